This is an optimization exercise on Yosys and OpenROAD, whose aim is small area, a short achievable clock period and few clock cycles per item, not a production implementation. The RTL was checked by simulation tests, not by an equivalence proof against the original design. The runs stand in the order in which they began. Some may have run side by side, so a run need not build on the results above it, and the first need not be the original design. Not every run is shown, and edits may drop behaviour that the tests do not exercise.

--- flow/run.sh ---
#!/bin/bash
# synth_recipe.tcl (not shown) runs the flow's synth.tcl, then flattens the netlist and writes it again
# the make line also repeats each setting of config.mk as NAME=value (left out here)
make -C /OpenROAD-flow-scripts/flow DESIGN_CONFIG=/design/flow/config.mk WORK_HOME=/design/flow/orfs CLKGATE_MAP_FILE= SYNTH_SCRIPT=/design/flow/synth_recipe.tcl finish
--- flow/config.mk ---
export PLATFORM = sky130hd
export DESIGN_NAME = q16_16_fixed_point_alu
export DESIGN_NICKNAME = q16_16_fixed_point_alu
export VERILOG_FILES = /design/flow/design.v
export SDC_FILE = /design/flow/constraint.sdc
export NUM_CORES = 4
export LEC_CHECK = 0
export CAP_MARGIN = 20
export CORE_MARGIN = 2
export CORE_UTILIZATION = 40
export SLEW_MARGIN = 20
--- flow/constraint.sdc ---
create_clock -name core_clock -period 12.0 [get_ports {clock}]
set_input_delay 2.4000 -clock core_clock [delete_from_list [all_inputs] [get_ports {clock}]]
set_output_delay 2.4000 -clock core_clock [all_outputs]
set_load 0.01 [all_outputs]
--- flow/design.v ---
`timescale 1ns / 1ps
package q16_pkg;
   localparam int unsigned DataWidth  = 32;
   localparam int unsigned OpWidth    = 3;
   localparam int unsigned StatWidth  = 2;
   localparam int unsigned DivBits    = 49;    
   localparam int unsigned CntWidth   = 6;
   localparam logic [OpWidth-1:0] OpAdd = 3'd0;
   localparam logic [OpWidth-1:0] OpSub = 3'd1;
   localparam logic [OpWidth-1:0] OpMul = 3'd2;
   localparam logic [OpWidth-1:0] OpDiv = 3'd3;
   localparam logic [OpWidth-1:0] OpRem = 3'd4;
   localparam logic [StatWidth-1:0] StOk   = 2'd0;
   localparam logic [StatWidth-1:0] StOvf  = 2'd1;
   localparam logic [StatWidth-1:0] StDiv0 = 2'd2;
   localparam logic [DataWidth-1:0] OvfCode = 32'h8000_0000;
   typedef struct packed {
      logic load;     
      logic step;     
      logic finish;   
   } q16_cmd_type;
   typedef struct packed {
      logic iter_done;
      logic is_div;
   } q16_stat_type;
endpackage
`timescale 1ns / 1ps
module q16_16_fixed_point_alu (
   input  logic                                 clock,
   input  logic                                 reset,
   input  logic                                 req_valid,
   output logic                                 req_ready,
   input  logic [q16_pkg::OpWidth-1:0]          req_type,
   input  logic signed [q16_pkg::DataWidth-1:0] operand_a,
   input  logic signed [q16_pkg::DataWidth-1:0] operand_b,
   output logic                                 rsp_valid,
   input  logic                                 rsp_ready,
   output logic signed [q16_pkg::DataWidth-1:0] result_value,
   output logic [q16_pkg::StatWidth-1:0]        status
);
   localparam logic [1:0] KMul  = 2'd0;    
   localparam logic [1:0] KDiv  = 2'd1;
   localparam logic [1:0] KRem  = 2'd2;
   localparam logic [1:0] KZero = 2'd3;
   logic [31:0] aq, bq;
   logic [2:0]  opq;
   logic        sbq;       
   logic        bzq;       
   logic        e_busy, e_first, e_ovf;
   logic [4:0]  e_cnt;
   logic [66:0] S;         
   logic        f_valid, f_s, f_ovf, f_div0;
   logic [1:0]  f_kind;
   logic        h_valid, k_valid;
   logic [33:0] h_val, k_val;
   logic is_add, is_sub, is_mul, is_div, is_rem, is_zero, is_dr;
   assign is_add  = (opq == q16_pkg::OpAdd);
   assign is_sub  = (opq == q16_pkg::OpSub);
   assign is_mul  = (opq == q16_pkg::OpMul);
   assign is_div  = (opq == q16_pkg::OpDiv);
   assign is_rem  = (opq == q16_pkg::OpRem);
   assign is_zero = (opq[2] & (opq[1] | opq[0]));
   assign is_dr   = is_div | is_rem;
   logic e_done, e_adv, f_fire, cap;
   always_comb begin
      if (is_dr)       e_done = e_first ? bzq : (e_cnt <= 5'd1);
      else if (is_mul) e_done = (e_cnt == 5'd0);
      else             e_done = 1'b1;
   end
   assign f_fire    = f_valid & ~k_valid;
   assign e_adv     = ~(f_valid & k_valid);
   assign req_ready = e_adv & (~e_busy | e_done);
   assign cap       = req_valid & req_ready;
   logic [32:0] sum;
   assign sum = is_sub ? ({aq[31], aq} - {bq[31], bq}) : ({aq[31], aq} + {bq[31], bq});
   logic [7:0]         mbyte;
   logic signed [8:0]  mb9;
   logic signed [40:0] mprod;
   logic [63:0]        macc, mnext;
   always_comb begin
      case (e_cnt[1:0])
         2'd0: mbyte = bq[7:0];
         2'd1: mbyte = bq[15:8];
         2'd2: mbyte = bq[23:16];
         default: mbyte = bq[31:24];
      endcase
   end
   assign mb9   = {e_first & mbyte[7], mbyte};
   logic signed [31:0] aq_s;
   assign aq_s  = aq;
   assign mprod = aq_s * mb9;
   assign macc  = e_first ? 64'd0 : S[63:0];
   assign mnext = {macc[55:0], 8'd0} + {{23{mprod[40]}}, mprod};
   logic [1:0] mj_in;
   always_comb begin
      if (operand_b[31:23] != {9{operand_b[31]}})      mj_in = 2'd3;
      else if (operand_b[23:15] != {9{operand_b[23]}}) mj_in = 2'd2;
      else if (operand_b[15:7] != {9{operand_b[15]}})  mj_in = 2'd1;
      else                                              mj_in = 2'd0;
   end
   function automatic logic [5:0] len_sig(input logic [31:0] x);
      logic [31:0] y;
      logic [5:0]  l;
      y = x ^ {32{x[31]}};
      l = 6'd0;
      for (int i = 0; i < 32; i++) if (y[i]) l = i + 1;
      len_sig = l;
   endfunction
   logic [31:0] amag, bmag;
   logic [5:0]  la, lb;
   logic signed [7:0] z, la_s, lb_s, sa_s;
   logic [2:0]  ssel;      
   logic        preovf;
   logic [4:0]  steps;
   logic [66:0] sinit;
   assign amag = aq[31] ? (~aq + 32'd1) : aq;
   assign bmag = bq[31] ? (~bq + 32'd1) : bq;
   assign la   = len_sig(aq);
   assign lb   = len_sig(bq);
   always_comb begin
      la_s = {2'b00, la};
      lb_s = {2'b00, lb};
      sa_s = {7'd0, aq[31]};
      z = (is_div ? 8'sd18 : 8'sd31) - la_s - sa_s + lb_s;
      preovf = is_div & z[7];
      if (z >= 8'sd32)      ssel = 3'd4;
      else if (z >= 8'sd24) ssel = 3'd3;
      else if (z >= 8'sd16) ssel = 3'd2;
      else if (z >= 8'sd8)  ssel = 3'd1;
      else                  ssel = 3'd0;
      if (preovf) steps = 5'd0;
      else        steps = (is_div ? 5'd18 : 5'd16) - {ssel, 2'b00};
      case ({is_div, ssel})
         4'b0000: sinit = {35'd0, amag} << 4;
         4'b0001: sinit = {35'd0, amag} << 12;
         4'b0010: sinit = {35'd0, amag} << 20;
         4'b0011: sinit = {35'd0, amag} << 28;
         4'b0100: sinit = {35'd0, amag} << 36;
         4'b1000: sinit = {35'd0, amag} << 17;
         4'b1001: sinit = {35'd0, amag} << 25;
         4'b1010: sinit = {35'd0, amag} << 33;
         4'b1011: sinit = {35'd0, amag} << 41;
         default: sinit = {35'd0, amag} << 49;
      endcase
   end
   logic [31:0] r1, r2;
   logic [32:0] t1, t2;
   logic        q1, q2;
   logic [30:0] rem1, rem2;
   logic [66:0] snext_div;
   assign r1   = {S[66:36], S[35]};
   assign t1   = {1'b0, r1} - {1'b0, bq};
   assign q1   = ~t1[32];
   assign rem1 = q1 ? t1[30:0] : r1[30:0];
   assign r2   = {rem1, S[34]};
   assign t2   = {1'b0, r2} - {1'b0, bq};
   assign q2   = ~t2[32];
   assign rem2 = q2 ? t2[30:0] : r2[30:0];
   assign snext_div = {rem2, S[33:0], q1, q2};
   always_ff @(posedge clock) begin
      if (cap) begin
         aq    <= operand_a;
         bq    <= operand_b;
         opq   <= req_type;
         sbq   <= operand_b[31];
         bzq   <= (operand_b == 32'd0);
         e_cnt <= {3'd0, mj_in};
      end else if (e_busy && e_adv) begin
         if (is_dr) begin
            if (e_first) begin
               bq    <= bmag;
               e_cnt <= steps;
            end else if (e_cnt != 5'd0) begin
               e_cnt <= e_cnt - 5'd1;
            end
         end else if (is_mul) begin
            e_cnt <= e_cnt - 5'd1;
         end
      end
   end
   always_ff @(posedge clock) begin
      if (e_busy && e_adv) begin
         if (is_add || is_sub) begin
            S[63:0] <= {{15{sum[32]}}, sum, 16'd0};
         end else if (is_mul) begin
            S[63:0] <= mnext;
         end else if (is_dr) begin
            if (e_first)              S <= sinit;
            else if (e_cnt != 5'd0)   S <= snext_div;
         end
      end
   end
   always_ff @(posedge clock) begin
      if (e_busy && e_adv && is_dr && e_first) e_ovf <= preovf;
   end
   always_ff @(posedge clock) begin
      if (reset) begin
         e_busy  <= 1'b0;
         e_first <= 1'b0;
      end else if (cap) begin
         e_busy  <= 1'b1;
         e_first <= 1'b1;
      end else if (e_busy && e_adv) begin
         e_first <= 1'b0;
         if (e_done) e_busy <= 1'b0;
      end
   end
   always_ff @(posedge clock) begin
      if (e_busy && e_done && e_adv) begin
         f_div0 <= is_dr & bzq;
         f_ovf  <= is_div & e_ovf;
         f_s    <= is_div ? (aq[31] ^ sbq) : aq[31];
         if (is_mul || is_add || is_sub) f_kind <= KMul;
         else if (is_div)                f_kind <= KDiv;
         else if (is_rem)                f_kind <= KRem;
         else                            f_kind <= KZero;
      end
   end
   always_ff @(posedge clock) begin
      if (reset)                         f_valid <= 1'b0;
      else if (e_busy && e_done && e_adv) f_valid <= 1'b1;
      else if (f_fire)                   f_valid <= 1'b0;
   end
   logic [31:0] fx, fres, fval;
   logic        fc, fs, fovf;
   logic [1:0]  fst;
   always_comb begin
      fx   = 32'd0;
      fc   = 1'b0;
      fs   = 1'b0;
      fovf = 1'b0;
      case (f_kind)
         KMul: begin
            fx   = S[47:16];
            fc   = S[15] & (S[63] ? (S[14:0] != 15'd0) : 1'b1);
            fovf = ((S[63:47] != 17'd0) && (S[63:47] != 17'h1FFFF)) ||
                   (!S[47] && (S[46:16] == 31'h7FFFFFFF) && fc);
         end
         KDiv: begin
            fx   = {1'b0, S[31:1]};
            fc   = S[0];
            fs   = f_s;
            fovf = f_ovf || (S[35:32] != 4'd0) || (S[31:0] == 32'hFFFFFFFF);
         end
         KRem: begin
            fx = {1'b0, S[66:36]};
            fs = f_s;
         end
         default: ;
      endcase
      fres = (fx ^ {32{fs}}) + {31'd0, fc ^ fs};
      if (f_div0) begin
         fval = (f_kind == KDiv) ? q16_pkg::OvfCode : 32'd0;
         fst  = q16_pkg::StDiv0;
      end else if (fovf) begin
         fval = q16_pkg::OvfCode;
         fst  = q16_pkg::StOvf;
      end else if (f_kind == KZero) begin
         fval = 32'd0;
         fst  = q16_pkg::StOk;
      end else begin
         fval = fres;
         fst  = q16_pkg::StOk;
      end
   end
   logic pop;
   assign pop = h_valid & rsp_ready;
   always_ff @(posedge clock) begin
      if (reset) begin
         h_valid <= 1'b0;
         k_valid <= 1'b0;
      end else begin
         if (pop || !h_valid) begin
            if (k_valid) begin
               h_valid <= 1'b1;
               k_valid <= 1'b0;
            end else begin
               h_valid <= f_fire;
            end
         end else if (f_fire) begin
            k_valid <= 1'b1;
         end
      end
   end
   always_ff @(posedge clock) begin
      if (pop || !h_valid) begin
         if (k_valid)     h_val <= k_val;
         else if (f_fire) h_val <= {fst, fval};
      end
      if (f_fire) k_val <= {fst, fval};
   end
   assign rsp_valid    = h_valid;
   assign result_value = h_val[31:0];
   assign status       = h_val[33:32];
endmodule
==> impl_metrics.csv, run 1 <==
group,metric,value,unit
synth,yosys.area.top_type,"edfxtp_1",
synth,synth_area_leaders,"edfxtp_1 19%, fa_1 14%, ha_1 9.9%",
synth,synth_seq_cells,220,
floorplan,dieArea,88300,um^2
worst_setup_path,crit_end,"S[62]",
worst_setup_path,cp-start-kind,"register",
final_layout,syn_to_final_growth,9.99,%
global_route,grt_max_degree,73,
worst_setup_path,reg2reg_depth,42,
cts,cts_buffer_depth,3,
timing,final-setup-viol-count,0,
timing,fin_crit,11360,ps
timing,fin_crit_sh,94.7,%
synth,ys_seq_area_share,19.0,%
timing,finalHoldViolations,0,
synth,netlist_instances,4151,
routing,ant_nets,0,
synth,synth_cell_type_count,85,
routing,vias,32200,
worst_setup_path,crit_path_end_kind,"register",
floorplan,initial_core_util,40.4,%
routing,wl_per_cell,24.1,um
placed_design,numPortBuffers,106,
final_layout,layout.cells.non_filler,5292,
global_route,use_met3,5.30,%
final_layout,multi_input_area,25800,um^2
worst_setup_path,timing.rr.start,"e_cnt[0]",
timing,grt_setup_unrepaired,"no",
floorplan,io_pins,107,
timing,fmaxAchievable,0.0880,GHz
floorplan,std_cell_rows,107,
worst_setup_path,critPathMostFrequentCell,"a21oi_1",
placed_design,hpwlAfterDp,97.6,mm
global_route,grt_first_pass_wirelength,191,mm
cts,hold_buffers,0,
routing,firstDrtPassIters,10,
final_layout,drive_above_1_share,5.72,%
worst_setup_path,r2r-end,"S[62]",
timing,finalSetupTns,0,ps
worst_setup_path,crit_start,"e_cnt[0]",
timing,fin_skew,15.3,ps
routing,drtIter0Drc,4000,
floorplan,die_h,297,um
global_route,grt_use_met2,42.3,%
synth,synth_edf_count,212,
final_layout,final_cell_mix,"442 x nand2_1, 337 x inv_1, 276 x a21oi_1",
synth,syn_area_per_cell,8.28,um^2
cts,numCtsBuffers,30,
global_route,grt_use_met1,39.1,%
timing,max_slew_margin,18.1,%
floorplan,coreArea,85100,um^2
final_layout,seq_area,6530,um^2
final_layout,fillerInstances,8567,
global_route,grt_pass1_vias,30500,
synth,syn-cell-area,34400,um^2
worst_setup_path,slowest_delay,680,ps
global_route,overflow,0,
placed_design,gp_congestion,0.987,
final_layout,layout_commonest_cell,"nand2_1",
timing,drv_slew,0,
outcome,status,"finished clean",
worst_setup_path,crit_path_top_delay_cell,"mux2i_4",
synth,synth_ff_type,"edfxtp_1",
routing,drc,0,
worst_setup_path,path_class,"reg2reg",
synth,syn-num-nets,4731,
cts,cts.clk_slew.worst_paths,60,ps
cts,clk_latency,620,ps
global_route,antenna_found_initial,0,
synth,synth-async-reset-ratio,0,%
synth,yosys_warnings,1,
worst_setup_path,r2r_setup_slack,640,ps
worst_setup_path,required,12330,ps
placed_design,dpl.cell_count,5226,
worst_hold_path,hold_path_class,"reg2reg",
routing,viasPerCell,6.09,
timing,tightest_slew,1220,ps
floorplan,die_w,297,um
global_route,grt.busiest_layer,"met2",
cts,cts_tree,"done",
global_route,grt_util_all_layers,27.9,%
cts,htreeDepth,1,
cts,cts.sinks,220,
final_layout,nets,4702,
synth,yosysTopAreaCellShare,18.5,%
job,maxCapViolCount,0,
routing,wl,128,mm
cts,root_buffer,"clkbuf_16",
worst_setup_path,arrival,11690,ps
worst_setup_path,path_max_fanout,15,
[critical path: cells and delay by family (launching register included)]
kind	cells	cell delay (ps)
AO/OA/AOI/OAI	23	5250
XOR/XNOR	2	370
adder cells (fa/ha/maj)	9	3520
buffers and inverters	4	280
flip-flops	1	440
multiplexers	1	680
AND/OR/NAND/NOR	3	490
[synth_stat cells, types with 67 or more instances]
master,number
nor2b_1,83
xnor2_1,250
nand2_1,442
nand2b_1,67
a21oi_1,276
clkbuf_1,225
ha_1,273
xor2_1,75
nor2_1,276
edfxtp_1,212
nand3_1,73
a21o_1,111
o21ai_0,181
and2_1,117
inv_1,337
o22ai_1,75
fa_1,236
[kinds of logic (layout without fill, tap and decap cells)]
group | count (synthesis) | after routing | synth area share (%)
multiplexers | 60 | 62 | 1.89
flip-flops | 220 | 220 | 19.0
adder cells (fa/ha/maj) | 509 | 509 | 23.7
buffers and inverters | 596 | 589 | 6.54
AO/OA/AOI/OAI | 1133 | 1133 | 22.2
XOR/XNOR | 327 | 327 | 8.37
AND/OR/NAND/NOR | 1306 | 1306 | 18.3
other | 0 | 2 | 0
[what timing repair did]
item                                    in CTS  in global routing
endpoints found under the setup margin       0                  5
resized for setup                            0                  3
setup buffers                                0                  5
[metrics by stage]
step	util, %	cell area (um^2)	hold WS, ps	setup WS [ps]
4_1_cts	44.3	37700	526	445
3_3_place_gp	43.0	36600	507	721
6_report	44.4	37800	521	636
5_1_grt	44.4	37800	545	16.9
3_5_place_dp	43.0	36600	510	439
2_1_floorplan	-	34400	497	1290
[area by class of cell]
cell class	count	share of cell area (%)
clock buffers	34	2.02
multi-input cells	3337	68.2
flip-flops and latches	220	17.3
clock inverters	22	0.837
diodes	2	0.0132
well taps	1144	3.79
repair buffers	190	4.51
inverters	343	3.40
[worst min-delay path by stage]
stage / startpoint / endpoint / cells after the start
3_5_place_dp: k_val[16] / h_val[16] / 2
4_1_cts: k_val[16] / h_val[16] / 2
2_1_floorplan: e_ovf / f_ovf / 1
3_3_place_gp: k_val[26] / h_val[26] / 2
6_report: h_valid / k_valid / 2
5_1_grt: k_val[0] / h_val[0] / 2
[flip-flops by register name, indices dropped and copies added, names as in the netlist]
signal / flops
h_val: 34
e_first: 1
h_valid: 1
opq: 3
f_s: 1
f_ovf: 1
bq: 32
f_div0: 1
sbq: 1
e_cnt: 5
k_valid: 1
e_ovf: 1
aq: 32
f_kind: 2
e_busy: 1
f_valid: 1
k_val: 34
bzq: 1
S: 67
[metal layers]
metal | share of wire, % | vias up
li1 | - | 14700
met1 | 43 | 15600
met2 | 43 | 1649
met3 | 9.4 | 287
met4 | 4.6 | 0
met5 | 0 | -
Testbench counts, summed over its fixed seeds: cycles 16,071, ops 4,800.
Power of run 1 is not shown: default switching activity piles up to over one toggle a cycle in this logic, so the estimate is an artifact.
==> run 2, diff against run 1 <==
--- a/flow/design.v
+++ b/flow/design.v
@@ -75,21 +75,15 @@
    assign sum = is_sub ? ({aq[31], aq} - {bq[31], bq}) : ({aq[31], aq} + {bq[31], bq});
-   logic [7:0]         mbyte;
-   logic signed [8:0]  mb9;
-   logic signed [40:0] mprod;
-   logic [63:0]        macc, mnext;
-   always_comb begin
-      case (e_cnt[1:0])
-         2'd0: mbyte = bq[7:0];
-         2'd1: mbyte = bq[15:8];
-         2'd2: mbyte = bq[23:16];
-         default: mbyte = bq[31:24];
-      endcase
-   end
-   assign mb9   = {e_first & mbyte[7], mbyte};
-   logic signed [31:0] aq_s;
-   assign aq_s  = aq;
-   assign mprod = aq_s * mb9;
-   assign macc  = e_first ? 64'd0 : S[63:0];
-   assign mnext = {macc[55:0], 8'd0} + {{23{mprod[40]}}, mprod};
+   function automatic logic [14:0] booth_enc(input logic [8:0] b9);
+      logic [10:0] bx;
+      logic [14:0] c;
+      bx = {b9[8], b9, 1'b0};
+      for (int j = 0; j < 5; j++) begin
+         c[3*j]   = bx[2*j+1] ^ bx[2*j];
+         c[3*j+1] = (bx[2*j+2] & ~bx[2*j+1] & ~bx[2*j]) | (~bx[2*j+2] & bx[2*j+1] & bx[2*j]);
+         c[3*j+2] = bx[2*j+2] & ~(bx[2*j+1] & bx[2*j]);
+      end
+      booth_enc = c;
+   endfunction
    logic [1:0] mj_in;
+   logic [7:0] mtop_in, mnxt;
    always_comb begin
@@ -99,3 +93,36 @@
       else                                              mj_in = 2'd0;
+      case (mj_in)
+         2'd0: mtop_in = operand_b[7:0];
+         2'd1: mtop_in = operand_b[15:8];
+         2'd2: mtop_in = operand_b[23:16];
+         default: mtop_in = operand_b[31:24];
+      endcase
+      case (e_cnt[1:0])
+         2'd1: mnxt = bq[7:0];
+         2'd2: mnxt = bq[15:8];
+         default: mnxt = bq[23:16];
+      endcase
+   end
+   logic [14:0] mctl;
+   always_ff @(posedge clock) begin
+      if (cap)                          mctl <= booth_enc({mtop_in[7], mtop_in});
+      else if (e_busy && e_adv && is_mul) mctl <= booth_enc({1'b0, mnxt});
    end
+   logic [63:0] mrow [5];
+   logic [63:0] mneg, macc, mnext;
+   always_comb begin
+      mneg = 64'd0;
+      for (int j = 0; j < 5; j++) begin
+         logic [33:0] m, r;
+         m = mctl[3*j] ? {{2{aq[31]}}, aq} : (mctl[3*j+1] ? {aq[31], aq, 1'b0} : 34'd0);
+         r = m ^ {34{mctl[3*j+2]}};
+         mrow[j] = {30'd0, ~r[33], r[32:0]} << (2*j);
+         mneg[2*j] = mctl[3*j+2];
+      end
+   end
+   localparam logic [63:0] MK = 64'd0 - (64'd1 << 33) - (64'd1 << 35) - (64'd1 << 37)
+                                      - (64'd1 << 39) - (64'd1 << 41);
+   assign macc  = e_first ? 64'd0 : S[63:0];
+   assign mnext = {macc[55:0], 8'd0} + mrow[0] + mrow[1] + mrow[2] + mrow[3] + mrow[4]
+                  + mneg + MK;
    function automatic logic [5:0] len_sig(input logic [31:0] x);
==> run 2 against run 1 <==
Still clean. Setup slack improved by 2500 ps. Register-to-register slack improved by 2500 ps. Global-route usage is 0.96 points higher. Hold slack worse by 8.3 ps. Sequential cell count up 13. Sequential share of layout area grew 1.3 points. Design area fell by 1.6%. Die area is 0.36% lower. Clock-buffer cell count decreased by 2. Final cell count rose by 3.0%. Non-clock buffer count decreased by 10. Critical path type unchanged. Largest cell class unchanged.
==> impl_metrics.csv, run 2 <==
group,metric,value,unit
synth,syn-num-nets,4890,
global_route,use_met3,5.53,%
synth,synth_common_cells,"576 x nand2_1, 324 x o21ai_0, 323 x ha_1",
timing,finalSetupTns,0,ps
timing,tightest_slew,1250,ps
cts,hold_buffers,0,
global_route,grt.busiest_layer,"met2",
worst_setup_path,cp-start-kind,"register",
worst_hold_path,hold_path_class,"reg2reg",
worst_setup_path,path_class,"reg2reg",
final_layout,syn_to_final_growth,8.62,%
timing,drv_slew,0,
global_route,overflow,0,
timing,max_slew_margin,16.6,%
cts,cts_buffer_depth,3,
timing,final-setup-viol-count,0,
final_layout,largest_reg_flops,67,
global_route,grt_pass1_vias,30300,
final_layout,regMostFlops,"S",
synth,syn-cell-area,34300,um^2
outcome,status,"finished clean",
worst_setup_path,required,12290,ps
timing,fin_crit,8840,ps
floorplan,std_cell_rows,107,
routing,wl_per_cell,23.8,um
final_layout,nets,4807,
cts,root_buffer,"clkbuf_16",
worst_setup_path,r2r_setup_slack,3160,ps
worst_setup_path,timing.rr.start,"aq[0]",
placed_design,gp_congestion,0.985,
worst_setup_path,crit_path_top_delay_cell,"edfxtp_1",
job,maxCapViolCount,0,
final_layout,multi_input_area,25200,um^2
global_route,grt_first_pass_wirelength,193,mm
synth,syn_area_per_cell,7.84,um^2
final_layout,layout_commonest_cell,"nand2_1",
cts,htreeDepth,1,
global_route,grt_max_degree,88,
routing,ant_nets,0,
worst_setup_path,slowest_delay,770,ps
worst_setup_path,critPathMostFrequentCell,"a21oi_1",
routing,wl,130,mm
synth,synth_area_leaders,"edfxtp_1 20%, ha_1 12%, fa_1 7.5%",
synth,yosys.area.top_type,"edfxtp_1",
floorplan,initial_core_util,40.3,%
cts,cts_resized,0,
floorplan,coreArea,85000,um^2
synth,netlist_instances,4368,
routing,firstDrtPassIters,12,
floorplan,die_h,297,um
timing,grt_setup_unrepaired,"no",
synth,yosys_warnings,2,
synth,synth_seq_cells,233,
synth,ys_seq_area_share,20.2,%
timing,finalHoldViolations,0,
worst_hold_path,min-delay-start,"e_busy",
worst_setup_path,crit_path_end_kind,"register",
synth,synth_edf_count,224,
timing,fin_crit_sh,73.7,%
final_layout,seq_area,6910,um^2
worst_setup_path,path_max_fanout,22,
final_layout,reg_top3,"S x67, h_val x34, k_val x34",
synth,synth_cell_type_count,88,
cts,cts_tree,"done",
worst_setup_path,arrival,9130,ps
routing,vias,33300,
floorplan,io_pins,107,
floorplan,die_w,297,um
synth,synth_most_common_cell,"nand2_1",
final_layout,drive_above_1_share,4.69,%
global_route,grt_use_met2,43.4,%
synth,yosysTopAreaCellShare,19.6,%
placed_design,numPortBuffers,106,
timing,fmaxAchievable,0.113,GHz
final_layout,diodes,0,
cts,cts.clk_slew.worst_paths,60,ps
global_route,grt_util_all_layers,28.8,%
worst_hold_path,hold_path_depth,2,
routing,drc,0,
synth,synth_ff_type,"edfxtp_1",
cts,clk_latency,600,ps
timing,worst_slack,3160,ps
placed_design,hpwlAfterDp,99.5,mm
placed_design,post-place-ws,3570,ps
final_layout,final_cell_mix,"575 x nand2_1, 323 x o21ai_0, 323 x ha_1",
worst_hold_path,hold_path_end,"e_busy",
cts,cts.sinks,233,
worst_setup_path,r2r-end,"S[42]",
worst_setup_path,reg2reg_depth,36,
floorplan,dieArea,88000,um^2
final_layout,fillerInstances,8624,
cts,numCtsBuffers,28,
routing,drtIter0Drc,4315,
routing,viasPerCell,6.11,
timing,fin_skew,40.6,ps
synth,synth-async-reset-ratio,0,%
cts,postCtsSetupRepairBufs,0,
global_route,grt_use_met1,40.1,%
global_route,antenna_found_initial,6,
run 2: cell types whose count changed after synthesis, sizes merged, moves of 28 or more:
| cell | before | now |
|---|---|---|
| and2 | 119 | 46 |
| clkbuf | 225 | 266 |
| fa | 236 | 128 |
| ha | 273 | 323 |
| inv | 337 | 294 |
| nand2 | 442 | 576 |
| nand2b | 67 | 39 |
| nor2 | 276 | 314 |
| o21ai | 183 | 328 |
| xor2 | 77 | 131 |
run 2: through the flow:
stage	cell area [um^2]	utilization [%]	cells	hold slack, ps
6_report	37200	43.8	5451	513
5_1_grt	37200	43.8	5451	522
4_1_cts	37200	43.7	5449	503
3_5_place_dp	36200	42.6	5397	490
3_3_place_gp	36200	42.6	5397	475
2_1_floorplan	34300	-	4368	454
run 2: worst max path at each step:
stage,start,end,cells after the start
4_1_cts,aq[0],S[42],36
3_3_place_gp,aq[0],S[41],36
2_1_floorplan,aq[10],S[60],23
5_1_grt,aq[31],S[42],36
3_5_place_dp,aq[31],S[42],36
6_report,aq[0],S[42],36
run 2: kinds of logic (layout without fill, tap and decap cells):
logic type	count (synthesis)	count (layout)	synth area share, %
AOI/OAI and AO/OA	1255	1255	23.8
xor gates and xnor gates	401	401	10.3
buffers and inverters	594	533	6.54
DFF	233	233	20.2
adders and majority gates	451	451	19.3
muxes	37	37	1.18
and+or+nand+nor	1397	1397	18.7
run 2: final cells by class:
type                            count  share of cell area, %
Multi-Input combinational cell   3541                   67.7
Sequential cell                   233                   18.6
Timing Repair Buffer              180                   4.33
Tap cell                         1144                   3.85
Inverter                          301                   3.04
Clock buffer                       32                   1.98
Clock inverter                     20                  0.535
run 2: critical path, delay by kind of cell (launching register included):
kind / cells / cell delay [ps]
buffers and inverters: 3 / 390
and+or+nand+nor: 7 / 1880
DFF: 1 / 770
AOI/OAI and AO/OA: 21 / 4120
adders and majority gates: 5 / 1350
run 2: layer usage:
layer | vias to the layer above | part of all wire [%]
li1 | 15500 | -
met1 | 15700 | 42
met2 | 1809 | 42
met3 | 348 | 10
met4 | 4 | 5.4
met5 | - | 0.021
Testbench counts for the RTL of run 2, summed over its fixed seeds: cycles 16,071, ops 4,800.
Power of run 2 is not shown: the default activity estimate is doubtful for this run.
==> run 3, diff against run 2 <==
--- a/flow/config.mk
+++ b/flow/config.mk
@@ -7,5 +7,7 @@
 export LEC_CHECK = 0
+export ABC_AREA = 1
 export CAP_MARGIN = 20
 export CORE_MARGIN = 2
-export CORE_UTILIZATION = 40
+export CORE_UTILIZATION = 55
+export SETUP_SLACK_MARGIN = 5
 export SLEW_MARGIN = 20
==> run 3 against run 2 <==
Synthesized area is 2.0% higher. Still clean. Critical path depth is 10 lower. Final cell count is 8.8% higher. Design area is 4.4% higher. Maximum frequency is 29% higher. Die area is 26% lower. Register-to-register slack better by 2000 ps.
==> impl_metrics.csv, run 3 <==
group,metric,value,unit
floorplan,coreArea,63000,um^2
synth,synthAdderAreaFrac,18.9,%
final_layout,drive_above_1_share,7.55,%
final_layout,fillerInstances,6012,
routing,wl,145,mm
final_layout,syn_to_final_growth,11.2,%
cts,clk_latency,610,ps
timing,fin_skew,31.9,ps
timing,fin_crit_sh,57.3,%
floorplan,initial_core_util,55.5,%
global_route,grt_pass1_vias,33200,
floorplan,std_cell_rows,92,
global_route,grt_max_degree,70,
placed_design,hpwlAfterDp,113,mm
worst_setup_path,required,12350,ps
synth,syn-cell-area,34900,um^2
floorplan,die_h,256,um
placed_design,dpl.cell_count,5769,
timing,finalHoldViolations,0,
worst_hold_path,hold_path_class,"reg2reg",
cts,cts_tree,"done",
job,maxCapViolCount,0,
synth,synth_area_leaders,"edfxtp_1 19%, ha_1 12%, nand2_1 11%",
synth,synth_cell_type_count,74,
final_layout,reg_top3,"S x67, h_val x34, k_val x34",
synth,synth_common_cells,"1,024 x nand2_1, 735 x inv_1, 465 x o21ai_0",
synth,yosys_warnings,2,
synth,yosys.area_share.simple,20.4,%
routing,drc,0,
timing,max_slew_margin,18.4,%
final_layout,nets,5586,
final_layout,seq_area,6910,um^2
synth,synth-async-reset-ratio,0,%
synth,yosysTopAreaCellShare,19.3,%
synth,synth_seq_cells,233,
cts,root_buffer,"clkbuf_16",
synth,muxShareOfSynthArea,0.0609,%
final_layout,regMostFlops,"S",
synth,netlist_instances,4986,
cts,hold_buffers,0,
global_route,grt_util_all_layers,42.4,%
final_layout,layout.cells.non_filler,5931,
synth,synth_comb_area_leader,"simple AND/OR/NAND/NOR gates",
global_route,overflow,0,
synth,yosys.area.top_type,"edfxtp_1",
cts,cts.clk_slew.worst_paths,70,ps
floorplan,io_pins,107,
timing,grt_setup_unrepaired,"no",
final_layout,layout_commonest_cell,"nand2_1",
timing,finalSetupTns,0,ps
timing,fin_crit,6870,ps
outcome,status,"finished clean",
cts,cts.sinks,233,
worst_setup_path,path_class,"reg2reg",
placed_design,gp_congestion,1.10,
worst_setup_path,path_max_fanout,15,
timing,tightest_slew,1210,ps
floorplan,dieArea,65500,um^2
final_layout,multi_input_area,24500,um^2
routing,firstDrtPassIters,11,
synth,syn-num-nets,5508,
timing,final-setup-viol-count,0,
cts,htreeDepth,1,
synth,syn_area_per_cell,7.01,um^2
timing,drv_slew,0,
synth,synth_most_common_cell,"nand2_1",
routing,ant_nets,0,
routing,vias,36600,
synth,synth_ff_type,"edfxtp_1",
cts,numCtsBuffers,29,
synth,synth_edf_count,224,
cts,cts_buffer_depth,3,
global_route,grt_first_pass_wirelength,210,mm
routing,viasPerCell,6.18,
final_layout,final_cell_mix,"1,017 x nand2_1, 720 x inv_1, 450 x o21ai_0",
worst_setup_path,arrival,7220,ps
synth,ys_seq_area_share,19.8,%
floorplan,die_w,256,um
worst_setup_path,crit_path_end_kind,"register",
synth,synth_compound_area_share,20.1,%
final_layout,largest_reg_flops,67,
synth,synthXorXnorAreaFrac,9.86,%
timing,fmaxAchievable,0.146,GHz
worst_setup_path,cp-start-kind,"register",
placed_design,numPortBuffers,106,
routing,wl_per_cell,24.5,um
global_route,antenna_found_initial,5,
routing,drtIter0Drc,5574,
final_layout,utilization,61.7,%
## run 3: cell count changes after synthesis, sizes merged, moves of 63 or more
cell	change
clkbuf	-119
nor2b	-63
xor2	+155
nand2	+467
inv	+473
o21ai	+212
nand3	+66
xnor2	-170
a21o	-88
## run 3: worst paths after layout
path,startpoint,end,slack (ps),cells past startpoint
worst max-delay path,mctl[7],S[60],5130,26
worst min-delay path,e_busy,e_busy,490,2
worst max register to register,mctl[7],S[60],5130,26
worst min register to register,e_busy,e_busy,490,2
## run 3: timing repair
action / CTS / global route
setup buffers: 5 / 92
resized for setup: 34 / 89
setup endpoints to repair: 57 / 63
pin swaps: 4 / 16
cloned: 6 / 7
endpoints found under the hold margin: 0 / 0
## run 3: per-layer routing
| layer | up-vias | part of all wire, % | wire [um] | track usage (%) |
|---|---|---|---|---|
| li1 | 16800 | - | - | - |
| met4 | 6 | 6.0 | 8680 | 20.0 |
| met2 | 2472 | 41 | 59600 | 62.2 |
| met3 | 475 | 14 | 20600 | 15.2 |
| met5 | - | 0.10 | 152 | 1.61 |
| met1 | 16900 | 39 | 56000 | 55.2 |
## run 3: final cells by class
| cell class | count | share of cell area, % |
|---|---|---|
| repair buffers | 256 | 6.08 |
| inverters | 770 | 7.65 |
| clock buffers | 30 | 1.88 |
| well taps | 846 | 2.73 |
| diodes | 1 | 0.00644 |
| clock inverters | 21 | 0.731 |
| flip-flops and latches | 233 | 17.8 |
| repair inverters | 8 | 0.142 |
| multi-input cells | 3766 | 63.0 |
## run 3: worst max-delay path, cell delays in order, from the launching register on
cell	delay, ps
edfxtp_1	600
clkinvlp_4	450
o21ai_0	250
o21ai_0	120
xor2_1	190
fa_1	580
fa_1	460
fa_1	550
ha_1	320
ha_1	370
nand2_1	90
inv_1	50
a21oi_2	360
o21ai_1	160
a21oi_1	200
o21ai_1	260
nand3_1	170
nand3_1	190
nand2_1	110
o211ai_1	130
a21oi_1	300
o21ai_1	130
xor2_1	160
nand2_1	240
nand2_1	80
nand2_1	60
nand2_1	50
## run 3: kinds of logic (layout without fill, tap and decap cells)
kind of cell	count (synthesis)	in the layout
AO/OA/AOI/OAI	1234	1234
AND/OR/NAND/NOR	1691	1693
buffers and inverters	989	1085
multiplexers	2	2
adder cells (fa/ha/maj)	451	451
other	0	1
XOR/XNOR	386	386
flip-flops	233	233
## run 3: stage by stage
| step | hold WS, ps | area (um^2) | setup slack (ps) |
|---|---|---|---|
| global route | 523 | 38800 | 4900 |
| finish | 485 | 38800 | 5130 |
| floorplan | 452 | 34900 | 5860 |
| CTS | 486 | 37700 | 5010 |
| detailed placement | 476 | 36500 | 3600 |
| global placement | 470 | 36500 | 3660 |
Power of run 3 is not shown: the default activity estimate is doubtful for this run.
==> run 4, diff against run 3 <==
--- a/flow/design.v
+++ b/flow/design.v
@@ -53,4 +53,2 @@
    logic [1:0]  f_kind;
-   logic        h_valid, k_valid;
-   logic [33:0] h_val, k_val;
    logic is_add, is_sub, is_mul, is_div, is_rem, is_zero, is_dr;
@@ -63,3 +61,3 @@
    assign is_dr   = is_div | is_rem;
-   logic e_done, e_adv, f_fire, cap;
+   logic e_done, e_adv, cap;
    always_comb begin
@@ -69,4 +67,3 @@
    end
-   assign f_fire    = f_valid & ~k_valid;
-   assign e_adv     = ~(f_valid & k_valid);
+   assign e_adv     = ~f_valid | rsp_ready;
    assign req_ready = e_adv & (~e_busy | e_done);
@@ -86,15 +83,30 @@
    endfunction
-   logic [1:0] mj_in;
-   logic [7:0] mtop_in, mnxt;
-   always_comb begin
-      if (operand_b[31:23] != {9{operand_b[31]}})      mj_in = 2'd3;
-      else if (operand_b[23:15] != {9{operand_b[23]}}) mj_in = 2'd2;
-      else if (operand_b[15:7] != {9{operand_b[15]}})  mj_in = 2'd1;
-      else                                              mj_in = 2'd0;
-      case (mj_in)
-         2'd0: mtop_in = operand_b[7:0];
-         2'd1: mtop_in = operand_b[15:8];
-         2'd2: mtop_in = operand_b[23:16];
-         default: mtop_in = operand_b[31:24];
+   function automatic logic [1:0] top_byte(input logic [31:0] x);
+      if (x[31:23] != {9{x[31]}})      top_byte = 2'd3;
+      else if (x[23:15] != {9{x[23]}}) top_byte = 2'd2;
+      else if (x[15:7] != {9{x[15]}})  top_byte = 2'd1;
+      else                             top_byte = 2'd0;
+   endfunction
+   function automatic logic [7:0] byte_sel(input logic [31:0] x, input logic [1:0] j);
+      case (j)
+         2'd0: byte_sel = x[7:0];
+         2'd1: byte_sel = x[15:8];
+         2'd2: byte_sel = x[23:16];
+         default: byte_sel = x[31:24];
       endcase
+   endfunction
+   logic [1:0]  mja, mjb, mj_in;
+   logic [7:0]  mtopa, mtopb, mtop_in, mnxt;
+   logic        swap_in;
+   logic [31:0] a_in, b_in;
+   always_comb begin
+      mja     = top_byte(operand_a);
+      mjb     = top_byte(operand_b);
+      mtopa   = byte_sel(operand_a, mja);
+      mtopb   = byte_sel(operand_b, mjb);
+      swap_in = (req_type == q16_pkg::OpMul) && (mja < mjb);
+      mj_in   = swap_in ? mja : mjb;
+      mtop_in = swap_in ? mtopa : mtopb;
+      a_in    = swap_in ? operand_b : operand_a;
+      b_in    = swap_in ? operand_a : operand_b;
       case (e_cnt[1:0])
@@ -144,7 +156,8 @@
    assign bmag = bq[31] ? (~bq + 32'd1) : bq;
-   assign la   = len_sig(aq);
-   assign lb   = len_sig(bq);
+   assign la   = len_sig(operand_a);
+   assign lb   = len_sig(operand_b);
+   logic [5:0] la_q, lb_q;
    always_comb begin
-      la_s = {2'b00, la};
-      lb_s = {2'b00, lb};
+      la_s = {2'b00, la_q};
+      lb_s = {2'b00, lb_q};
       sa_s = {7'd0, aq[31]};
@@ -157,4 +170,17 @@
       else                  ssel = 3'd0;
-      if (preovf) steps = 5'd0;
-      else        steps = (is_div ? 5'd18 : 5'd16) - {ssel, 2'b00};
+      case ({preovf, is_div, ssel})
+         5'b00000: steps = 5'd16;
+         5'b00001: steps = 5'd12;
+         5'b00010: steps = 5'd8;
+         5'b00011: steps = 5'd4;
+         5'b00100: steps = 5'd0;
+         5'b01000: steps = 5'd18;
+         5'b01001: steps = 5'd14;
+         5'b01010: steps = 5'd10;
+         5'b01011: steps = 5'd6;
+         5'b01100: steps = 5'd2;
+         default:  steps = 5'd0;
+      endcase
+   end
+   always_comb begin
       case ({is_div, ssel})
@@ -188,4 +214,4 @@
       if (cap) begin
-         aq    <= operand_a;
-         bq    <= operand_b;
+         aq    <= a_in;
+         bq    <= b_in;
          opq   <= req_type;
@@ -194,2 +220,4 @@
          e_cnt <= {3'd0, mj_in};
+         la_q  <= la;
+         lb_q  <= lb;
       end else if (e_busy && e_adv) begin
@@ -199,2 +227,3 @@
                e_cnt <= steps;
+               e_ovf <= preovf;
             end else if (e_cnt != 5'd0) begin
@@ -220,5 +249,2 @@
    always_ff @(posedge clock) begin
-      if (e_busy && e_adv && is_dr && e_first) e_ovf <= preovf;
-   end
-   always_ff @(posedge clock) begin
       if (reset) begin
@@ -237,3 +263,3 @@
          f_div0 <= is_dr & bzq;
-         f_ovf  <= is_div & e_ovf;
+         f_ovf  <= is_div & ~e_first & e_ovf;
          f_s    <= is_div ? (aq[31] ^ sbq) : aq[31];
@@ -248,3 +274,3 @@
       else if (e_busy && e_done && e_adv) f_valid <= 1'b1;
-      else if (f_fire)                   f_valid <= 1'b0;
+      else if (rsp_ready)                f_valid <= 1'b0;
    end
@@ -292,31 +318,5 @@
    end
-   logic pop;
-   assign pop = h_valid & rsp_ready;
-   always_ff @(posedge clock) begin
-      if (reset) begin
-         h_valid <= 1'b0;
-         k_valid <= 1'b0;
-      end else begin
-         if (pop || !h_valid) begin
-            if (k_valid) begin
-               h_valid <= 1'b1;
-               k_valid <= 1'b0;
-            end else begin
-               h_valid <= f_fire;
-            end
-         end else if (f_fire) begin
-            k_valid <= 1'b1;
-         end
-      end
-   end
-   always_ff @(posedge clock) begin
-      if (pop || !h_valid) begin
-         if (k_valid)     h_val <= k_val;
-         else if (f_fire) h_val <= {fst, fval};
-      end
-      if (f_fire) k_val <= {fst, fval};
-   end
-   assign rsp_valid    = h_valid;
-   assign result_value = h_val[31:0];
-   assign status       = h_val[33:32];
+   assign rsp_valid    = f_valid;
+   assign result_value = fval;
+   assign status       = fst;
 endmodule
==> run 4 against run 3 <==
Still clean on timing, DRC and antenna. Final cell count shrank 0.39%. Synthesized cell count increased by 2.0%. Setup slack improved by 22 ps. Critical path depth unchanged. Non-clock buffer count shrank 57. Wire length rose by 3.0%. Register-to-register slack better by 30 ps. Critical path type is now reg2out. Largest cell class unchanged.
==> impl_metrics.csv, run 4 <==
group,metric,value,unit
worst_setup_path,worst-path-stages,26,
global_route,grt_first_pass_wirelength,215,mm
synth,yosys.area.top_type,"edfxtp_1",
timing,grt_setup_unrepaired,"yes",
placed_design,gp_congestion,1.11,
floorplan,io_pins,107,
timing,drv_slew,0,
placed_design,post_dp_cell_area,35400,um^2
cts,cts_tree,"done",
timing,tightest_slew,1140,ps
floorplan,coreArea,60600,um^2
final_layout,reg_top3,"S x67, aq x32, bq x32",
placed_design,hpwlAfterDp,120,mm
worst_setup_path,worst-path-buf-inv,2,
cts,hold_buffers,0,
worst_setup_path,r2r-end,"S[32]",
routing,ant_nets,0,
timing,fin_skew,15.4,ps
synth,synth_most_common_cell,"nand2_1",
cts,cts.clk_slew.worst_paths,80,ps
routing,drc,0,
placed_design,dpl.cell_count,5825,
timing,fin_crit,6850,ps
timing,finalSetupTns,0,ps
worst_hold_path,hold_path_depth,2,
worst_setup_path,crit_path_top_delay_cell,"edfxtp_1",
synth,syn-cell-area,33800,um^2
worst_setup_path,slowest_delay,440,ps
synth,syn_area_per_cell,6.65,um^2
timing,finalHoldViolations,0,
global_route,grt_pass1_vias,34200,
global_route,antenna_found_initial,5,
worst_setup_path,critPathTopFamily,"simple AND/OR/NAND/NOR gates",
synth,yosys_warnings,2,
cts,clk_latency,480,ps
synth,synth_common_cells,"948 x nand2_1, 811 x inv_1, 586 x o21ai_0",
floorplan,initial_core_util,55.8,%
routing,firstDrtPassIters,9,
outcome,status,"finished clean",
global_route,grt_util_all_layers,45.4,%
final_layout,nets,5631,
final_layout,final_cell_mix,"943 x nand2_1, 801 x inv_1, 581 x o21ai_0",
cts,numCtsBuffers,17,
worst_setup_path,timing.rr.start,"opq[2]",
worst_setup_path,path_max_fanout,4,
global_route,grt_max_degree,89,
final_layout,fillerInstances,6001,
synth,yosysTopAreaCellShare,14.8,%
worst_setup_path,required,9600,ps
cts,root_buffer,"clkbuf_16",
timing,worst_slack,5150,ps
routing,wl,149,mm
synth,ys_seq_area_share,15.2,%
synth,synth_edf_count,166,
worst_setup_path,path_class,"reg2out",
floorplan,die_w,252,um
timing,max_slew_margin,23.5,%
placed_design,post-place-ws,4770,ps
job,maxCapViolCount,0,
final_layout,layout.cells.non_filler,5908,
routing,wl_per_cell,25.3,um
worst_hold_path,hold_path_class,"reg2reg",
routing,viasPerCell,6.37,
timing,final-setup-viol-count,0,
timing,fin_crit_sh,57.1,%
final_layout,drive_above_1_share,5.44,%
synth,synth_seq_cells,173,
worst_setup_path,reg2reg_depth,28,
synth,synth-async-reset-ratio,0,%
synth,syn-num-nets,5605,
worst_setup_path,cp-start-kind,"register",
routing,vias,37600,
synth,netlist_instances,5085,
worst_hold_path,min-delay-start,"e_busy",
global_route,overflow,0,
worst_setup_path,arrival,4450,ps
final_layout,syn_to_final_growth,8.31,%
synth,synth_ff_type,"edfxtp_1",
placed_design,numPortBuffers,106,
final_layout,largest_reg_flops,67,
cts,cts_buffer_depth,2,
cts,htreeDepth,4,
final_layout,layout_commonest_cell,"nand2_1",
final_layout,design_area,36600,um^2
worst_setup_path,r2r_setup_slack,5160,ps
routing,drtIter0Drc,5943,
worst_hold_path,hold_path_end,"e_busy",
synth,synth_area_leaders,"edfxtp_1 15%, ha_1 12%, nand2_1 11%",
floorplan,die_h,252,um
worst_setup_path,critPathMostFrequentCell,"nor2_4",
worst_setup_path,crit_path_end_kind,"output pin",
floorplan,dieArea,63400,um^2
floorplan,std_cell_rows,90,
timing,fmaxAchievable,0.146,GHz
cts,cts.sinks,173,
synth,synth_cell_type_count,60,
final_layout,regMostFlops,"S",
-- run 4: cell types whose count changed after synthesis, moves of 11 or more --
cell	change
o21ai_1	-45
nand2_1	-76
inv_1	+76
a31oi_1	-11
nand3_1	+30
o211ai_1	-31
o21ai_0	+121
a21oi_1	+19
buf_2	-20
nor3_1	+21
o221ai_1	+17
nor2_1	+33
edfxtp_1	-58
nand4_1	+19
-- run 4: how the worst max path moves through the flow --
stage          startpoint               end  slack, ps
6_report            S[10]  result_value[29]       5150
5_1_grt             S[11]  result_value[28]       4870
4_1_cts             S[11]  result_value[26]       4800
3_5_place_dp      mctl[9]             S[43]       4770
3_3_place_gp      mctl[9]             S[43]       4790
2_1_floorplan   f_kind[0]  result_value[28]       5690
-- run 4: cell type report --
class / instances / area, um^2 / share of cell area [%]
Antenna cell: 2 / 5.00 / 0.0137
Clock buffer: 18 / 439 / 1.20
Clock inverter: 14 / 160 / 0.438
Inverter: 850 / 3230 / 8.83
Multi-Input combinational cell: 3863 / 24800 / 67.9
Sequential cell: 173 / 5130 / 14.0
Tap cell: 782 / 978 / 2.67
Timing Repair Buffer: 199 / 1770 / 4.84
Timing Repair inverter: 7 / 50.0 / 0.137
-- run 4: through the flow --
stage	hold slack (ps)	util [%]
after floorplan	466	-
final	501	60.4
after global routing	533	60.4
after detailed placement	488	58.5
after CTS	500	59.5
after global placement	484	58.5
-- run 4: logic make-up after synthesis --
| group | count (synthesis) | share of synthesized area (%) |
|---|---|---|
| buf+inv | 1049 | 11.8 |
| simple gates | 1721 | 21.7 |
| fa+ha+maj | 449 | 19.5 |
| flops | 173 | 15.2 |
| compound gates | 1310 | 21.8 |
| xor+xnor | 382 | 9.97 |
| mux | 1 | 0.0333 |
-- run 4: worst reg2reg max path: cells and delay by family, from the launching register on --
kind / cells / cell delay [ps]
flip-flops: 1 / 590
adder cells (fa/ha/maj): 5 / 1420
buffers and inverters: 6 / 1260
AND/OR/NAND/NOR: 11 / 1870
AO/OA/AOI/OAI: 5 / 1290
XOR/XNOR: 1 / 140
-- run 4: repair_timing --
item | CTS | global route
pin swaps | 1 | 9
setup buffers | 6 | 36
resized for setup | 13 | 84
setup endpoints to repair | 18 | 54
cloned | 0 | 7
-- run 4: per-layer routing --
layer  global-route usage, %  wire length (um)  up-vias
met5                    1.16               138        -
met4                    29.2             12300        8
met3                    13.6             20800      666
met2                    67.7             61000     2798
met1                    57.1             55100    17200
li1                        -                 -    17000
Testbench counts for the RTL of run 4, summed over its fixed seeds: cycles 15,166, ops 4,800.
Power of run 4 is left out: the tool's default activity adds up to more than one toggle a clock period on the data nets, which glitch-free logic cannot reach.
==> run 5, diff against run 4 <==
--- a/flow/design.v
+++ b/flow/design.v
@@ -48,3 +48,3 @@
    logic        bzq;       
-   logic        e_busy, e_first, e_ovf;
+   logic        e_busy, e_first, e_ovf, e_nost;
    logic [4:0]  e_cnt;
@@ -63,3 +63,3 @@
    always_comb begin
-      if (is_dr)       e_done = e_first ? bzq : (e_cnt <= 5'd1);
+      if (is_dr)       e_done = e_first ? (bzq | e_nost) : (e_cnt <= 5'd1);
       else if (is_mul) e_done = (e_cnt == 5'd0);
@@ -137,4 +137,23 @@
    assign macc  = e_first ? 64'd0 : S[63:0];
-   assign mnext = {macc[55:0], 8'd0} + mrow[0] + mrow[1] + mrow[2] + mrow[3] + mrow[4]
-                  + mneg + MK;
+   function automatic logic [127:0] csa(input logic [63:0] x, input logic [63:0] y,
+                                        input logic [63:0] w);
+      logic [63:0] sm, cy;
+      sm = x ^ y ^ w;
+      cy = (x & y) | (x & w) | (y & w);
+      csa = {sm, cy[62:0], 1'b0};
+   endfunction
+   logic [63:0] mr1, mr2, mr3, mr4, mrk, ms1, mc1, ms2, mc2, ms3, mc3, ms4, mc4, ms5, mc5;
+   always_comb begin
+      mr1 = mrow[1] | {63'd0, mneg[0]};
+      mr2 = mrow[2] | {61'd0, mneg[2], 2'b00};
+      mr3 = mrow[3] | {59'd0, mneg[4], 4'b0000};
+      mr4 = mrow[4] | {57'd0, mneg[6], 6'b000000};
+      mrk = MK | {55'd0, mneg[8], 8'd0};
+      {ms1, mc1} = csa(mrow[0], mr1, mr2);
+      {ms2, mc2} = csa(mr3, mr4, {macc[55:0], 8'd0});
+      {ms3, mc3} = csa(ms1, mc1, ms2);
+      {ms4, mc4} = csa(ms3, mc3, mc2);
+      {ms5, mc5} = csa(ms4, mc4, mrk);
+   end
+   assign mnext = ms5 + mc5;
    function automatic logic [5:0] len_sig(input logic [31:0] x);
@@ -150,3 +169,3 @@
    logic signed [7:0] z, la_s, lb_s, sa_s;
-   logic [2:0]  ssel;      
+   logic [3:0]  ssel;      
    logic        preovf;
@@ -165,34 +184,10 @@
       preovf = is_div & z[7];
-      if (z >= 8'sd32)      ssel = 3'd4;
-      else if (z >= 8'sd24) ssel = 3'd3;
-      else if (z >= 8'sd16) ssel = 3'd2;
-      else if (z >= 8'sd8)  ssel = 3'd1;
-      else                  ssel = 3'd0;
-      case ({preovf, is_div, ssel})
-         5'b00000: steps = 5'd16;
-         5'b00001: steps = 5'd12;
-         5'b00010: steps = 5'd8;
-         5'b00011: steps = 5'd4;
-         5'b00100: steps = 5'd0;
-         5'b01000: steps = 5'd18;
-         5'b01001: steps = 5'd14;
-         5'b01010: steps = 5'd10;
-         5'b01011: steps = 5'd6;
-         5'b01100: steps = 5'd2;
-         default:  steps = 5'd0;
-      endcase
+      if (z >= 8'sd32)      ssel = 4'd8;
+      else if (z[7])        ssel = 4'd0;
+      else                  ssel = {1'b0, z[4:2]};
+      if (preovf) steps = 5'd0;
+      else        steps = (is_div ? 5'd18 : 5'd16) - {ssel, 1'b0};
    end
    always_comb begin
-      case ({is_div, ssel})
-         4'b0000: sinit = {35'd0, amag} << 4;
-         4'b0001: sinit = {35'd0, amag} << 12;
-         4'b0010: sinit = {35'd0, amag} << 20;
-         4'b0011: sinit = {35'd0, amag} << 28;
-         4'b0100: sinit = {35'd0, amag} << 36;
-         4'b1000: sinit = {35'd0, amag} << 17;
-         4'b1001: sinit = {35'd0, amag} << 25;
-         4'b1010: sinit = {35'd0, amag} << 33;
-         4'b1011: sinit = {35'd0, amag} << 41;
-         default: sinit = {35'd0, amag} << 49;
-      endcase
+      sinit = is_div ? ({35'd0, amag} << (17 + 4 * ssel)) : ({35'd0, amag} << (4 + 4 * ssel));
    end
@@ -222,2 +217,4 @@
          lb_q  <= lb;
+         e_nost <= (req_type == q16_pkg::OpRem) ? ({1'b0, lb} > {1'b0, la} + {6'd0, operand_a[31]}) :
+                   ({1'b0, la} + {6'd0, operand_a[31]} >= {1'b0, lb} + 7'd19);
       end else if (e_busy && e_adv) begin
@@ -263,3 +260,3 @@
          f_div0 <= is_dr & bzq;
-         f_ovf  <= is_div & ~e_first & e_ovf;
+         f_ovf  <= is_div & (e_first ? e_nost : e_ovf);
          f_s    <= is_div ? (aq[31] ^ sbq) : aq[31];
==> run 5 against run 4 <==
Design area is 1.4% lower. Setup slack worse by 220 ps. Critical path type unchanged. Critical endpoint is now result_value[31]. Still clean on timing, DRC and antenna. Core utilization is 0.75 points higher. Wire length is 3.6% lower.
==> impl_metrics.csv, run 5 <==
group,metric,value,unit
global_route,overflow,0,
worst_hold_path,hold_path_depth,2,
worst_setup_path,reg2reg_depth,28,
timing,grt_setup_unrepaired,"yes",
worst_setup_path,timing.rr.start,"bq[0]",
timing,tightest_slew,1100,ps
worst_setup_path,required,9600,ps
timing,drv_slew,0,
synth,yosys.area.top_type,"edfxtp_1",
synth,synth_common_cells,"1,104 x nand2_1, 748 x inv_1, 628 x o21ai_0",
timing,final-setup-viol-count,0,
cts,cts.sinks,174,
timing,fin_crit,7070,ps
worst_setup_path,cp-start-kind,"register",
timing,finalSetupTns,0,ps
final_layout,drive_above_1_share,6.39,%
synth,synth_area_leaders,"edfxtp_1 15%, nand2_1 13%, ha_1 10%",
synth,yosys.area_share.simple,23.5,%
routing,viasPerCell,6.27,
cts,cts_buffer_depth,2,
cts,cts_tree,"done",
floorplan,die_h,248,um
placed_design,gp_congestion,1.07,
synth,ys_seq_area_share,15.7,%
worst_setup_path,path_class,"reg2out",
synth,synth_most_common_cell,"nand2_1",
worst_hold_path,hold_path_end,"e_busy",
worst_setup_path,worst-path-buf-inv,2,
routing,drtIter0Drc,5540,
placed_design,dpl.cell_count,5721,
routing,drc,0,
floorplan,std_cell_rows,89,
routing,firstDrtPassIters,14,
worst_setup_path,critPathTopFamily,"simple AND/OR/NAND/NOR gates",
synth,synth_edf_count,167,
cts,hold_buffers,0,
worst_setup_path,arrival,4670,ps
final_layout,largest_reg_flops,67,
final_layout,regMostFlops,"S",
cts,cts.clk_slew.worst_paths,80,ps
synth,synthAdderAreaFrac,18.0,%
job,maxCapViolCount,0,
synth,yosysTopAreaCellShare,15.3,%
synth,syn-num-nets,5481,
floorplan,coreArea,59000,um^2
timing,fin_hold_ws,514,ps
timing,fmaxAchievable,0.142,GHz
placed_design,numPortBuffers,106,
timing,max_slew_margin,26.8,%
placed_design,post-place-ws,4380,ps
timing,finalHoldViolations,0,
synth,synth-async-reset-ratio,0,%
timing,worst_slack,4930,ps
synth,syn-cell-area,32900,um^2
cts,numCtsBuffers,17,
floorplan,io_pins,107,
synth,synth_compound_area_share,21.0,%
worst_setup_path,path_max_fanout,4,
final_layout,syn_to_final_growth,9.79,%
worst_hold_path,min-delay-start,"e_busy",
synth,synth_seq_cells,174,
worst_hold_path,hold_path_class,"reg2reg",
synth,synth_comb_area_leader,"simple AND/OR/NAND/NOR gates",
synth,synthXorXnorAreaFrac,10.0,%
worst_setup_path,crit_path_top_delay_cell,"edfxtp_1",
synth,netlist_instances,5014,
final_layout,final_cell_mix,"1,095 x nand2_1, 735 x inv_1, 619 x o21ai_0",
worst_setup_path,critPathMostFrequentCell,"nand2_1",
timing,fin_skew,16.3,ps
synth,synth_cell_type_count,70,
synth,muxShareOfSynthArea,0.396,%
cts,clk_latency,490,ps
outcome,status,"finished clean",
floorplan,die_w,248,um
cts,htreeDepth,4,
floorplan,initial_core_util,55.7,%
worst_setup_path,r2r-end,"S[55]",
synth,syn_area_per_cell,6.56,um^2
routing,ant_nets,0,
final_layout,layout_commonest_cell,"nand2_1",
floorplan,dieArea,61700,um^2
final_layout,layout.cells.non_filler,5848,
timing,fin_crit_sh,58.9,%
synth,yosys_warnings,2,
synth,synth_ff_type,"edfxtp_1",
final_layout,nets,5527,
routing,wl,144,mm
global_route,grt_pass1_vias,33400,
global_route,grt_max_degree,112,
global_route,antenna_found_initial,4,
global_route,grt_first_pass_wirelength,208,mm
final_layout,reg_top3,"S x67, aq x32, bq x32",
placed_design,hpwlAfterDp,112,mm
worst_setup_path,r2r_setup_slack,5180,ps
worst_setup_path,slowest_delay,580,ps
routing,wl_per_cell,24.6,um
cts,root_buffer,"clkbuf_16",
global_route,grt_util_all_layers,44.7,%
routing,vias,36700,
worst_setup_path,crit_path_end_kind,"output pin",
[run 5: changes by cell type after synthesis, sizes merged, moves of 30 or more]
cell   before   now
nand2     956  1113
inv       841   761
o22ai     104    39
o21ai     615   670
ha        321   267
a21oi     343   313
[run 5: worst reg2reg max path: cells and delay by family (launching register included)]
kind | cells | cell delay (ps)
AO/OA/AOI/OAI | 14 | 4060
XOR/XNOR | 1 | 170
adder cells (fa/ha/maj) | 3 | 920
buffers and inverters | 3 | 430
flip-flops | 1 | 580
AND/OR/NAND/NOR | 7 | 510
[run 5: timing repair]
item                                    CTS  global route
gates resized for setup                  46           111
pin swaps                                15            20
setup buffers                            26            60
endpoints found under the setup margin   70            79
cloned                                    5             1
[run 5: cell type report]
type | count | area, um^2
timing repair inverter | 5 | 35.0
fill | 5765 | 22900
sequential | 174 | 5150
antenna | 2 | 5.00
inverter | 767 | 2930
clock inverter | 15 | 171
tap | 773 | 967
timing repair buffer | 233 | 2110
multi-input combinational | 3862 | 24300
clock buffer | 17 | 425
[run 5: worst max-delay path by stage]
stage | start | endpoint | cells past startpoint | slack [ps]
final | S[14] | result_value[31] | 31 | 4930
after global routing | S[11] | result_value[31] | 31 | 4790
after CTS | S[8] | result_value[30] | 31 | 4890
after detailed placement | opq[2] | S[47] | 36 | 4380
after global placement | opq[2] | S[47] | 36 | 4430
after floorplan | f_kind[0] | result_value[30] | 32 | 5540
[run 5: cells by family (layout without fill, tap and decap cells)]
family,after synthesis,count (layout)
and+or+nand+nor,1827,1827
AOI/OAI and AO/OA,1251,1251
buffers and inverters,978,1037
adders and majority gates,396,396
xor gates and xnor gates,375,375
DFF,174,174
muxes,13,13
other,0,2
[run 5: layer usage]
metal  part of all wire [%]  GRT usage, %  vias to the layer above
li1                       -             -                    16700
met4                    7.5          27.2                        2
met1                     37          57.0                    16900
met2                     42          67.1                     2581
met3                     13          12.3                      567
met5                  0.013             0                        -
[run 5: stage by stage]
stage	util [%]	instance area (um^2)
6_report	61.2	36100
5_1_grt	61.2	36100
4_1_cts	59.8	35300
3_5_place_dp	58.2	34300
3_3_place_gp	58.2	34300
2_1_floorplan	-	32900
Testbench counts for the RTL of run 5, summed over its fixed seeds: cycles 14,006, ops 4,800.
Power of run 5 is left out for the same reason.
==> run 6, diff against run 5 <==
--- a/flow/design.v
+++ b/flow/design.v
@@ -169,3 +169,3 @@
    logic signed [7:0] z, la_s, lb_s, sa_s;
-   logic [3:0]  ssel;      
+   logic [2:0]  ssel;      
    logic        preovf;
@@ -182,17 +182,29 @@
       sa_s = {7'd0, aq[31]};
-      z = (is_div ? 8'sd18 : 8'sd31) - la_s - sa_s + lb_s;
+      z = (is_div ? 8'sd18 : 8'sd35) - la_s - sa_s + lb_s;
       preovf = is_div & z[7];
-      if (z >= 8'sd32)      ssel = 4'd8;
-      else if (z[7])        ssel = 4'd0;
-      else                  ssel = {1'b0, z[4:2]};
+      if (z >= 8'sd36 && !is_div) ssel = 3'd6;
+      else if (z >= 8'sd30)       ssel = 3'd5;
+      else if (z >= 8'sd24)       ssel = 3'd4;
+      else if (z >= 8'sd18)       ssel = 3'd3;
+      else if (z >= 8'sd12)       ssel = 3'd2;
+      else if (z >= 8'sd6)        ssel = 3'd1;
+      else                        ssel = 3'd0;
+      case (ssel)
+         3'd0: steps = 5'd12;
+         3'd1: steps = 5'd10;
+         3'd2: steps = 5'd8;
+         3'd3: steps = 5'd6;
+         3'd4: steps = 5'd4;
+         3'd5: steps = 5'd2;
+         default: steps = 5'd0;
+      endcase
       if (preovf) steps = 5'd0;
-      else        steps = (is_div ? 5'd18 : 5'd16) - {ssel, 1'b0};
    end
    always_comb begin
-      sinit = is_div ? ({35'd0, amag} << (17 + 4 * ssel)) : ({35'd0, amag} << (4 + 4 * ssel));
+      sinit = is_div ? ({35'd0, amag} << (17 + 6 * ssel)) : ({35'd0, amag} << (6 * ssel));
    end
-   logic [31:0] r1, r2;
-   logic [32:0] t1, t2;
-   logic        q1, q2;
-   logic [30:0] rem1, rem2;
+   logic [31:0] r1, r2, r3;
+   logic [32:0] t1, t2, t3;
+   logic        q1, q2, q3;
+   logic [30:0] rem1, rem2, rem3;
    logic [66:0] snext_div;
@@ -206,3 +218,7 @@
    assign rem2 = q2 ? t2[30:0] : r2[30:0];
-   assign snext_div = {rem2, S[33:0], q1, q2};
+   assign r3   = {rem2, S[33]};
+   assign t3   = {1'b0, r3} - {1'b0, bq};
+   assign q3   = ~t3[32];
+   assign rem3 = q3 ? t3[30:0] : r3[30:0];
+   assign snext_div = {rem3, S[32:0], q1, q2, q3};
    always_ff @(posedge clock) begin
==> run 6 against run 5 <==
Highest routed layer unchanged. Sequential cell count unchanged. Global-route usage up 1.7 points. Synthesized cell count up 12%. Clock skew down 5.6 ps. Critical path depth up 11. Final cell count up 13%. Design area up 14%. Register-to-register slack worse by 730 ps. Wire length up 12%.
==> impl_metrics.csv, run 6 <==
group,metric,value,unit
outcome,status,"finished clean",
timing,grt_setup_unrepaired,"yes",
timing,fin_crit_sh,62.9,%
synth,netlist_instances,5609,
final_layout,layout_commonest_cell,"nand2_1",
routing,wl_met3,21.0,mm
global_route,overflow,0,
cts,clk_latency,500,ps
global_route,grt_max_degree,75,
timing,finalSetupTns,0,ps
routing,top_layer,"met5",
cts,cts.sinks,174,
timing,finalHoldViolations,0,
worst_setup_path,cp-start-kind,"register",
routing,viasPerCell,6.27,
timing,fin_crit,7550,ps
timing,drv_slew,0,
synth,syn_area_per_cell,6.42,um^2
worst_setup_path,slowest_delay,450,ps
worst_setup_path,arrival,7800,ps
floorplan,io_pins,107,
worst_setup_path,path_max_fanout,14,
synth,yosys.area.top_type,"edfxtp_1",
timing,fin_skew,10.7,ps
worst_setup_path,critPathMostFrequentCell,"nand2_1",
placed_design,dpl.cell_count,6392,
final_layout,largest_reg_flops,67,
worst_setup_path,path_class,"reg2reg",
synth,syn-num-nets,6115,
worst_setup_path,crit_path_top_delay_cell,"edfxtp_1",
synth,synth_most_common_cell,"nand2_1",
final_layout,drive_above_1_share,10.0,%
placed_design,numPortBuffers,106,
cts,cts_tree,"done",
routing,vias,41400,
routing,drtIter0Drc,6144,
routing,wl,161,mm
global_route,antenna_found_initial,5,
routing,firstDrtPassIters,8,
final_layout,fillerInstances,6256,
job,maxCapViolCount,0,
routing,drc,0,
synth,synth_seq_cells,174,
timing,max_slew_margin,32.7,%
floorplan,dieArea,67500,um^2
timing,fmaxAchievable,0.132,GHz
cts,numCtsBuffers,17,
final_layout,design_area,41000,um^2
synth,synth_comb_area_leader,"simple AND/OR/NAND/NOR gates",
final_layout,layout.cells.non_filler,6601,
final_layout,nets,6236,
synth,synth_common_cells,"1,324 x nand2_1, 843 x inv_1, 641 x o21ai_0",
synth,yosys.area_share.simple,25.3,%
synth,synth_cell_type_count,72,
global_route,grt_util_all_layers,46.3,%
timing,tightest_slew,999,ps
cts,cts.clk_slew.worst_paths,80,ps
global_route,grt_pass1_vias,37800,
synth,synth_edf_count,167,
global_route,grt_first_pass_wirelength,233,mm
floorplan,coreArea,64600,um^2
floorplan,std_cell_rows,93,
placed_design,post_dp_cell_area,37500,um^2
worst_setup_path,crit_path_end_kind,"register",
synth,synth_ff_type,"edfxtp_1",
synth,synth_compound_area_share,20.7,%
placed_design,hpwlAfterDp,124,mm
final_layout,final_cell_mix,"1,287 x nand2_1, 817 x inv_1, 586 x o21ai_0",
cts,root_buffer,"clkbuf_16",
final_layout,regMostFlops,"S",
final_layout,syn_to_final_growth,13.9,%
routing,wl_met2,67.6,mm
cts,hold_buffers,0,
synth,yosysTopAreaCellShare,13.9,%
synth,muxShareOfSynthArea,0.0834,%
routing,wl_met1,60.9,mm
synth,syn-cell-area,36000,um^2
final_layout,reg_top3,"S x67, aq x32, bq x32",
floorplan,initial_core_util,55.7,%
routing,wl_per_cell,24.4,um
floorplan,die_h,260,um
synth,yosys_warnings,2,
final_layout,utilization,63.5,%
cts,cts_buffer_depth,2,
cts,htreeDepth,4,
synth,synth-async-reset-ratio,0,%
synth,synthAdderAreaFrac,17.8,%
synth,synthXorXnorAreaFrac,9.93,%
synth,ys_seq_area_share,14.3,%
worst_setup_path,required,12260,ps
placed_design,gp_congestion,1.09,
synth,synth_area_leaders,"edfxtp_1 14%, nand2_1 14%, ha_1 11%",
worst_hold_path,hold_path_class,"reg2reg",
floorplan,die_w,260,um
routing,ant_nets,0,
timing,final-setup-viol-count,0,
## run 6: cell types whose count changed after synthesis, moves of 21 or more
cell	previous run	this run
o221ai_1	20	52
buf_2	23	45
a21oi_1	313	364
nand3_1	154	291
xnor2_1	74	95
ha_1	267	304
inv_1	748	843
nand2_1	1104	1324
o22ai_1	39	9
## run 6: cell families after synthesis
logic type               count (synthesis)
AO/OA/AOI/OAI                         1332
XOR/XNOR                               403
adder cells (fa/ha/maj)                435
buffers and inverters                 1097
flip-flops                             174
multiplexers                             3
AND/OR/NAND/NOR                       2165
## run 6: worst paths after layout
kind | from | to | slack [ps] | cells past startpoint
min | e_busy | e_busy | 490 | 2
max reg2reg | bq[15] | S[47] | 4450 | 42
max | bq[15] | S[47] | 4450 | 42
min reg2reg | e_busy | e_busy | 490 | 2
## run 6: timing repair
item                                   4_1_cts  5_1_grt
endpoints found under the hold margin        0        0
pin swaps                                   98       67
resized for setup                          279      110
cloned                                      16        1
setup endpoints to repair                   81       82
setup buffers                              107       50
## run 6: area by class of cell
class / count / area, um^2 / area share (%)
Sequential cell: 174 / 5160 / 12.6
Clock inverter: 13 / 148 / 0.360
Inverter: 867 / 3350 / 8.17
Timing Repair inverter: 4 / 23.8 / 0.0579
Clock buffer: 19 / 433 / 1.06
Antenna cell: 3 / 7.51 / 0.0183
Multi-Input combinational cell: 4343 / 27800 / 67.7
Tap cell: 855 / 1070 / 2.61
Timing Repair Buffer: 323 / 3040 / 7.42
## run 6: metrics by stage
| stage | setup WS [ps] | hold slack (ps) |
|---|---|---|
| floorplan | 5000 | 452 |
| global placement | 2190 | 466 |
| detailed placement | 1950 | 481 |
| CTS | 4690 | 493 |
| global route | 4270 | 532 |
| finish | 4450 | 491 |
## run 6: worst max-delay path, delay by kind of cell (launching register included)
family	cells	cell delay (ps)
buf+inv	8	1320
flops	1	450
compound gates	15	2560
xor+xnor	1	150
fa+ha+maj	3	930
simple gates	15	1850
## run 6: per-layer routing
metal  GRT usage [%]  vias up
met1            59.6    19100
met2            70.2     2898
met4            27.4        4
li1                -    18800
met5           0.142        -
met3            11.5      630
Testbench counts for the RTL of run 6, summed over its fixed seeds: cycles 11,712, ops 4,800.
Power of run 6 is left out for the same reason.
==> run 7, diff against run 6 <==
--- a/flow/design.v
+++ b/flow/design.v
@@ -61,3 +61,5 @@
    assign is_dr   = is_div | is_rem;
-   logic e_done, e_adv, cap;
+   logic e_done, e_adv, f_fire, cap;
+   logic        h_valid;
+   logic [33:0] h_val;
    always_comb begin
@@ -67,3 +69,4 @@
    end
-   assign e_adv     = ~f_valid | rsp_ready;
+   assign f_fire    = f_valid & (~h_valid | rsp_ready);
+   assign e_adv     = ~f_valid | f_fire;
    assign req_ready = e_adv & (~e_busy | e_done);
@@ -169,3 +172,3 @@
    logic signed [7:0] z, la_s, lb_s, sa_s;
-   logic [2:0]  ssel;      
+   logic [3:0]  ssel;      
    logic        preovf;
@@ -182,29 +185,17 @@
       sa_s = {7'd0, aq[31]};
-      z = (is_div ? 8'sd18 : 8'sd35) - la_s - sa_s + lb_s;
+      z = (is_div ? 8'sd18 : 8'sd31) - la_s - sa_s + lb_s;
       preovf = is_div & z[7];
-      if (z >= 8'sd36 && !is_div) ssel = 3'd6;
-      else if (z >= 8'sd30)       ssel = 3'd5;
-      else if (z >= 8'sd24)       ssel = 3'd4;
-      else if (z >= 8'sd18)       ssel = 3'd3;
-      else if (z >= 8'sd12)       ssel = 3'd2;
-      else if (z >= 8'sd6)        ssel = 3'd1;
-      else                        ssel = 3'd0;
-      case (ssel)
-         3'd0: steps = 5'd12;
-         3'd1: steps = 5'd10;
-         3'd2: steps = 5'd8;
-         3'd3: steps = 5'd6;
-         3'd4: steps = 5'd4;
-         3'd5: steps = 5'd2;
-         default: steps = 5'd0;
-      endcase
+      if (z >= 8'sd32)      ssel = 4'd8;
+      else if (z[7])        ssel = 4'd0;
+      else                  ssel = {1'b0, z[4:2]};
       if (preovf) steps = 5'd0;
+      else        steps = (is_div ? 5'd18 : 5'd16) - {ssel, 1'b0};
    end
    always_comb begin
-      sinit = is_div ? ({35'd0, amag} << (17 + 6 * ssel)) : ({35'd0, amag} << (6 * ssel));
+      sinit = is_div ? ({35'd0, amag} << (17 + 4 * ssel)) : ({35'd0, amag} << (4 + 4 * ssel));
    end
-   logic [31:0] r1, r2, r3;
-   logic [32:0] t1, t2, t3;
-   logic        q1, q2, q3;
-   logic [30:0] rem1, rem2, rem3;
+   logic [31:0] r1, r2;
+   logic [32:0] t1, t2;
+   logic        q1, q2;
+   logic [30:0] rem1, rem2;
    logic [66:0] snext_div;
@@ -218,7 +209,3 @@
    assign rem2 = q2 ? t2[30:0] : r2[30:0];
-   assign r3   = {rem2, S[33]};
-   assign t3   = {1'b0, r3} - {1'b0, bq};
-   assign q3   = ~t3[32];
-   assign rem3 = q3 ? t3[30:0] : r3[30:0];
-   assign snext_div = {rem3, S[32:0], q1, q2, q3};
+   assign snext_div = {rem2, S[33:0], q1, q2};
    always_ff @(posedge clock) begin
@@ -287,3 +274,3 @@
       else if (e_busy && e_done && e_adv) f_valid <= 1'b1;
-      else if (rsp_ready)                f_valid <= 1'b0;
+      else if (f_fire)                   f_valid <= 1'b0;
    end
@@ -331,5 +318,13 @@
    end
-   assign rsp_valid    = f_valid;
-   assign result_value = fval;
-   assign status       = fst;
+   always_ff @(posedge clock) begin
+      if (reset)          h_valid <= 1'b0;
+      else if (f_fire)    h_valid <= 1'b1;
+      else if (rsp_ready) h_valid <= 1'b0;
+   end
+   always_ff @(posedge clock) begin
+      if (f_fire) h_val <= {fst, fval};
+   end
+   assign rsp_valid    = h_valid;
+   assign result_value = h_val[31:0];
+   assign status       = h_val[33:32];
 endmodule
==> flow/flow/run.sh (new file) <==
#!/bin/bash
# Standard layout (standard.sh), with timing repair aimed 6 ns below the clock period.
set -euo pipefail
export SETUP_SLACK_MARGIN=6
bash standard.sh finish > standard.log 2>&1
==> flow/standard.sh (new file) <==
#!/bin/bash
# synth_recipe.tcl (not shown) runs the flow's synth.tcl, then flattens the netlist and writes it again
# the make line also repeats each setting of config.mk as NAME=value (left out here)
make -C /OpenROAD-flow-scripts/flow DESIGN_CONFIG=/design/flow/config.mk WORK_HOME=/design/flow/orfs CLKGATE_MAP_FILE= SYNTH_SCRIPT=/design/flow/synth_recipe.tcl "${@:-finish}"
--- a/flow/config.mk
+++ b/flow/config.mk
@@ -11,3 +11,2 @@
 export CORE_UTILIZATION = 55
-export SETUP_SLACK_MARGIN = 5
 export SLEW_MARGIN = 20
removed: flow/run.sh
==> run 7 against run 6 <==
Synthesized cell count is 9.6% lower. Setup slack better by 1400 ps. Core utilization is 2.3 points higher. Critical path depth is 15 lower. Sequential cell count is 35 higher. First-iteration DRC count is 7.9% lower. Clock-buffer cell count is 12 higher. Global-route usage is 1.2 points lower. Synthesized area is 5.1% lower. Design area is 1.2% lower. Maximum frequency is 24% higher. Largest cell class unchanged.
==> impl_metrics.csv, run 7 <==
group,metric,value,unit
outcome,status,"finished clean",
global_route,overflow,0,
synth,syn-cell-area,34200,um^2
global_route,grt_max_degree,101,
worst_setup_path,critPathMostFrequentCell,"nand2_1",
timing,fin_crit,6100,ps
timing,grt_setup_unrepaired,"yes",
synth,synth_edf_count,201,
routing,viasPerCell,6.29,
global_route,grt_pass1_vias,34300,
cts,cts_tree,"done",
synth,syn-num-nets,5536,
cts,numCtsBuffers,29,
timing,fmaxAchievable,0.164,GHz
routing,vias,38300,
final_layout,final_cell_mix,"991 x nand2_1, 708 x inv_1, 421 x o21ai_0",
synth,ys_seq_area_share,18.1,%
synth,syn_area_per_cell,6.74,um^2
timing,finalHoldViolations,0,
floorplan,coreArea,61600,um^2
floorplan,die_h,253,um
worst_setup_path,path_max_fanout,7,
final_layout,largest_reg_flops,67,
synth,synth_most_common_cell,"nand2_1",
final_layout,syn_to_final_growth,18.6,%
cts,clk_latency,620,ps
cts,root_buffer,"clkbuf_16",
routing,drc,0,
cts,cts_buffer_depth,3,
cts,htreeDepth,1,
cts,hold_buffers,0,
timing,fin_skew,24.3,ps
placed_design,hpwlAfterDp,113,mm
worst_setup_path,path_class,"reg2reg",
floorplan,io_pins,107,
synth,synth_ff_type,"edfxtp_1",
synth,synth-async-reset-ratio,0,%
synth,yosys.area.top_type,"edfxtp_1",
worst_setup_path,cp-start-kind,"register",
final_layout,reg_top3,"S x67, h_val x34",
synth,synth_area_leaders,"edfxtp_1 18%, nand2_1 11%, ha_1 9.8%",
synth,synth_common_cells,"1,029 x nand2_1, 760 x inv_1, 565 x o21ai_0",
timing,fin_crit_sh,50.8,%
final_layout,nets,5689,
global_route,grt_util_all_layers,45.2,%
routing,wl,153,mm
worst_setup_path,slowest_delay,580,ps
cts,cts.clk_slew.worst_paths,60,ps
timing,final-setup-viol-count,0,
floorplan,initial_core_util,55.5,%
final_layout,drive_above_1_share,13.5,%
worst_hold_path,hold_path_class,"reg2reg",
worst_setup_path,crit_path_end_kind,"register",
floorplan,die_w,253,um
worst_setup_path,required,12480,ps
cts,cts.sinks,209,
synth,synth_cell_type_count,70,
synth,netlist_instances,5069,
final_layout,regMostFlops,"S",
worst_setup_path,arrival,6580,ps
placed_design,numPortBuffers,106,
placed_design,gp_congestion,1.10,
global_route,grt_first_pass_wirelength,215,mm
global_route,antenna_found_initial,6,
final_layout,layout_commonest_cell,"nand2_1",
timing,max_slew_margin,24.5,%
timing,finalSetupTns,0,ps
job,maxCapViolCount,0,
worst_setup_path,crit_path_top_delay_cell,"fa_1",
timing,tightest_slew,1120,ps
synth,synth_seq_cells,209,
routing,drtIter0Drc,5659,
routing,firstDrtPassIters,7,
floorplan,dieArea,64100,um^2
synth,yosysTopAreaCellShare,17.7,%
synth,yosys_warnings,2,
routing,ant_nets,0,
floorplan,std_cell_rows,91,
routing,wl_per_cell,25.2,um
timing,drv_slew,0,
-- run 7: critical path: cells and delay by family, from the launching register on --
| family | cells | cell delay, ps |
|---|---|---|
| buffers and inverters | 4 | 580 |
| and+or+nand+nor | 12 | 1380 |
| xor gates and xnor gates | 2 | 370 |
| AOI/OAI and AO/OA | 4 | 850 |
| adders and majority gates | 5 | 2200 |
| DFF | 1 | 570 |
-- run 7: layout make-up --
type	instances	area, um^2
fillers	5561	21100
flip-flops and latches	209	6200
diodes	1	2.50
multi-input cells	3862	25900
repair inverters	8	60.1
clock buffers	31	733
inverters	793	3050
repair buffers	319	3310
clock inverters	23	228
well taps	837	1050
-- run 7: routing by layer --
layer / GRT usage (%) / part of all wire, %
met2: 65.2 / 40
met4: 27.0 / 7.8
met5: 0 / 0.042
met3: 14.1 / 15
met1: 59.0 / 37
-- run 7: final timing paths --
kind	endpoint	cells past startpoint	slack, ps	start
min reg2reg	e_busy	2	480	e_busy
max	S[56]	27	5900	aq[23]
min	e_busy	2	480	e_busy
max reg2reg	S[56]	27	5900	aq[23]
-- run 7: metrics by stage --
stage,instances,hold WS [ps],area (um^2),util (%),setup WS [ps]
global route,6083,514,40500,65.8,5740
global placement,5845,465,35700,58.0,4480
CTS,5968,480,37800,61.3,5900
detailed placement,5845,471,35700,58.0,4320
floorplan,5069,450,34200,-,6030
finish,6083,484,40500,65.8,5900
-- run 7: kinds of logic after synthesis --
family / count (synthesis) / share of synthesized area (%)
XOR/XNOR: 376 / 9.66
multiplexers: 16 / 0.469
adder cells (fa/ha/maj): 396 / 17.3
buffers and inverters: 999 / 11.2
AND/OR/NAND/NOR: 1806 / 22.5
flip-flops: 209 / 18.1
AO/OA/AOI/OAI: 1267 / 20.7
-- run 7: timing repair --
| action | in CTS | in global routing |
|---|---|---|
| setup buffers | 59 | 97 |
| pin swaps | 12 | 172 |
| endpoints found under the setup margin | 77 | 78 |
| resized for setup | 153 | 498 |
| cloned | 10 | 17 |
Testbench counts for the RTL of run 7, summed over its fixed seeds: cycles 14,014, ops 4,800.
Power of run 7 is left out for the same reason.
==> run 8, diff against run 7 <==
--- a/flow/design.v
+++ b/flow/design.v
@@ -45,3 +45,2 @@
    logic [31:0] aq, bq;
-   logic [2:0]  opq;
    logic        sbq;       
@@ -49,2 +48,3 @@
    logic        e_busy, e_first, e_ovf, e_nost;
+   logic        e_mofl;    
    logic [4:0]  e_cnt;
@@ -53,20 +53,11 @@
    logic [1:0]  f_kind;
-   logic is_add, is_sub, is_mul, is_div, is_rem, is_zero, is_dr;
-   assign is_add  = (opq == q16_pkg::OpAdd);
-   assign is_sub  = (opq == q16_pkg::OpSub);
-   assign is_mul  = (opq == q16_pkg::OpMul);
-   assign is_div  = (opq == q16_pkg::OpDiv);
-   assign is_rem  = (opq == q16_pkg::OpRem);
-   assign is_zero = (opq[2] & (opq[1] | opq[0]));
-   assign is_dr   = is_div | is_rem;
-   logic e_done, e_adv, f_fire, cap;
-   logic        h_valid;
-   logic [33:0] h_val;
+   logic is_add, is_sub, is_mul, is_div, is_rem, is_dr;
+   logic is_as;    
+   logic e_done, e_adv, cap;
    always_comb begin
       if (is_dr)       e_done = e_first ? (bzq | e_nost) : (e_cnt <= 5'd1);
-      else if (is_mul) e_done = (e_cnt == 5'd0);
+      else if (is_mul) e_done = (e_cnt == 5'd0) | e_mofl;
       else             e_done = 1'b1;
    end
-   assign f_fire    = f_valid & (~h_valid | rsp_ready);
-   assign e_adv     = ~f_valid | f_fire;
+   assign e_adv     = ~f_valid | rsp_ready;
    assign req_ready = e_adv & (~e_busy | e_done);
@@ -74,3 +65,3 @@
    logic [32:0] sum;
-   assign sum = is_sub ? ({aq[31], aq} - {bq[31], bq}) : ({aq[31], aq} + {bq[31], bq});
+   assign sum = {aq[31], aq} + ({bq[31], bq} ^ {33{is_sub}}) + {32'd0, is_sub};
    function automatic logic [14:0] booth_enc(input logic [8:0] b9);
@@ -126,5 +117,5 @@
    logic [63:0] mrow [5];
-   logic [63:0] mneg, macc, mnext;
+   logic [4:0]  mneg;
+   logic [63:0] macc, mnext;
    always_comb begin
-      mneg = 64'd0;
       for (int j = 0; j < 5; j++) begin
@@ -133,8 +124,8 @@
          r = m ^ {34{mctl[3*j+2]}};
-         mrow[j] = {30'd0, ~r[33], r[32:0]} << (2*j);
-         mneg[2*j] = mctl[3*j+2];
+         mneg[j] = mctl[3*j+2];
+         if (j == 0) mrow[j] = {21'h1FFFFF, 7'd0, ~r[33], r[33], r[33], r[32:0]};
+         else        mrow[j] = ({29'd0, 1'b1, ~r[33], r[32:0]} << (2*j))
+                               | ({63'd0, mneg[j-1]} << (2*j-2));
       end
    end
-   localparam logic [63:0] MK = 64'd0 - (64'd1 << 33) - (64'd1 << 35) - (64'd1 << 37)
-                                      - (64'd1 << 39) - (64'd1 << 41);
    assign macc  = e_first ? 64'd0 : S[63:0];
@@ -147,16 +138,10 @@
    endfunction
-   logic [63:0] mr1, mr2, mr3, mr4, mrk, ms1, mc1, ms2, mc2, ms3, mc3, ms4, mc4, ms5, mc5;
+   logic [63:0] ms1, mc1, ms2, mc2, ms3, mc3, ms4, mc4;
    always_comb begin
-      mr1 = mrow[1] | {63'd0, mneg[0]};
-      mr2 = mrow[2] | {61'd0, mneg[2], 2'b00};
-      mr3 = mrow[3] | {59'd0, mneg[4], 4'b0000};
-      mr4 = mrow[4] | {57'd0, mneg[6], 6'b000000};
-      mrk = MK | {55'd0, mneg[8], 8'd0};
-      {ms1, mc1} = csa(mrow[0], mr1, mr2);
-      {ms2, mc2} = csa(mr3, mr4, {macc[55:0], 8'd0});
+      {ms1, mc1} = csa(mrow[0], mrow[1], mrow[2]);
+      {ms2, mc2} = csa(mrow[3], mrow[4], {macc[55:0], 8'd0});
       {ms3, mc3} = csa(ms1, mc1, ms2);
       {ms4, mc4} = csa(ms3, mc3, mc2);
-      {ms5, mc5} = csa(ms4, mc4, mrk);
    end
-   assign mnext = ms5 + mc5;
+   assign mnext = ms4 + mc4;
    function automatic logic [5:0] len_sig(input logic [31:0] x);
@@ -167,3 +152,3 @@
       for (int i = 0; i < 32; i++) if (y[i]) l = i + 1;
-      len_sig = l;
+      len_sig = l + {5'd0, x[31] & ((y | (y >> 1)) == y)};
    endfunction
@@ -171,3 +156,3 @@
    logic [5:0]  la, lb;
-   logic signed [7:0] z, la_s, lb_s, sa_s;
+   logic signed [7:0] z, la_s, lb_s;
    logic [3:0]  ssel;      
@@ -184,5 +169,4 @@
       lb_s = {2'b00, lb_q};
-      sa_s = {7'd0, aq[31]};
-      z = (is_div ? 8'sd18 : 8'sd31) - la_s - sa_s + lb_s;
-      preovf = is_div & z[7];
+      z = (is_div ? 8'sd18 : 8'sd31) - la_s + lb_s;
+      preovf = is_div & (z < 8'sd3);
       if (z >= 8'sd32)      ssel = 4'd8;
@@ -214,3 +198,9 @@
          bq    <= b_in;
-         opq   <= req_type;
+         is_add <= (req_type == q16_pkg::OpAdd);
+         is_sub <= (req_type == q16_pkg::OpSub);
+         is_as  <= (req_type == q16_pkg::OpAdd) || (req_type == q16_pkg::OpSub);
+         is_mul <= (req_type == q16_pkg::OpMul);
+         is_div <= (req_type == q16_pkg::OpDiv);
+         is_rem <= (req_type == q16_pkg::OpRem);
+         is_dr  <= (req_type == q16_pkg::OpDiv) || (req_type == q16_pkg::OpRem);
          sbq   <= operand_b[31];
@@ -220,4 +210,4 @@
          lb_q  <= lb;
-         e_nost <= (req_type == q16_pkg::OpRem) ? ({1'b0, lb} > {1'b0, la} + {6'd0, operand_a[31]}) :
-                   ({1'b0, la} + {6'd0, operand_a[31]} >= {1'b0, lb} + 7'd19);
+         e_nost <= (req_type == q16_pkg::OpRem) ? (lb > la) : ({1'b0, la} >= {1'b0, lb} + 7'd16);
+         e_mofl <= ({1'b0, la} + {1'b0, lb} >= 7'd50);
       end else if (e_busy && e_adv) begin
@@ -238,3 +228,3 @@
       if (e_busy && e_adv) begin
-         if (is_add || is_sub) begin
+         if (is_as) begin
             S[63:0] <= {{15{sum[32]}}, sum, 16'd0};
@@ -263,5 +253,5 @@
          f_div0 <= is_dr & bzq;
-         f_ovf  <= is_div & (e_first ? e_nost : e_ovf);
+         f_ovf  <= (is_div & (e_first ? e_nost : e_ovf)) | (is_mul & e_mofl);
          f_s    <= is_div ? (aq[31] ^ sbq) : aq[31];
-         if (is_mul || is_add || is_sub) f_kind <= KMul;
+         if (is_mul || is_as)            f_kind <= KMul;
          else if (is_div)                f_kind <= KDiv;
@@ -274,3 +264,3 @@
       else if (e_busy && e_done && e_adv) f_valid <= 1'b1;
-      else if (f_fire)                   f_valid <= 1'b0;
+      else if (rsp_ready)                f_valid <= 1'b0;
    end
@@ -288,3 +278,3 @@
             fc   = S[15] & (S[63] ? (S[14:0] != 15'd0) : 1'b1);
-            fovf = ((S[63:47] != 17'd0) && (S[63:47] != 17'h1FFFF)) ||
+            fovf = f_ovf || ((S[63:47] != 17'd0) && (S[63:47] != 17'h1FFFF)) ||
                    (!S[47] && (S[46:16] == 31'h7FFFFFFF) && fc);
@@ -318,13 +308,5 @@
    end
-   always_ff @(posedge clock) begin
-      if (reset)          h_valid <= 1'b0;
-      else if (f_fire)    h_valid <= 1'b1;
-      else if (rsp_ready) h_valid <= 1'b0;
-   end
-   always_ff @(posedge clock) begin
-      if (f_fire) h_val <= {fst, fval};
-   end
-   assign rsp_valid    = h_valid;
-   assign result_value = h_val[31:0];
-   assign status       = h_val[33:32];
+   assign rsp_valid    = f_valid;
+   assign result_value = fval;
+   assign status       = fst;
 endmodule
==> flow/run.sh (new file) <==
#!/bin/bash
# synth_recipe.tcl (not shown) runs the flow's synth.tcl, then flattens the netlist and writes it again
# the make line also repeats each setting of config.mk as NAME=value (left out here)
make -C /OpenROAD-flow-scripts/flow DESIGN_CONFIG=/design/flow/config.mk WORK_HOME=/design/flow/orfs CLKGATE_MAP_FILE= SYNTH_SCRIPT=/design/flow/synth_recipe.tcl finish
--- a/flow/config.mk
+++ b/flow/config.mk
@@ -11,2 +11,3 @@
 export CORE_UTILIZATION = 55
+export SETUP_SLACK_MARGIN = 5
 export SLEW_MARGIN = 20
removed: flow/flow/run.sh
removed: flow/standard.sh
==> run 8 against run 7 <==
Wire length decreased by 5.9%. Clock-buffer cell count decreased by 14. Sequential share of layout area decreased by 0.64 points. Hold slack improved by 42 ps. Maximum frequency decreased by 12%. Register-to-register slack got worse by 850 ps. Clock skew decreased by 11 ps. Sequential cell count decreased by 29. Synthesized area decreased by 1.5%. Setup slack got worse by 850 ps. Critical path depth decreased by 4.
==> impl_metrics.csv, run 8 <==
group,metric,value,unit
timing,max_slew_margin,32.7,%
placed_design,gp_congestion,1.06,
synth,netlist_instances,5137,
global_route,overflow,0,
worst_setup_path,path_class,"reg2reg",
final_layout,fillerInstances,5821,
final_layout,syn_to_final_growth,8.21,%
routing,wl_per_cell,24.3,um
timing,finalSetupTns,0,ps
worst_setup_path,required,12220,ps
timing,final-setup-viol-count,0,
timing,grt_setup_unrepaired,"yes",
worst_hold_path,min-delay-start,"e_busy",
worst_setup_path,path_max_fanout,43,
global_route,grt_pass1_vias,33900,
synth,yosysTopAreaCellShare,15.4,%
cts,cts.sinks,180,
floorplan,die_w,251,um
timing,tightest_slew,1010,ps
global_route,antenna_found_initial,4,
placed_design,hpwlAfterDp,115,mm
final_layout,nets,5591,
worst_setup_path,crit_path_top_delay_cell,"fa_1",
synth,synth_ff_type,"edfxtp_1",
global_route,grt_util_all_layers,44.5,%
final_layout,drive_above_1_share,5.43,%
worst_setup_path,path_cells,"buf_6 > clkinv_1 > buf_4 > nand2_1 > fa_1 > fa_1 > inv_1 > fa_1 > ha_1 > nand2_1 > o21ai_0 > a21oi_1 > o211ai_1 > a21oi_1 > o21ai_1 > nand2_1 > o21a_1 > o21ai_0 > a21oi_1 > xor2_1 > nand2_1 > nand3_1 > nand2_1",
outcome,status,"finished clean",
floorplan,initial_core_util,55.7,%
cts,clk_latency,490,ps
worst_setup_path,crit_start,"e_first",
floorplan,dieArea,63200,um^2
synth,yosys_warnings,2,
global_route,grt_first_pass_wirelength,210,mm
placed_design,numPortBuffers,106,
routing,ant_nets,0,
worst_setup_path,crit_path_end_kind,"register",
synth,ys_seq_area_share,15.8,%
timing,fmaxAchievable,0.144,GHz
worst_setup_path,timing.rr.start,"e_first",
floorplan,io_pins,107,
final_layout,seq_area,5340,um^2
synth,synth_cell_type_count,73,
job,maxCapViolCount,0,
routing,vias,37100,
floorplan,std_cell_rows,90,
final_layout,multi_input_area,24700,um^2
placed_design,post_dp_cell_area,35200,um^2
routing,viasPerCell,6.24,
synth,syn-cell-area,33700,um^2
floorplan,coreArea,60500,um^2
worst_setup_path,critPathTopFamily,"adder cells",
cts,htreeDepth,4,
worst_setup_path,slowest_delay,540,ps
routing,wl,144,mm
routing,drtIter0Drc,5758,
final_layout,largest_reg_flops,67,
worst_setup_path,arrival,7160,ps
floorplan,die_h,251,um
cts,root_buffer,"clkbuf_16",
synth,synth_most_common_cell,"nand2_1",
routing,drc,0,
final_layout,reg_top3,"S x67, aq x32, bq x32",
global_route,grt_max_degree,71,
timing,fin_skew,13.4,ps
synth,syn_area_per_cell,6.55,um^2
routing,firstDrtPassIters,7,
worst_setup_path,cp-start-kind,"register",
timing,finalHoldViolations,0,
final_layout,regMostFlops,"S",
synth,synth_seq_cells,180,
timing,drv_slew,0,
timing,fin_crit_sh,57.9,%
cts,numCtsBuffers,17,
synth,syn-num-nets,5586,
cts,cts_tree,"done",
timing,fin_crit,6950,ps
final_layout,layout_commonest_cell,"nand2_1",
final_layout,final_cell_mix,"1,064 x nand2_1, 745 x inv_1, 623 x o21ai_0",
cts,cts.clk_slew.worst_paths,80,ps
cts,cts_buffer_depth,2,
synth,synth_edf_count,173,
worst_setup_path,critPathMostFrequentCell,"nand2_1",
synth,synth-async-reset-ratio,0,%
worst_hold_path,hold_path_class,"reg2reg",
worst_setup_path,worst-path-buf-inv,4,
synth,synth_area_leaders,"edfxtp_1 15%, nand2_1 12%, o21ai_0 9.3%",
synth,synth_common_cells,"1,064 x nand2_1, 756 x inv_1, 628 x o21ai_0",
final_layout,design_area,36400,um^2
synth,yosys.area.top_type,"edfxtp_1",
cts,hold_buffers,0,
-- run 8: cell types whose count changed in the layout (fill, tap and decap cells not counted), sizes merged, moves of 29 or more --
cell	previous run	this run
clkbuf	51	19
nand2	1036	1078
o221ai	52	23
o21ai	665	704
a31oi	40	74
buf	199	90
-- run 8: worst paths after layout --
kind	endpoint	slack, ps	depth (start not counted)
setup / recovery	S[57]	5050	23
hold / removal	e_busy	530	2
setup reg to reg	S[57]	5050	23
hold reg to reg	e_busy	530	2
-- run 8: logic make-up (layout without fill, tap and decap cells) --
kind of cell / after synthesis / count (layout) / share of synthesized area, %
xor gates and xnor gates: 398 / 398 / 10.4
muxes: 6 / 6 / 0.178
buffers and inverters: 1002 / 1019 / 11.5
other: 0 / 4 / 0
and+or+nand+nor: 1840 / 1840 / 23.1
adders and majority gates: 378 / 378 / 17.0
DFF: 180 / 180 / 15.8
AOI/OAI and AO/OA: 1333 / 1333 / 21.9
-- run 8: layer usage --
| layer | part of all wire [%] | wire [um] | up-vias | GRT usage, % |
|---|---|---|---|---|
| met3 | 13 | 18200 | 561 | 10.9 |
| met1 | 38 | 54900 | 17000 | 57.0 |
| met4 | 7.8 | 11300 | 8 | 30.6 |
| met2 | 41 | 59800 | 2514 | 66.1 |
| met5 | 0.066 | 95 | - | 0 |
| li1 | - | - | 17000 | - |
-- run 8: repair_timing --
action	in CTS	in global routing
pin swaps	2	6
resized for setup	15	83
endpoints found under the setup margin	15	53
gates cloned	0	4
setup buffers	6	36
-- run 8: worst register-to-register path: stages, from the launching register on --
cell      delay [ps]
dfxtp_2          320
buf_6            400
clkinv_1         270
buf_4            320
nand2_1          390
fa_1             540
fa_1             500
inv_1             50
fa_1             420
ha_1             540
nand2_1          340
o21ai_0          360
a21oi_1          170
o211ai_1         180
a21oi_1          120
o21ai_1          310
nand2_1          150
o21a_1           250
o21ai_0          430
a21oi_1          170
xor2_1           200
nand2_1           70
nand3_1          110
nand2_1           70
-- run 8: area by class of cell --
class	count	area share, %
well taps	782	2.69
diodes	4	0.0275
repair inverters	4	0.0618
flip-flops and latches	180	14.6
clock buffers	17	1.17
multi-input cells	3955	67.8
inverters	789	8.25
repair buffers	195	5.06
clock inverters	14	0.343
-- run 8: stage by stage --
| stage | util [%] | hold slack, ps | setup slack (ps) | std cells |
|---|---|---|---|---|
| 6_report | 60.2 | 525 | 5050 | 5940 |
| 5_1_grt | 60.2 | 548 | 4850 | 5936 |
| 4_1_cts | 59.2 | 518 | 5010 | 5896 |
| 3_5_place_dp | 58.2 | 506 | 4300 | 5859 |
| 3_3_place_gp | 58.2 | 491 | 4290 | 5859 |
| 2_1_floorplan | - | 466 | 5450 | 5137 |
Testbench counts for the RTL of run 8, summed over its fixed seeds: cycles 13,076, ops 4,800.
Power of run 8 is left out for the same reason.
==> run 9, diff against run 8 <==
--- a/flow/design.v
+++ b/flow/design.v
@@ -55,3 +55,5 @@
    logic is_as;    
-   logic e_done, e_adv, cap;
+   logic e_done, e_adv, f_fire, cap;
+   logic        h_valid;
+   logic [33:0] h_val;
    always_comb begin
@@ -61,3 +63,4 @@
    end
-   assign e_adv     = ~f_valid | rsp_ready;
+   assign f_fire    = f_valid & (~h_valid | rsp_ready);
+   assign e_adv     = ~f_valid | f_fire;
    assign req_ready = e_adv & (~e_busy | e_done);
@@ -264,3 +267,3 @@
       else if (e_busy && e_done && e_adv) f_valid <= 1'b1;
-      else if (rsp_ready)                f_valid <= 1'b0;
+      else if (f_fire)                   f_valid <= 1'b0;
    end
@@ -308,5 +311,13 @@
    end
-   assign rsp_valid    = f_valid;
-   assign result_value = fval;
-   assign status       = fst;
+   always_ff @(posedge clock) begin
+      if (reset)          h_valid <= 1'b0;
+      else if (f_fire)    h_valid <= 1'b1;
+      else if (rsp_ready) h_valid <= 1'b0;
+   end
+   always_ff @(posedge clock) begin
+      if (f_fire) h_val <= {fst, fval};
+   end
+   assign rsp_valid    = h_valid;
+   assign result_value = h_val[31:0];
+   assign status       = h_val[33:32];
 endmodule
==> flow/flow/run.sh (new file) <==
#!/bin/bash
# Standard layout (standard.sh), with timing repair aimed 6 ns below the clock period.
set -euo pipefail
export SETUP_SLACK_MARGIN=6
bash standard.sh finish > standard.log 2>&1
==> flow/standard.sh (new file) <==
#!/bin/bash
# synth_recipe.tcl (not shown) runs the flow's synth.tcl, then flattens the netlist and writes it again
# the make line also repeats each setting of config.mk as NAME=value (left out here)
make -C /OpenROAD-flow-scripts/flow DESIGN_CONFIG=/design/flow/config.mk WORK_HOME=/design/flow/orfs CLKGATE_MAP_FILE= SYNTH_SCRIPT=/design/flow/synth_recipe.tcl "${@:-finish}"
--- a/flow/config.mk
+++ b/flow/config.mk
@@ -11,3 +11,2 @@
 export CORE_UTILIZATION = 55
-export SETUP_SLACK_MARGIN = 5
 export SLEW_MARGIN = 20
removed: flow/run.sh
==> run 9 against run 8 <==
Hold slack lost 24 ps. Design area grew 9.3%. Sequential share of layout area grew 1.4 points. Clock-buffer cell count grew 20. Setup slack gained 910 ps. Largest cell class unchanged. First-iteration DRC count grew 8.9%.
==> impl_metrics.csv, run 9 <==
group,metric,value,unit
final_layout,syn_to_final_growth,14.9,%
synth,syn-num-nets,5565,
final_layout,nets,5693,
placed_design,hpwlAfterDp,115,mm
floorplan,die_w,255,um
timing,fmaxAchievable,0.166,GHz
synth,netlist_instances,5115,
synth,synth_ff_type,"edfxtp_1",
synth,synth_most_common_cell,"nand2_1",
cts,clk_latency,590,ps
worst_setup_path,crit_end,"e_nost",
floorplan,io_pins,107,
synth,yosysTopAreaCellShare,17.9,%
worst_setup_path,arrival,6340,ps
worst_setup_path,crit_path_top_delay_cell,"clkdlybuf4s50_1",
worst_setup_path,r2r_setup_slack,6080,ps
synth,yosys.area.top_type,"edfxtp_1",
worst_hold_path,hold_path_class,"reg2reg",
floorplan,std_cell_rows,92,
cts,numCtsBuffers,27,
synth,synth_common_cells,"1,032 x nand2_1, 738 x inv_1, 584 x o21ai_0",
synth,synth_cell_type_count,78,
global_route,antenna_found_initial,1,
worst_setup_path,cp-start-kind,"primary input",
routing,viasPerCell,6.24,
worst_setup_path,path_class,"in2reg",
worst_setup_path,timing.rr.start,"e_first",
routing,drtIter0Drc,6269,
final_layout,largest_reg_flops,67,
global_route,grt_util_all_layers,44.4,%
job,maxCapViolCount,0,
timing,fin_crit,6040,ps
worst_setup_path,path_cells,"clkdlybuf4s50_1 > inv_1 > ha_1 > inv_1 > nand2_1 > o21ai_0 > nand3_1 > nor4_2 > ha_4 > ha_2 > inv_1 > nor2_2 > inv_1 > nand2_2 > inv_2 > ha_4 > nor2_4 > a221oi_2 > a21oi_1 > o21a_1 > o21ai_1 > o31ai_1",
synth,synth_edf_count,207,
floorplan,initial_core_util,55.3,%
synth,syn_area_per_cell,6.78,um^2
timing,finalHoldViolations,0,
timing,grt_setup_unrepaired,"yes",
worst_setup_path,path_max_fanout,4,
routing,wl,150,mm
floorplan,coreArea,62700,um^2
cts,cts.clk_slew.worst_paths,60,ps
timing,final-setup-viol-count,0,
worst_setup_path,required,12300,ps
synth,synth_area_leaders,"edfxtp_1 18%, nand2_1 11%, ha_1 8.9%",
final_layout,regMostFlops,"S",
worst_setup_path,r2r-end,"S[52]",
floorplan,die_h,255,um
worst_setup_path,crit_start,"operand_b[30]",
worst_setup_path,worst-path-stages,22,
cts,root_buffer,"clkbuf_16",
global_route,grt_max_degree,110,
final_layout,final_cell_mix,"1,013 x nand2_1, 713 x inv_1, 558 x o21ai_0",
routing,firstDrtPassIters,9,
synth,synth_seq_cells,215,
synth,synth-async-reset-ratio,0,%
synth,syn-cell-area,34700,um^2
worst_setup_path,crit_path_end_kind,"register",
timing,max_slew_margin,30.1,%
synth,ys_seq_area_share,18.4,%
cts,cts_buffer_depth,3,
global_route,overflow,0,
final_layout,layout_commonest_cell,"nand2_1",
timing,fin_skew,39.4,ps
cts,htreeDepth,1,
final_layout,reg_top3,"S x67, h_val x34",
timing,tightest_slew,1050,ps
worst_setup_path,critPathMostFrequentCell,"inv_1",
outcome,status,"finished clean",
floorplan,dieArea,65100,um^2
final_layout,drive_above_1_share,10.9,%
global_route,grt_first_pass_wirelength,214,mm
cts,cts_tree,"done",
routing,drc,0,
placed_design,numPortBuffers,106,
worst_setup_path,worst-path-buf-inv,6,
worst_setup_path,slowest_delay,550,ps
routing,vias,38200,
synth,yosys_warnings,2,
routing,wl_per_cell,24.6,um
timing,drv_slew,0,
cts,hold_buffers,0,
routing,ant_nets,0,
cts,cts.sinks,215,
global_route,grt_pass1_vias,34100,
placed_design,gp_congestion,1.05,
worst_setup_path,reg2reg_depth,25,
worst_setup_path,critPathTopFamily,"simple AND/OR/NAND/NOR gates",
timing,finalSetupTns,0,ps
timing,fin_crit_sh,50.3,%
-- run 9: cell count changes in the layout (fill, tap and decap cells not counted), moves of 26 or more --
cell / change
a21oi_1: -28
inv_1: -32
edfxtp_1: +34
buf_4: +89
nor2_1: -26
o21ai_1: +34
o21ai_0: -65
nand3_1: -26
nand2_1: -51
-- run 9: timing repair --
action	4_1_cts	5_1_grt
pin swaps	20	47
setup buffers	83	68
gates resized for setup	122	212
gates cloned	9	7
setup endpoints to repair	83	72
-- run 9: worst min-delay path, cell delays in order, from the launching register on --
cell     delay (ps)
dfxtp_1         330
nand2_1          70
a21oi_1          50
-- run 9: how the worst min path moves through the flow --
| stage | from | end | depth (start not counted) |
|---|---|---|---|
| after floorplan | f_valid | h_valid | 2 |
| after CTS | e_busy | e_busy | 2 |
| after global placement | e_busy | e_busy | 2 |
| after detailed placement | e_busy | e_busy | 2 |
| final | e_busy | e_busy | 2 |
| after global routing | e_busy | e_busy | 2 |
-- run 9: layout make-up --
class,count,area (um^2)
fill,5836,22900
timing repair buffer,304,2910
timing repair inverter,6,42.5
antenna,3,7.51
multi-input combinational,3912,25500
clock buffer,37,764
inverter,777,2980
clock inverter,13,149
sequential,215,6380
tap,846,1060
-- run 9: metal layers --
metal  vias to the layer above  global-route usage (%)  part of all wire, %  wire [um]
li1                      17300                       -                    -          -
met1                     17600                    57.9                   38      57500
met2                      2668                    65.7                   41      61900
met3                       576                    12.2                   13      20000
met4                         0                    26.2                  7.4      11100
met5                         -                   0.150                    0          0
-- run 9: kinds of logic after synthesis --
| group | after synthesis | share of synthesized area, % |
|---|---|---|
| AOI/OAI and AO/OA | 1356 | 22.0 |
| xor gates and xnor gates | 412 | 10.5 |
| adders and majority gates | 379 | 16.6 |
| buffers and inverters | 988 | 11.0 |
| DFF | 215 | 18.4 |
| muxes | 10 | 0.289 |
| and+or+nand+nor | 1755 | 21.3 |
-- run 9: through the flow --
step                      hold slack (ps)  setup slack (ps)  instances  util [%]  cell area [um^2]
after floorplan                       450              5820       5115         -             34800
after global placement                488              4600       5893      57.9             36300
after detailed placement              493              4590       5893      57.9             36300
after CTS                             502              5890       6035      61.2             38400
after global routing                  536              5510       6110      63.5             39800
final                                 501              5960       6113      63.5             39800
Testbench counts for the RTL of run 9, summed over its fixed seeds: cycles 13,084, ops 4,800.
Power of run 9 is left out for the same reason.
==> run 10, diff against run 9 <==
--- a/flow/design.v
+++ b/flow/design.v
@@ -47,4 +47,4 @@
    logic        bzq;       
-   logic        e_busy, e_first, e_ovf, e_nost;
-   logic        e_mofl;    
+   logic        e_busy, e_first, e_ovf;
+   logic        e_nost, e_mofl;
    logic [4:0]  e_cnt;
@@ -169,2 +169,4 @@
    logic [5:0] la_q, lb_q;
+   assign e_nost = is_rem ? (lb_q > la_q) : ({1'b0, la_q} >= {1'b0, lb_q} + 7'd16);
+   assign e_mofl = ({1'b0, la_q} + {1'b0, lb_q} >= 7'd50);
    always_comb begin
@@ -213,4 +215,2 @@
          lb_q  <= lb;
-         e_nost <= (req_type == q16_pkg::OpRem) ? (lb > la) : ({1'b0, la} >= {1'b0, lb} + 7'd16);
-         e_mofl <= ({1'b0, la} + {1'b0, lb} >= 7'd50);
       end else if (e_busy && e_adv) begin
==> flow/flow/run.sh (replaced) <==
#!/bin/bash
# Standard layout (standard.sh), with timing repair aimed 6.5 ns below the clock period.
set -euo pipefail
export SETUP_SLACK_MARGIN=6.5
bash standard.sh finish > standard.log 2>&1
==> run 10 against run 9 <==
Sequential cell count fell by 2. Register-to-register slack improved by 150 ps. Setup slack improved by 260 ps. Synthesized cell count rose by 1.8%. Die area rose by 0.64%. Critical path depth rose by 3. Largest cell class unchanged. Via count rose by 5.5%. Wire length rose by 6.1%. Design area rose by 6.9%.
==> impl_metrics.csv, run 10 <==
group,metric,value,unit
timing,drv_slew,0,
synth,ys_seq_area_share,18.1,%
worst_hold_path,hold_path_class,"reg2reg",
worst_setup_path,crit_path_end_kind,"register",
cts,hold_buffers,0,
global_route,grt.busiest_layer,"met2",
global_route,antenna_found_initial,2,
cts,cts.clk_slew.worst_paths,60,ps
timing,finalSetupTns,0,ps
final_layout,layout_commonest_cell,"nand2_1",
synth,muxShareOfSynthArea,0.290,%
timing,fin_skew,11.0,ps
cts,cts_tree,"done",
worst_setup_path,required,12330,ps
cts,htreeDepth,1,
floorplan,dieArea,65500,um^2
worst_setup_path,path_max_fanout,5,
timing,max_slew_margin,34.8,%
synth,yosys.area.top_type,"edfxtp_1",
global_route,grt_first_pass_wirelength,223,mm
final_layout,syn_to_final_growth,22.0,%
floorplan,initial_core_util,55.5,%
synth,synth_common_cells,"1,140 x nand2_1, 760 x inv_1, 621 x o21ai_0",
timing,tightest_slew,978,ps
synth,synthXorXnorAreaFrac,10.1,%
synth,synth_edf_count,205,
final_layout,final_cell_mix,"1,096 x nand2_1, 683 x inv_1, 481 x o21ai_0",
routing,wl_per_cell,25.2,um
routing,ant_nets,0,
synth,synthAdderAreaFrac,16.5,%
synth,synth_area_leaders,"edfxtp_1 18%, nand2_1 12%, o21ai_0 8.9%",
placed_design,hpwlAfterDp,116,mm
timing,fin_crit,5770,ps
global_route,grt_util_all_layers,44.8,%
outcome,status,"finished clean",
placed_design,numPortBuffers,106,
worst_setup_path,cp-start-kind,"register",
floorplan,io_pins,107,
global_route,grt_pass1_vias,35700,
timing,grt_setup_unrepaired,"yes",
cts,numCtsBuffers,28,
cts,cts.sinks,213,
synth,syn-cell-area,34900,um^2
routing,drc,0,
placed_design,gp_congestion,1.08,
timing,fin_crit_sh,48.1,%
final_layout,largest_reg_flops,67,
global_route,overflow,0,
floorplan,coreArea,62900,um^2
final_layout,layout.cells.non_filler,6331,
final_layout,regMostFlops,"S",
synth,netlist_instances,5209,
floorplan,die_w,256,um
routing,drtIter0Drc,6616,
worst_setup_path,path_class,"reg2reg",
routing,firstDrtPassIters,10,
floorplan,die_h,256,um
routing,viasPerCell,6.36,
final_layout,drive_above_1_share,16.1,%
cts,clk_latency,600,ps
routing,vias,40300,
routing,wl,160,mm
global_route,grt_use_met1,57.4,%
synth,syn-num-nets,5659,
cts,root_buffer,"clkbuf_16",
global_route,grt_max_degree,83,
timing,final-setup-viol-count,0,
placed_design,dpl.cell_count,6002,
synth,syn_area_per_cell,6.70,um^2
global_route,use_met3,15.0,%
job,maxCapViolCount,0,
final_layout,utilization,67.7,%
worst_setup_path,arrival,6100,ps
synth,synth_most_common_cell,"nand2_1",
final_layout,reg_top3,"S x67, h_val x34",
synth,yosys_warnings,2,
synth,synth-async-reset-ratio,0,%
floorplan,std_cell_rows,92,
final_layout,nets,5912,
timing,finalHoldViolations,0,
timing,fmaxAchievable,0.173,GHz
global_route,grt_use_met2,66.1,%
synth,synth_ff_type,"edfxtp_1",
synth,synth_compound_area_share,20.0,%
synth,synth_cell_type_count,75,
synth,synth_comb_area_leader,"simple AND/OR/NAND/NOR gates",
synth,yosysTopAreaCellShare,17.6,%
synth,synth_seq_cells,213,
synth,yosys.area_share.simple,24.0,%
cts,cts_buffer_depth,3,
-- run 10: final timing paths --
check / start / end / slack (ps) / depth (start not counted)
max: aq[7] / S[35] / 6230 / 25
min: e_busy / e_busy / 500 / 2
max reg2reg: aq[7] / S[35] / 6230 / 25
min reg2reg: e_busy / e_busy / 500 / 2
-- run 10: timing repair --
item | in CTS | in global routing
setup buffers | 90 | 154
gates cloned | 16 | 16
gates resized for setup | 274 | 479
pin swaps | 50 | 203
setup endpoints to repair | 134 | 108
-- run 10: final cells by class --
class	count	area (um^2)
multi-input cells	4004	26800
repair inverters	8	55.1
clock buffers	30	729
diodes	1	2.50
repair buffers	431	4340
inverters	776	3040
well taps	846	1060
flip-flops and latches	213	6320
clock inverters	22	218
fillers	5478	20300
-- run 10: layer usage --
layer | vias up | share of wire (%)
li1 | 17900 | -
met2 | 3075 | 41
met5 | - | 0
met1 | 18500 | 36
met4 | 0 | 8.1
met3 | 815 | 15
-- run 10: critical path: stages, from the launching register on --
cell,delay (ps)
edfxtp_1,500
inv_2,150
o21ai_0,260
o21ai_0,170
xor2_1,170
inv_1,80
fa_1,570
inv_2,40
fa_1,490
inv_1,50
fa_2,560
ha_4,230
a21oi_2,140
o21ai_2,60
o21bai_4,180
a21boi_4,290
inv_1,100
nand2_1,80
nand2_2,90
a21boi_4,250
o21ai_4,110
a21boi_2,200
buf_4,150
xnor2_2,80
o211ai_1,350
nand2_1,130
-- run 10: logic make-up (layout without fill, tap and decap cells) --
logic type / count (synthesis) / in the layout
AOI/OAI and AO/OA: 1255 / 1255
xor gates and xnor gates: 401 / 401
adders and majority gates: 379 / 379
buffers and inverters: 994 / 1267
DFF: 213 / 213
muxes: 10 / 10
other: 0 / 1
and+or+nand+nor: 1957 / 1959
-- run 10: per-stage QoR --
step                      hold slack [ps]  instance area [um^2]  setup WS, ps
final                                 502                 42600          6230
after global routing                  529                 42600          6170
after CTS                             482                 39400          6400
after detailed placement              474                 36500          4720
after global placement                469                 36500          4910
after floorplan                       450                 34900          6490
Testbench counts for the RTL of run 10, summed over its fixed seeds: cycles 13,084, ops 4,800.
Power of run 10 is left out for the same reason.
==> run 11, diff against run 10 <==
==> flow/flow/run.sh (replaced) <==
#!/bin/bash
# Standard layout (standard.sh), with timing repair aimed 6 ns below the clock period.
set -euo pipefail
export SETUP_SLACK_MARGIN=6
bash standard.sh finish > standard.log 2>&1
==> run 11 against run 10 <==
Critical path depth fell by 3. Setup slack got worse by 170 ps. Wire length down 6.9%. Final cell count shrank 3.2%. Clock-buffer cell count grew 6.
==> impl_metrics.csv, run 11 <==
group,metric,value,unit
outcome,status,"finished clean",
timing,finalHoldViolations,0,
synth,netlist_instances,5209,
worst_setup_path,crit_path_end_kind,"register",
routing,ant_nets,0,
synth,synth_seq_cells,213,
timing,fin_skew,14.1,ps
floorplan,dieArea,65500,um^2
global_route,grt_util_all_layers,43.5,%
final_layout,drive_above_1_share,7.63,%
worst_setup_path,r2r_setup_slack,6060,ps
global_route,grt_use_met1,56.8,%
floorplan,std_cell_rows,92,
routing,viasPerCell,6.20,
global_route,grt.busiest_layer,"met2",
cts,clk_latency,590,ps
synth,ys_seq_area_share,18.1,%
synth,yosys.area.top_type,"edfxtp_1",
timing,fmaxAchievable,0.168,GHz
final_layout,regMostFlops,"S",
global_route,grt_max_degree,127,
synth,synth-async-reset-ratio,0,%
placed_design,hpwlAfterDp,115,mm
timing,final-setup-viol-count,0,
worst_setup_path,cp-start-kind,"register",
synth,syn_area_per_cell,6.70,um^2
timing,grt_setup_unrepaired,"yes",
placed_design,numPortBuffers,106,
cts,root_buffer,"clkbuf_16",
cts,cts.clk_slew.worst_paths,60,ps
global_route,grt_use_met2,63.5,%
synth,syn-cell-area,34900,um^2
cts,cts.sinks,213,
timing,max_slew_margin,33.0,%
timing,tightest_slew,1000,ps
floorplan,io_pins,107,
cts,cts_buffer_depth,3,
final_layout,final_cell_mix,"1,131 x nand2_1, 743 x inv_1, 584 x o21ai_0",
synth,yosysTopAreaCellShare,17.6,%
timing,finalSetupTns,0,ps
synth,synth_area_leaders,"edfxtp_1 18%, nand2_1 12%, o21ai_0 8.9%",
floorplan,coreArea,62900,um^2
worst_setup_path,path_max_fanout,6,
floorplan,die_h,256,um
synth,synth_edf_count,205,
global_route,antenna_found_initial,2,
timing,drv_slew,0,
routing,drc,0,
final_layout,syn_to_final_growth,11.6,%
placed_design,gp_congestion,1.09,
routing,vias,38000,
synth,yosys_warnings,2,
cts,htreeDepth,1,
synth,synth_ff_type,"edfxtp_1",
synth,synth_most_common_cell,"nand2_1",
final_layout,nets,5713,
cts,numCtsBuffers,28,
cts,cts_tree,"done",
worst_setup_path,path_class,"reg2reg",
final_layout,reg_top3,"S x67, h_val x34",
routing,firstDrtPassIters,10,
routing,wl,149,mm
worst_setup_path,required,12440,ps
final_layout,layout_commonest_cell,"nand2_1",
job,maxCapViolCount,0,
floorplan,die_w,256,um
final_layout,largest_reg_flops,67,
routing,drtIter0Drc,5373,
synth,synth_common_cells,"1,140 x nand2_1, 760 x inv_1, 621 x o21ai_0",
final_layout,utilization,62.0,%
routing,wl_per_cell,24.2,um
timing,fin_crit,5940,ps
worst_hold_path,hold_path_class,"reg2reg",
global_route,overflow,0,
global_route,grt_first_pass_wirelength,216,mm
global_route,use_met3,14.6,%
synth,synth_cell_type_count,75,
global_route,grt_pass1_vias,34900,
worst_setup_path,arrival,6370,ps
synth,syn-num-nets,5659,
final_layout,layout.cells.non_filler,6130,
cts,hold_buffers,0,
timing,fin_crit_sh,49.5,%
timing,fin_hold_ws,504,ps
placed_design,dpl.cell_count,6000,
floorplan,initial_core_util,55.5,%
==> run 11: area by class of cell <==
class / count / area (um^2)
antenna: 1 / 2.50
clock buffer: 36 / 752
clock inverter: 14 / 156
fill: 6151 / 23900
inverter: 776 / 2970
multi-input combinational: 4002 / 25300
sequential: 213 / 6320
tap: 846 / 1060
timing repair buffer: 239 / 2370
timing repair inverter: 3 / 22.5
==> run 11: what timing repair did <==
item	in CTS	in global routing
pin swaps	3	29
cloned	2	9
gates resized for setup	72	154
setup buffers	23	45
endpoints found under the setup margin	72	68
endpoints found under the hold margin	0	0
==> run 11: routing by layer <==
layer  up-vias  part of all wire (%)
li1      17400                     -
met1     17500                    38
met2      2501                    41
met3       523                    14
met4         4                   6.9
met5         -                 0.017
==> run 11: worst max-delay path: stages (launching register included) <==
cell and delay, ps:
edfxtp_1 520, clkinvlp_4 220, buf_4 180, buf_4 150, o21ai_0 160, o21ai_0 130
xor2_1 170, fa_1 520, fa_1 490, inv_1 60, fa_1 480, ha_1 430
a21oi_4 310, o21ai_0 180, a21oi_1 160, o221ai_1 160, nand2_1 110, nand3_2 150
nand3_1 120, o2111ai_1 120, o21ai_0 700, nand3_1 150, nand2_1 90
==> run 11: cells by family after synthesis <==
family	share of synthesized area [%]
fa+ha+maj	16.5
flops	18.1
mux	0.290
xor+xnor	10.1
compound gates	20.0
buf+inv	11.0
simple gates	24.0
==> run 11: worst paths after layout <==
check | from | endpoint | cells after the start
max | mctl[10] | S[62] | 22
min | e_busy | e_busy | 2
max reg2reg | mctl[10] | S[62] | 22
min reg2reg | e_busy | e_busy | 2
==> run 11: per-stage QoR <==
step,cell area [um^2],setup WS [ps]
after floorplan,34900,6470
after global placement,36500,4850
after detailed placement,36500,4710
after CTS,37800,6000
after global routing,38900,5870
final,39000,6060
Power of run 11 is left out for the same reason.

[static timing again, ports no longer ideal]
The results above use ideal ports. As a check the final layouts listed here were re-extracted and re-timed, cells and wires unchanged.
Step 1 sets driving cells, clkbuf_16 on the clock port and buf_2 on the other inputs (assumed; they add their load-dependent delay and slew).
Step 2 adds t to the input delays and takes it off the output delays; t is the mean of the earliest and latest rising clock arrival at the registers after step 1. Input paths then give back, and output paths get back, about the clock's delay inside the block.
Three values: no drivers, after step 1, after step 2; two values: the first two.
| run | t, ns | slack for setup (ns) | worst data-port slew with drivers (ns) |
|---|---|---|---|
| run 1 | 0.679 | 0.636 / 0.636 / 0.636 | 0.04 |
| run 2 | 0.656 | 3.159 / 3.159 / 3.159 | 0.04 |
| run 3 | 0.655 | 5.128 / 5.128 / 5.128 | 0.06 |
| run 4 | 0.528 | 5.150 / 5.093 / 5.067 | 0.05 |
| run 5 | 0.550 | 4.934 / 4.865 / 4.948 | 0.03 |
| run 6 | 0.563 | 4.452 / 4.452 / 4.452 | 0.04 |
| run 7 | 0.680 | 5.900 / 5.900 / 5.543 | 0.17 |
| run 8 | 0.554 | 5.052 / 5.031 / 4.810 | 0.09 |
| run 9 | 0.637 | 5.962 / 5.997 / 5.361 | 0.17 |
| run 10 | 0.661 | 6.227 / 6.227 / 6.016 | 0.07 |
| run 11 | 0.654 | 6.060 / 6.060 / 5.558 | 0.04 |
After both steps setup and hold are still met in every run listed. For run 9, which loses most, drivers alone change the setup slack by +0.035 ns; drivers and shift together by -0.601 ns.
